This is an optimization exercise on Yosys and OpenROAD, whose aim is small area, not a production implementation.
The RTL was checked by simulation tests, not by an equivalence proof against the original design.
The runs stand in the order in which they began. Some may have run side by side, so a run need not build on the results above it, and the first need not be the original design.
Not every run is shown, and edits may drop behaviour that the tests do not exercise.
Power figures rest on the tool's default switching activity, not on a simulated workload. The flow treats the clock pin as an ideal source, which a real chip does not have.

<file path="flow/run.sh">
#!/bin/bash
# synth_recipe.tcl (not shown) runs the flow's synth.tcl, then flattens the netlist and writes it again
# the make line also repeats each setting of config.mk as NAME=value (left out here)
make -C /OpenROAD-flow-scripts/flow DESIGN_CONFIG=/design/flow/config.mk WORK_HOME=/design/flow/orfs CLKGATE_MAP_FILE= SYNTH_SCRIPT=/design/flow/synth_recipe.tcl finish
</file>
<file path="flow/config.mk">
export PLATFORM = sky130hd
export DESIGN_NAME = rv_fetch_decode
export DESIGN_NICKNAME = rv_fetch_decode
export VERILOG_FILES = /design/flow/design.v
export SDC_FILE = /design/flow/constraint.sdc
export NUM_CORES = 4
export LEC_CHECK = 0
export CAP_MARGIN = 20
export CORE_MARGIN = 2
export CORE_UTILIZATION = 40
export SLEW_MARGIN = 20
</file>
<file path="flow/constraint.sdc">
create_clock -name core_clock -period 6.0 [get_ports {clk}]
set_input_delay 1.2000 -clock core_clock [delete_from_list [all_inputs] [get_ports {clk}]]
set_output_delay 1.2000 -clock core_clock [all_outputs]
set_load 0.01 [all_outputs]
</file>
<file path="flow/design.v">
package rv_pkg;
  localparam int OPC_LSB = 0;
  localparam int OPC_MSB = 6;
  localparam int RD_LSB  = 7;
  localparam int RD_MSB  = 11;
  localparam int FN3_LSB = 12;
  localparam int FN3_MSB = 14;
  localparam int RS1_LSB = 15;
  localparam int RS1_MSB = 19;
  localparam int RS2_LSB = 20;
  localparam int RS2_MSB = 24;
  localparam int FN7_LSB = 25;
  localparam int FN7_MSB = 31;
  localparam logic [1:0] OPC_LOW = 2'b11;
  typedef struct packed {
    logic [6:0] opcode;
    logic [4:0] rd;
    logic [2:0] fn3;
    logic [4:0] rs1;
    logic [4:0] rs2;
    logic [6:0] fn7;
    logic       illegal;
  } decoded_t;
  function automatic logic reg_in_range(input logic [4:0] r, input int nreg);
    reg_in_range = (nreg == 32) || (r[4] == 1'b0);
  endfunction
  function automatic decoded_t decode(input logic [31:0] instr, input int nreg);
    decoded_t d;
    d.opcode  = instr[OPC_MSB:OPC_LSB];
    d.rd      = instr[RD_MSB:RD_LSB];
    d.fn3     = instr[FN3_MSB:FN3_LSB];
    d.rs1     = instr[RS1_MSB:RS1_LSB];
    d.rs2     = instr[RS2_MSB:RS2_LSB];
    d.fn7     = instr[FN7_MSB:FN7_LSB];
    d.illegal = (d.opcode[1:0] != OPC_LOW) ||
                !reg_in_range(d.rd, nreg) ||
                !reg_in_range(d.rs1, nreg) ||
                !reg_in_range(d.rs2, nreg);
    decode = d;
  endfunction
endpackage
module rv_regfile
#(
  parameter int XLEN = 32,
  parameter int NREG = 32
) (
  input  logic            clk,
  input  logic            reset,
  input  logic            wb_en,
  input  logic [4:0]      wb_addr,
  input  logic [XLEN-1:0] wb_data,
  input  logic [4:0]      rs1,
  input  logic [4:0]      rs2,
  output logic [XLEN-1:0] rdata1,
  output logic [XLEN-1:0] rdata2
);
  localparam int AW = $clog2(NREG);
  logic [XLEN-1:0] regs [NREG];
  logic            wb_ok;
  assign wb_ok = wb_en && (wb_addr != 5'd0) && rv_pkg::reg_in_range(wb_addr, NREG);
  always_ff @(posedge clk) begin
    if (reset) begin
      for (int i = 0; i < NREG; i++) regs[i] <= '0;
    end else if (wb_ok) begin
      regs[wb_addr[AW-1:0]] <= wb_data;
    end
  end
  function automatic logic [XLEN-1:0] read_port(input logic [4:0] a);
    if (a == 5'd0 || !rv_pkg::reg_in_range(a, NREG)) read_port = '0;
    else if (wb_en && wb_addr == a) read_port = wb_data;
    else read_port = regs[a[AW-1:0]];
  endfunction
  always_comb begin
    rdata1 = read_port(rs1);
    rdata2 = read_port(rs2);
  end
endmodule
module rv_fetch_decode
#(
  parameter  int XLEN       = 32,
  parameter  int IMEM_DEPTH = 32,
  parameter  int NREG       = 32,
  parameter  int RESET_PC   = 0,
  localparam int PC_W       = $clog2(IMEM_DEPTH)
) (
  input  logic            clk,
  input  logic            reset,
  input  logic            imem_we,
  input  logic [PC_W-1:0] imem_waddr,
  input  logic [31:0]     imem_wdata,
  input  logic            redirect_valid,
  input  logic [PC_W-1:0] redirect_pc,
  input  logic            wb_en,
  input  logic [4:0]      wb_addr,
  input  logic [XLEN-1:0] wb_data,
  output logic            out_valid,
  input  logic            out_ready,
  output logic [PC_W-1:0] out_pc,
  output logic [31:0]     out_instr,
  output logic [6:0]      out_opcode,
  output logic [4:0]      out_rd,
  output logic [2:0]      out_fn3,
  output logic [4:0]      out_rs1,
  output logic [4:0]      out_rs2,
  output logic [6:0]      out_fn7,
  output logic [XLEN-1:0] out_rdata1,
  output logic [XLEN-1:0] out_rdata2,
  output logic            out_illegal
);
  logic [31:0]     imem [IMEM_DEPTH];
  logic [PC_W-1:0] pc;
  logic [PC_W-1:0] f_pc;
  logic [31:0]     f_instr;
  logic            f_valid;
  logic            adv1;
  logic            adv2;
  rv_pkg::decoded_t        f_dec;
  rv_pkg::decoded_t        out_dec;
  logic [4:0]      rd_addr1;
  logic [4:0]      rd_addr2;
  logic [XLEN-1:0] rdata1;
  logic [XLEN-1:0] rdata2;
  assign adv2  = !out_valid || out_ready;
  assign adv1  = adv2 || !f_valid;
  assign f_dec = rv_pkg::decode(f_instr, NREG);
  always_ff @(posedge clk) begin
    if (imem_we) imem[imem_waddr] <= imem_wdata;
    if (adv1) f_instr <= imem[pc];
  end
  always_ff @(posedge clk) begin
    if (reset) begin
      pc        <= PC_W'(RESET_PC);
      f_pc      <= '0;
      f_valid   <= 1'b0;
      out_valid <= 1'b0;
      out_pc    <= '0;
      out_instr <= '0;
      out_dec   <= '0;
    end else if (redirect_valid) begin
      pc        <= redirect_pc;
      f_valid   <= 1'b0;
      out_valid <= 1'b0;
    end else begin
      if (adv1) begin
        f_pc    <= pc;
        f_valid <= 1'b1;
        pc      <= pc + PC_W'(1);
      end
      if (adv2) begin
        out_valid <= f_valid;
        out_pc    <= f_pc;
        out_instr <= f_instr;
        out_dec   <= f_dec;
      end
    end
  end
  assign rd_addr1 = adv2 ? f_dec.rs1 : out_dec.rs1;
  assign rd_addr2 = adv2 ? f_dec.rs2 : out_dec.rs2;
  rv_regfile #(
    .XLEN (XLEN),
    .NREG (NREG)
  ) u_regfile (
    .clk     (clk),
    .reset   (reset),
    .wb_en   (wb_en),
    .wb_addr (wb_addr),
    .wb_data (wb_data),
    .rs1     (rd_addr1),
    .rs2     (rd_addr2),
    .rdata1  (rdata1),
    .rdata2  (rdata2)
  );
  always_ff @(posedge clk) begin
    if (reset) begin
      out_rdata1 <= '0;
      out_rdata2 <= '0;
    end else begin
      out_rdata1 <= rdata1;
      out_rdata2 <= rdata2;
    end
  end
  assign out_opcode  = out_dec.opcode;
  assign out_rd      = out_dec.rd;
  assign out_fn3     = out_dec.fn3;
  assign out_rs1     = out_dec.rs1;
  assign out_rs2     = out_dec.rs2;
  assign out_fn7     = out_dec.fn7;
  assign out_illegal = out_dec.illegal;
endmodule
</file>
==> results.txt, run 1 <==
Setup violations remaining at the end of the flow were counted as 0. The worst setup path is launched from an input port. For the final worst-path setup slack, the log shows 1.35 ns. The required time reported for the critical path endpoint is 6.69 ns, and the post-layout net count is 7942. The width of the die was 515 um; the final critical delay including setup and external delays was 4.65 ns. The number of placement rows is 187, and the share of post-route cells with drive strength above 1 is 15.7%. The post-synthesis cell area is 104000 um2, and the relative slew slack is 17.2%. Path type of the worst min-delay path: reg -> reg. For this design, the sink count on the clock tree is 2194. For the pin with the worst max-slew slack, the measured transition is 1.23 ns. Counting every instance in the synthesized netlist gives 7783. The synthesized flop and latch total works out to 2194. The initial utilization of the core area, before any placement, comes to 40.2%.

In this run the worst path has a maximum fanout of 29. The design internal power came out at 0.0284 W. Of the synthesized area, sequential elements account for 62.0%. Yosys instantiated no cell more often than sky130_fd_sc_hd__edfxtp_1. Post-place setup slack: 0.588 ns. Fraction of registers with async set or reset after synthesis: 0%. The master cell of the clock root buffer was sky130_fd_sc_hd__clkbuf_16. The flow ran to the end and the layout has no timing, DRC or antenna violations. For this design the total switching power over the nets is 0.0110 W. The clock network is responsible for 37.3% of the overall power. STA classifies the critical path endpoint as a flip-flop. Input and output buffers added on the ports amount to 219.

For this run, the top clock speed supported by timing is 0.215 GHz. For this run, design rule violations remaining after detail routing come to 0. The share of total power dissipated in combinational logic is 16.9%. For this design the static power due to leakage is 40.8 nW. Final max-slew violation count: 0.

Of the total power, the share spent switching nets is 27.9%. The final-report hold violation count was 0; the first-pass GRT wire length was 499 mm. In the post-synthesis netlist, the biggest area contributors are sky130_fd_sc_hd__edfxtp_1 (60%), sky130_fd_sc_hd__mux4_2 (6.9%), sky130_fd_sc_hd__and2_1 (6.0%), sky130_fd_sc_hd__mux2i_1 (5.6%), sky130_fd_sc_hd__a211oi_1 (5.4%). For this design the ratio of total power to cell area is 329 nW/um2. Routability-driven placement finished with a final weighted congestion of 0.894.

Averaged over all synthesized cells, the footprint is 13.4 um2. The pin count of the biggest net entering global routing is 134, and the utilization after layout is 46.2%. Across the run, the number of max-cap violations was 0.

The count of cell types in the netlist was 64. The detailed router put a total of 138 mm of wire on met1. The vertical die dimension is 515 um, and the count of TritonRoute iterations in the first routing pass is 8.

After clock tree synthesis, the clock-pin slew on the worst setup and hold paths is 0.06 ns. In this run the most critical hold path is launched from out_pc[2]$_SDFFE_PP0P_. Sequential cells burn 45.8% of the power. Detailed routing inserted a total of 71000 vias. The wire-length estimate of the detail-placed layout is 209 mm. The tools report the die area as 265000 um2.

Dividing the detail-routed wire length by the instance count gives 30.6 um. Share of the clock period used by the worst path: 77.5%. Summing all placed instances gives a cell area of 112000 um2.

The biggest area contributor in the post-synthesis netlist is sky130_fd_sc_hd__edfxtp_1. Counting along the longest clock path gives a buffer depth of 4. The number of antenna violations at the first check in global routing was 38. The region available for standard cell placement spans 259000 um2.

Final hold analysis gives a worst-case slack of 0.458 ns. In the detailed route, the total length drawn on met3 is 32.9 mm. The final setup skew came out at 0.0857 ns. The flip-flop cell with the highest count after synthesis is sky130_fd_sc_hd__edfxtp_1. The run gives 0 as the total of cells resized after clock tree synthesis. After global routing the overflow that remains totals 0.

IR analysis of the VDD net gives a maximum drop of 289 uV. The area fraction of the dominant cell type after synthesis works out to 59.8%. Type of the setup path with the least slack: in -> reg. The number of routed nets with antenna violations came out at 0. The number of warning messages in the yosys log was 2; the layout overhead on the synthesized area was 14.8%. The number of global-route vias before repair came out at 69500.

For this block, the routed nets add up to 351 mm of wire. Global routing consumed, over all layers together, 25.8% of the routing resources. The finished layout holds 11500 standard cells, fillers aside.

Setup repair after global routing left no endpoint under its margin. The highest metal layer carrying signal wires in the routed design is met5. Yosys mapped a number of flops with a built-in enable equal to 2080. Buffers added to address setup during post-CTS repair amount to 0. The TritonCTS buffer count is 238. The tools report the worst-skew pair later-pin latency as 0.92 ns. Once placement completed, the tool counted placed cells totaling 11000. The logs give 120000 um2 for the post-route standard cell area excluding fillers and 10000 for the iteration-0 DRC count of the detailed router. In the synthesized netlist, the cells that appear most often are sky130_fd_sc_hd__edfxtp_1 (2080), sky130_fd_sc_hd__and2_1 (994), sky130_fd_sc_hd__a211oi_1 (751).

In this run the critical register-to-register path is launched from out_valid$_SDFFE_PP0N_. TritonCTS built the clock tree. For the worst setup path, the data arrival time is 5.34 ns. Tracing the worst setup path back leads to its startpoint at out_ready. The number of hold buffers added after CTS was 0. After detailed routing, the met2 layer carries 161 mm of wire.

After detailed routing, the number of vias per cell comes to 6.18. The tools report the number of top-level pins as 220. CTS built an H-tree with a depth of 4.
## layer usage
| metal | vias up | GRT usage (%) |
|---|---|---|
| met5 | - | 0 |
| met4 | 14 | 12.4 |
| met3 | 892 | 4.49 |
| met2 | 4258 | 40.3 |
| met1 | 36000 | 35.0 |
| li1 | 29800 | - |
## kinds of logic (layout without fill, tap and decap cells)
kind of cell	count (synthesis)	in the layout	synth area share (%)
xor+xnor	14	14	0.117
mux	945	945	12.9
fa+ha+maj	1	1	0.0120
simple gates	1928	1928	9.54
flops	2194	2194	62.0
buf+inv	1045	1284	4.22
other cells	1	54	0.00359
compound gates	1655	1655	11.1
## final cells by class
| cell class | count | area, um2 |
|---|---|---|
| Clock inverter | 133 | 1340 |
| Clock buffer | 304 | 6380 |
| Multi-Input combinational cell | 4575 | 36400 |
| Fill cell | 22400 | 140000 |
| Timing Repair Buffer | 589 | 5670 |
| Tap cell | 3402 | 4260 |
| Antenna cell | 22 | 55.1 |
| Inverter | 258 | 968 |
| Sequential cell | 2194 | 64800 |
## per-stage QoR
stage	power (W)	setup TNS, ns
floorplan	0.0217	0
global placement	0.0248	-0.106
detailed placement	0.0249	0
CTS	0.0394	0
global route	0.0404	0
finish	0.0394	0
## power by group through the flow
| stage | Clock, W | Combinational [W] | Sequential, W |
|---|---|---|---|
| 2_1_floorplan | 0 | 0.00366 | 0.0181 |
| 3_3_place_gp | 0 | 0.00642 | 0.0183 |
| 3_5_place_dp | 0 | 0.00652 | 0.0183 |
| 4_1_cts | 0.0148 | 0.00653 | 0.0180 |
| 5_1_grt | 0.0154 | 0.00690 | 0.0181 |
| 6_report | 0.0147 | 0.00665 | 0.0180 |
## cell usage in the layout (no fill, tap or decap), types with 194 or more instances in the layout
cell type / count
sky130_fd_sc_hd__edfxtp_1: 2080
sky130_fd_sc_hd__clkdlybuf4s50_1: 194
sky130_fd_sc_hd__nand2_1: 660
sky130_fd_sc_hd__mux2i_1: 584
sky130_fd_sc_hd__mux4_2: 320
sky130_fd_sc_hd__a21oi_1: 297
sky130_fd_sc_hd__a211oi_1: 751
sky130_fd_sc_hd__and2_1: 994
sky130_fd_sc_hd__clkbuf_16: 240
sky130_fd_sc_hd__buf_4: 307
sky130_fd_sc_hd__inv_1: 256
## final timing paths
kind / depth (start not counted) / endpoint / slack, ns
worst max-delay path: 11 / out_rdata1[6]$_SDFF_PP0_ / 1.35
worst max register to register: 9 / out_rdata1[6]$_SDFF_PP0_ / 1.56
worst min register to register: 2 / out_pc[2]$_SDFFE_PP0P_ / 0.46
worst min-delay path: 2 / out_pc[2]$_SDFFE_PP0P_ / 0.46
## worst max-delay path, stage by stage
cell,delay [ns]
sky130_fd_sc_hd__clkdlybuf4s50_1,0.65
sky130_fd_sc_hd__buf_4,0.26
sky130_fd_sc_hd__and3b_4,0.36
sky130_fd_sc_hd__a21oi_4,0.72
sky130_fd_sc_hd__buf_12,0.25
sky130_fd_sc_hd__buf_12,0.19
sky130_fd_sc_hd__buf_4,0.34
sky130_fd_sc_hd__mux2i_1,0.23
sky130_fd_sc_hd__o22ai_1,0.10
sky130_fd_sc_hd__o311ai_1,0.81
sky130_fd_sc_hd__o21ai_1,0.17
## registers in the layout, summed over array words and instances, names as in the netlist
signal / cells
out_dec: 32
out_instr: 1
imem: 1024
out_valid: 1
out_rdata2: 32
out_pc: 5
out_rdata1: 32
u_regfile.regs: 1024
f_instr: 32
f_valid: 1
pc: 5
f_pc: 5
==> inputs of run 2 (changes only) <==
==> flow/design.v (replaced) <==
package rv_pkg;
  localparam int OPC_LSB = 0;
  localparam int OPC_MSB = 6;
  localparam int RD_LSB  = 7;
  localparam int RD_MSB  = 11;
  localparam int FN3_LSB = 12;
  localparam int FN3_MSB = 14;
  localparam int RS1_LSB = 15;
  localparam int RS1_MSB = 19;
  localparam int RS2_LSB = 20;
  localparam int RS2_MSB = 24;
  localparam int FN7_LSB = 25;
  localparam int FN7_MSB = 31;
  localparam logic [1:0] OPC_LOW = 2'b11;
endpackage
module rv_dec5 (
  input  logic [4:0]  a,
  output logic [31:0] s
);
  for (genvar i = 0; i < 32; i++) begin : g_s
    assign s[i] = (a == 5'(i));
  end
endmodule
module rv_ao222n (
  input  logic [2:0] s,
  input  logic [2:0] d,
  output logic       yn
);
  assign yn = !((s[0] && d[0]) || (s[1] && d[1]) || (s[2] && d[2]));
endmodule
module rv_selN #(
  parameter int N = 32
) (
  input  logic [N-1:0] s,
  input  logic [N-1:0] d,
  output logic         y
);
  localparam int G = N / 3;
  localparam int R = N - 3 * G;
  logic [G:0] gn;
  for (genvar g = 0; g < G; g++) begin : g_g
    rv_ao222n u_ao (.s(s[3*g +: 3]), .d(d[3*g +: 3]), .yn(gn[g]));
  end
  if (R == 0) begin : g_r0
    assign gn[G] = 1'b1;
  end else if (R == 1) begin : g_r1
    assign gn[G] = !(s[N-1] && d[N-1]);
  end else begin : g_r2
    assign gn[G] = !((s[N-1] && d[N-1]) || (s[N-2] && d[N-2]));
  end
  assign y = !(&gn);
endmodule
module rv_rdport #(
  parameter int N = 32,
  parameter int W = 32
) (
  input  logic [N-1:0]   s,
  input  logic [N*W-1:0] d,
  output logic [W-1:0]   y
);
  for (genvar b = 0; b < W; b++) begin : g_b
    logic [N-1:0] col;
    for (genvar i = 0; i < N; i++) begin : g_i
      assign col[i] = d[i*W + b];
    end
    rv_selN #(.N(N)) u_sel (.s(s), .d(col), .y(y[b]));
  end
endmodule
module rv_regfile
#(
  parameter int XLEN = 32,
  parameter int NREG = 32
) (
  input  logic            clk,
  input  logic            reset,
  input  logic            wb_en,
  input  logic [4:0]      wb_addr,
  input  logic [XLEN-1:0] wb_data,
  input  logic [4:0]      rs1,
  input  logic [4:0]      rs2,
  output logic [XLEN-1:0] rdata1,
  output logic [XLEN-1:0] rdata2
);
  logic [(NREG-1)*XLEN-1:0] flat;    
  logic [XLEN-1:0]          wdata;
  logic [31:0]              s1;
  logic [31:0]              s2;
  assign wdata = reset ? '0 : wb_data;
  for (genvar i = 1; i < NREG; i++) begin : g_reg
    logic [XLEN-1:0] r;
    always_ff @(posedge clk) begin
      if (reset || (wb_en && wb_addr == 5'(i))) r <= wdata;
    end
    assign flat[(i-1)*XLEN +: XLEN] = r;
  end
  rv_dec5 u_dec1 (.a(rs1), .s(s1));
  rv_dec5 u_dec2 (.a(rs2), .s(s2));
  rv_rdport #(.N(NREG-1), .W(XLEN)) u_rd1 (.s(s1[NREG-1:1]), .d(flat), .y(rdata1));
  rv_rdport #(.N(NREG-1), .W(XLEN)) u_rd2 (.s(s2[NREG-1:1]), .d(flat), .y(rdata2));
endmodule
module rv_fetch_decode
#(
  parameter  int XLEN       = 32,
  parameter  int IMEM_DEPTH = 32,
  parameter  int NREG       = 32,
  parameter  int RESET_PC   = 0,
  localparam int PC_W       = $clog2(IMEM_DEPTH)
) (
  input  logic            clk,
  input  logic            reset,
  input  logic            imem_we,
  input  logic [PC_W-1:0] imem_waddr,
  input  logic [31:0]     imem_wdata,
  input  logic            redirect_valid,
  input  logic [PC_W-1:0] redirect_pc,
  input  logic            wb_en,
  input  logic [4:0]      wb_addr,
  input  logic [XLEN-1:0] wb_data,
  output logic            out_valid,
  input  logic            out_ready,
  output logic [PC_W-1:0] out_pc,
  output logic [31:0]     out_instr,
  output logic [6:0]      out_opcode,
  output logic [4:0]      out_rd,
  output logic [2:0]      out_fn3,
  output logic [4:0]      out_rs1,
  output logic [4:0]      out_rs2,
  output logic [6:0]      out_fn7,
  output logic [XLEN-1:0] out_rdata1,
  output logic [XLEN-1:0] out_rdata2,
  output logic            out_illegal
);
  logic [IMEM_DEPTH*32-1:0] imem;    
  logic [IMEM_DEPTH-1:0]    psel;
  logic [PC_W-1:0] pc;
  logic [PC_W-1:0] npc;
  logic            warm;    
  logic [31:0]     w;       
  logic [31:0]     nw;      
  for (genvar i = 0; i < IMEM_DEPTH; i++) begin : g_imem
    always_ff @(posedge clk) begin
      if (imem_we && imem_waddr == PC_W'(i)) imem[i*32 +: 32] <= imem_wdata;
    end
  end
  always_comb begin
    if (reset)                        npc = PC_W'(RESET_PC);
    else if (redirect_valid)          npc = redirect_pc;
    else if (out_valid && out_ready)  npc = pc + PC_W'(1);
    else                              npc = pc;
  end
  always_ff @(posedge clk) begin
    pc <= npc;
    w  <= nw;
    if (reset || redirect_valid) begin
      warm      <= 1'b0;
      out_valid <= 1'b0;
    end else begin
      warm      <= 1'b1;
      out_valid <= warm;
    end
  end
  rv_dec5 u_pdec (.a(npc), .s(psel));
  rv_rdport #(.N(IMEM_DEPTH), .W(32)) u_ird (.s(psel), .d(imem), .y(nw));
  rv_regfile #(
    .XLEN (XLEN),
    .NREG (NREG)
  ) u_regfile (
    .clk     (clk),
    .reset   (reset),
    .wb_en   (wb_en),
    .wb_addr (wb_addr),
    .wb_data (wb_data),
    .rs1     (w[rv_pkg::RS1_MSB:rv_pkg::RS1_LSB]),
    .rs2     (w[rv_pkg::RS2_MSB:rv_pkg::RS2_LSB]),
    .rdata1  (out_rdata1),
    .rdata2  (out_rdata2)
  );
  assign out_pc      = pc;
  assign out_instr   = w;
  assign out_opcode  = w[rv_pkg::OPC_MSB:rv_pkg::OPC_LSB];
  assign out_rd      = w[rv_pkg::RD_MSB:rv_pkg::RD_LSB];
  assign out_fn3     = w[rv_pkg::FN3_MSB:rv_pkg::FN3_LSB];
  assign out_rs1     = w[rv_pkg::RS1_MSB:rv_pkg::RS1_LSB];
  assign out_rs2     = w[rv_pkg::RS2_MSB:rv_pkg::RS2_LSB];
  assign out_fn7     = w[rv_pkg::FN7_MSB:rv_pkg::FN7_LSB];
  assign out_illegal = w[1:0] != rv_pkg::OPC_LOW;
endmodule
--- a/flow/config.mk
+++ b/flow/config.mk
@@ -7,5 +7,8 @@
 export LEC_CHECK = 0
 export CAP_MARGIN = 20
 export CORE_MARGIN = 2
-export CORE_UTILIZATION = 40
+export CORE_UTILIZATION = 60
+export CTS_CLUSTER_DIAMETER = 100
+export CTS_CLUSTER_SIZE = 25
 export SLEW_MARGIN = 20
+export SYNTH_HIERARCHICAL = 1
==> results.txt, run 2 <==
The count of H-tree levels built during CTS is 3. TritonCTS built the clock tree. For this run, global-route usage on met2 was measured as 60.2%.

In this run the most used layer during global routing was met2. The average cell area after synthesis was 20.1 um2; the core outline area was 125000 um2. Setup repair after global routing left no endpoint under its margin. The worst path uses 100% of the clock period. The tools report the final worst-path setup slack as -0.0118 ns.

The detailed router finished its first iteration with 14300 violations. The critical path goes through nand2b_1, nor2_2, buf_4, a222oi_1, nand4_1, a2111o_1, clkdlybuf4s50_1. The number of global-route vias before repair was 48400; the average wire per standard cell was 44.3 um. Post-synthesis instance total: 3775.

The routed design has 264 mm of wire. The logs give 83000 um2 for the area after detailed placement and 2055 for the TritonCTS sink count. Detailed routing inserted a total of 50100 vias. For the final-report hold violation count, the log shows 0.

In this run the static leakage power is 26.9 nW. The run finished, with violations left. Ranked by flip-flop count, first place goes to imem. STA puts the critical path data required time at 4.80 ns. The pin slew with the least headroom to its limit works out to 1.29 ns.

The number of cells on the worst hold path works out to 1. The peak per-stage delay on the critical path was 1.13 ns. The tools report the final number of setup-violating endpoints as 1. The number of stages on the worst setup path came out at 7.

For the post-layout net count, the log shows 4341. For the worst setup path, the data arrival time is 4.81 ns. Clock latency on the worst-skew pair, taken at its later pin, is 0.74 ns. The cell sitting at the root of the clock tree is a sky130_fd_sc_hd__clkbuf_16. The power per cell area is 335 nW/um2, and the detailed-route vias per instance is 8.41. For this run, the number of Yosys warnings is 8. The initial utilization of the core area, before any placement, comes to 60.4%. The TritonCTS buffer count is 92. In the layout the commonest cells are sky130_fd_sc_hd__edfxtp_1 (2016), sky130_fd_sc_hd__a222oi_1 (960), sky130_fd_sc_hd__clkdlybuf4s50_1 (202). The slowest cell on the critical path was sky130_fd_sc_hd__nor2_2.

The post-synthesis cell area was 75800 um2. In this run the tool buffered the top-level ports with 219 buffer cells. Counting cells, the worst reg-to-reg path comes to 12. After global routing the overflow that remains totals 0.

The final max-slew violation count came out at 0. The clock-pin slew on the worst setup and hold paths is 0.10 ns. The longest clock path from root to sink contains 3 buffers.

The number of placed instances, taps included, is 5807. At the placement stage, the worst setup path has a slack of 0.756 ns. The count of buffering cells on the critical path with inverters included is 2. The vertical die dimension was 359 um; the number of flip-flops under the largest register name was 1024. The layout overhead on the synthesized area is 13.2%, and the total power is 0.0287 W. Hold is met by 0.442 ns. In this run the tightest slew margin relative to its limit is 13.7%. Once layout is complete, the cells apart from fillers number 5961. The critical path endpoint category is an output port.

The launching element type of the critical path was a flip-flop. After clock tree synthesis, the setup repair step added 0 buffers. The layout checks failed on negative setup slack. The number of placement rows is 130, and the number of buffers added to fix hold violations after cts is 0.

The number of routed nets with antenna violations is 0, and the overall fraction of global-route tracks in use is 40.2%. Max-cap violations in this run came to 0. After clock tree synthesis, the repair step resized 0 gates.

For the number of antenna violations at the first check in global routing, the log shows 25. The wire-length estimate of the detail-placed layout is 160 mm. Leaving out fill and tap cells, the most frequent cell in the layout is sky130_fd_sc_hd__edfxtp_1. The placer congestion estimate came out at 0.956. The highest attainable clock frequency came out at 0.166 GHz. The tools report the first-pass GRT wire length as 363 mm.

For this run, global-route usage on met3 was measured as 11.8%. The worst path in the final design needs a cycle of 6.01 ns, including I/O delays and setup. The number of top-level pins was 220; the pin count of the biggest net entering global routing was 33.

In the global route stage, met1 resource usage came out at 52.0%. Once layout is done, the placed cells without fillers occupy 85800 um2. Among cell families on the critical path, the largest total delay comes from simple AND/OR/NAND/NOR gates.

The width of the die was 359 um. The type of the setup path with the least slack was reg -> out. VDD sags by at most 237 uV. The die area is 129000 um2. The largest registers in the layout are imem x1024, u_regfile.g.r x992, w x32. In the final layout, the share of cells above drive strength 1 is 13.5%. The tightest min-delay check is of the reg -> reg type.

The worst-path maximum fanout works out to 16. The final setup skew is 0.0255 ns, and the number of filler instances in the final layout is 7895. In the routed design, unresolved DRC markers number 0.

For the count of TritonRoute iterations in the first routing pass, the log shows 15.
[run 2: metal layers]
metal / routed length [um] / vias up
li1: - / 19100
met1: 83700 / 24900
met2: 117000 / 5196
met3: 42600 / 981
met4: 20200 / 26
met5: 195 / -
[run 2: through the flow]
stage / TNS (ns) / utilization [%]
after CTS: 0 / 68.2
after floorplan: 0 / -
after detailed placement: 0 / 66.2
after global routing: 0 / 68.4
after global placement: 0 / 65.9
final: -0.0118 / 68.4
[run 2: final timing paths]
| path | from | end | slack (ns) |
|---|---|---|---|
| max | w[17]$_DFF_P_ | out_rdata1[2] | -0.01 |
| min | warm$_DFF_P_ | out_valid$_SDFF_PN0_ | 0.44 |
| max reg2reg | pc[0]$_DFF_P_ | w[12]$_DFF_P_ | 1.83 |
| min reg2reg | warm$_DFF_P_ | out_valid$_SDFF_PN0_ | 0.44 |
[run 2: final cells by class]
type	instances	area (um2)	area share (%)
inverters	5	18.8	0.0219
well taps	1650	2060	2.41
repair buffers	440	4360	5.09
diodes	10	25.0	0.0292
clock buffers	133	2480	2.89
flip-flops and latches	2055	61300	71.5
multi-input cells	1661	15400	17.9
clock inverters	7	121	0.142
[run 2: worst register-to-register path, cell delays in order (launching register included)]
cell                       delay, ns
sky130_fd_sc_hd__dfxtp_1        0.43
sky130_fd_sc_hd__ha_1           0.20
sky130_fd_sc_hd__nand3_2        0.10
sky130_fd_sc_hd__or3_1          0.36
sky130_fd_sc_hd__a311oi_1       0.65
sky130_fd_sc_hd__nand2b_1       0.49
sky130_fd_sc_hd__buf_4          0.27
sky130_fd_sc_hd__nor2_4         0.12
sky130_fd_sc_hd__buf_16         0.19
sky130_fd_sc_hd__buf_8          0.17
sky130_fd_sc_hd__a222oi_1       0.43
sky130_fd_sc_hd__nand4_1        0.14
sky130_fd_sc_hd__or4_4          0.51
[run 2: power by group]
group,switching (W),internal [W],leakage [nW],total (W)
logic,0.00285,0.00164,6.50,0.00450
registers,0.000464,0.0165,19.1,0.0170
clock network,0.00427,0.00292,1.25,0.00719
total,0.00759,0.0211,26.9,0.0287
==> inputs of run 3 (changes only) <==
==> flow/flow/run.sh (new file) <==
#!/bin/bash
# The standard layout (standard.sh, unchanged synthesis and steps), with two
# placement/CTS arguments changed: ports get the smallest buffer, and CTS uses
# larger sink clusters and no dummy loads. Each tool's output goes to its own
# log here; ORFS's per-step logs stay under orfs/logs.
set -euo pipefail
export BUFFER_PORTS_ARGS="-buffer_cell sky130_fd_sc_hd__buf_1"
export CTS_ARGS="-sink_clustering_enable -repair_clock_nets -sink_clustering_size 25 -sink_clustering_max_diameter 100 -dont_use_dummy_load"
bash standard.sh synth > synth.log 2>&1
bash standard.sh finish > layout.log 2>&1
==> flow/standard.sh (new file) <==
#!/bin/bash
# synth_recipe.tcl (not shown) runs the flow's synth.tcl, then flattens the netlist and writes it again
# the make line also repeats each setting of config.mk as NAME=value (left out here)
make -C /OpenROAD-flow-scripts/flow DESIGN_CONFIG=/design/flow/config.mk WORK_HOME=/design/flow/orfs CLKGATE_MAP_FILE= SYNTH_SCRIPT=/design/flow/synth_recipe.tcl "${@:-finish}"
--- a/flow/config.mk
+++ b/flow/config.mk
@@ -8,7 +8,5 @@
 export CAP_MARGIN = 20
 export CORE_MARGIN = 2
 export CORE_UTILIZATION = 60
-export CTS_CLUSTER_DIAMETER = 100
-export CTS_CLUSTER_SIZE = 25
 export SLEW_MARGIN = 20
 export SYNTH_HIERARCHICAL = 1
removed: flow/run.sh
==> results.txt, run 3 <==
For the final number of setup-violating endpoints, the log shows 0. At the worst endpoint, the required time is 4.80 ns. Hold is met by 0.448 ns. Subtracting the final worst setup slack from the clock period gives 5.74 ns. The number of top-level pins was 220; the post-layout net count was 4339. The flow ran to the end and the layout has no timing, DRC or antenna violations. For this run, the detailed router's first-pass iteration total came to 16. The startpoint identified for the worst register-to-register timing path is pc[0]$_DFF_P_. The remaining design rule violation count came out at 0. The layout overhead on the synthesized area came out at 10.7%.

STA classifies the critical path endpoint as an output port. Aggregate global routing overflow: 0. Entering global routing, the biggest net connects 41 pins. Headroom to the max-slew limit came out at 11.7%. The number of buffers between clock root and the deepest sink was 3.

The Yosys step of the flow raised 8 warnings. In this run the most critical hold path is launched from warm$_DFF_P_. The depth of the worst register-to-register path works out to 11.

In this run the vertical extent of the chip is 359 um. The run gives 0.874 ns as the post-place setup slack. The register with the most flip-flops in the layout has 1024 of them. Dividing total power by cell area gives a power density of 333 nW/um2. Counting the buffers created by CTS gives 92. The register with the highest flop count was imem.

The setup total negative slack is 0 ns. The number of filler instances in the final layout came out at 8149. The run gives 48200 as the number of global-route vias before repair. The largest registers in the layout are imem x1024, u_regfile.g.r x992, w x32.

The leakage power figure is 26.2 nW. The final-report hold violation count is 0. The number of setup buffers added after CTS is 0.

TritonCTS built the clock tree. The design draws 0.0279 W. The average wire per standard cell was 44.6 um. The slowest cell on the critical path is sky130_fd_sc_hd__dfxtp_1. For this run, the top clock speed supported by timing is 0.174 GHz. The critical path is of the reg -> out type. In the layout the commonest cells are sky130_fd_sc_hd__edfxtp_1 (2016), sky130_fd_sc_hd__a222oi_1 (960), sky130_fd_sc_hd__buf_4 (200). The critical path goes through or3b_4, nor2_2, buf_4, buf_4, a222oi_1, nand4_1, a2111o_1, buf_1. The die area came out at 129000 um2. The first global-routing pass estimated 360 mm of wire.

Number of antenna violations at the first check in global routing: 20. Clock-pin slew was measured on the worst setup and hold paths at 0.09 ns. For the worst-skew pair, the clock arrives at the later sink with an insertion delay of 0.75 ns. After clock tree synthesis, the flow added hold-fix buffers numbering 0. The endpoint identified for the worst register-to-register timing path is w[16]$_DFF_P_. The clock net in this run drives a total of 2055 sinks.

The clock arrives with 0.0441 ns of skew. In this run the mean area of a mapped cell was 20.1 um2. In the finished design, the share of the clock period the worst path needs comes to 95.7%. The run gives 75800 um2 as the post-synthesis cell area. Setup slack closes at 0.257 ns.

The tools report the arrival time of data at the critical path endpoint as 4.54 ns. Counting stages on the worst path, the most repeated cell is sky130_fd_sc_hd__buf_4. The worst-path maximum fanout works out to 14. IR analysis of the VDD net gives a maximum drop of 228 uV. The count of nets left with antenna violations once routing finished came out at 0.

The tool flagged a number of max-cap violations equal to 0. The largest single stage delay on the critical path is 0.78 ns. The detailed router placed 49800 vias in this run. The H-tree was split into 3 levels. The width of the die came out at 359 um.

The iteration-0 DRC count of the detailed router was 14300; the reg-to-reg setup timing slack was 1.61 ns. The total wire length was 264 mm. The pin slew with the least headroom to its limit was 1.32 ns; the number of port buffers was 219. The utilization after layout was 66.9%. The worst hold endpoint was out_valid$_SDFF_PN0_. The master cell of the clock root buffer is sky130_fd_sc_hd__clkbuf_16.

The overall fraction of global-route tracks in use is 40.0%, and the core outline area is 125000 um2. Gates resized during post-CTS repair numbered 0. Setup repair after global routing left no endpoint under its margin.

The count of buffering cells on the critical path with inverters included is 3. At the end of routability-driven placement, the weighted congestion stood at 0.960. The library cell used most frequently in the layout, excluding fill and tap cells, is sky130_fd_sc_hd__edfxtp_1.

In this run the worst hold path is classified as reg -> reg. Using the TritonRoute via totals, the vias-per-cell ratio works out to 8.42. The multi-input combinational cells in the finished layout cover a total of 15400 um2. The launching element type of the critical path is a flip-flop. Final max-slew violation count: 0. Gate family responsible for the most delay along the worst path: simple AND/OR/NAND/NOR gates. Summed over all nets, the half-perimeter wirelength after detailed placement is 155 mm.

The post-synthesis instance total is 3775, and the number of placement rows is 130. The number of cells on the worst hold path is 1. The sequential cell area came out at 61300 um2. In the final layout, the share of cells above drive strength 1 is 13.6%.

The starting utilization of the core area came out at 60.4%.
run 3: metal layers:
| metal | vias up | GRT usage, % | routed length (um) | part of all wire (%) |
|---|---|---|---|---|
| li1 | 19000 | - | - | - |
| met1 | 24700 | 51.3 | 83800 | 32 |
| met2 | 5068 | 61.5 | 120000 | 45 |
| met3 | 951 | 12.1 | 42300 | 16 |
| met4 | 28 | 22.4 | 17600 | 6.7 |
| met5 | - | 0 | 172 | 0.065 |
run 3: where the power goes:
group / internal [W] / switching, W
clock: 0.00274 / 0.00410
sequential: 0.0165 / 0.000460
combinational: 0.00111 / 0.00294
run 3: layout make-up:
cell class | instances | share of cell area, %
well taps | 1650 | 2.46
multi-input cells | 1661 | 18.3
clock buffers | 92 | 2.74
repair buffers | 438 | 3.32
diodes | 8 | 0.0239
inverters | 5 | 0.0224
flip-flops and latches | 2055 | 73.1
run 3: worst max path at each step:
stage	start	to	slack, ns	depth (start not counted)
3_5_place_dp	out_ready	w[16]$_DFF_P_	0.87	11
6_report	w[23]$_DFF_P_	out_rdata2[11]	0.26	8
5_1_grt	w[23]$_DFF_P_	out_rdata2[11]	0.24	8
3_3_place_gp	out_ready	w[19]$_DFF_P_	1.08	9
2_1_floorplan	wb_addr[0]	u_regfile.g_reg[3].r[0]$_DFFE_PP_	1.59	3
4_1_cts	w[23]$_DFF_P_	out_rdata2[11]	0.42	8
run 3: worst reg2reg max path: cells and delay by family, from the launching register on:
kind                     cells  cell delay, ns
flip-flops                   1            0.45
adder cells (fa/ha/maj)      1            0.24
XOR/XNOR                     1            0.18
buffers and inverters        2            0.62
AO/OA/AOI/OAI                2            1.36
AND/OR/NAND/NOR              5            1.42
run 3: metrics by stage:
step                      cell area, um2  instances
final                              83900       5909
after CTS                          83700       5898
after detailed placement           81400       5806
after global placement             81200       5799
after floorplan                    75800       3775
after global routing               83900       5904
==> inputs of run 4 (changes only) <==
--- a/flow/config.mk
+++ b/flow/config.mk
@@ -5,8 +5,9 @@
 export SDC_FILE = /design/flow/constraint.sdc
 export NUM_CORES = 4
 export LEC_CHECK = 0
-export CAP_MARGIN = 20
+export CAP_MARGIN = 10
 export CORE_MARGIN = 2
-export CORE_UTILIZATION = 60
-export SLEW_MARGIN = 20
+export CORE_UTILIZATION = 50
+export SETUP_SLACK_MARGIN = 0.2
+export SLEW_MARGIN = 10
 export SYNTH_HIERARCHICAL = 1
==> results.txt, run 4 <==
Setup violations remaining at the end of the flow were counted as 0. The design internal power is 0.0204 W, and the switching share of power is 27.3%. The final-report hold violation count is 0, and the required time reported for the critical path endpoint is 4.80 ns. The post-synthesis instance total came out at 3775.

The register with the highest flop count is imem. The flow ran to the end and the layout has no timing, DRC or antenna violations. The depth of the worst register-to-register path came out at 8. Summing every instance area after synthesis gives 75800 um2.

For the final setup skew, the log shows 0.0403 ns. Summing over every cut layer, the via total after detailed routing is 48600. The worst register-to-register path ends at w[19]$_DFF_P_. Dividing the detail-routed via count by the number of cells gives 7.75. The aggregate global routing overflow is 0, and the relative slew slack is 9.36%.

The pre-antenna-repair detailed-routing pass consisted of 11 iterations. After detailed routing, the total wire length is 263 mm. The register with the most flip-flops in the layout has 1024 of them. The number of buffers added to fix hold violations after cts was 0. The startpoint identified for the worst register-to-register timing path is pc[2]$_DFF_P_. For the post-layout net count, the log shows 4345. The clock drives 2055 sinks. The vertical die dimension was 393 um. For the number of antenna violations at the first check in global routing, the log shows 25.

For the number of global-route vias before repair, the log shows 45700. The largest registers in the layout are imem x1024, u_regfile.g.r x992, w x32. Setup repair after global routing left no endpoint under its margin. The power per cell area was 333 nW/um2. The worst setup path is launched from a flip-flop. Net load switching power: 0.00765 W. Routability-driven placement finished with a final weighted congestion of 0.912. 220 I/O pins were placed.

The initial utilization of the core area, before any placement, comes to 50.5%. Worst hold endpoint: out_valid$_SDFF_PN0_. Measured along the x axis, the die boundary spans 393 um. The first global-routing pass estimated 357 mm of wire.

The clock network accounts for 24.7% of the total power. The core outline area was 150000 um2; the clock-pin slew on the worst setup and hold paths was 0.09 ns. Across the run, the number of max-cap violations was 0. TritonCTS built the clock tree. The layout has 11400 filler cells. Worst-skew pair later-pin latency: 0.75 ns.

The tools report the utilization after layout as 56.1%. The highest attainable clock frequency was 0.171 GHz; the average cell area after synthesis was 20.1 um2. The number of cells on the worst hold path is 1, and the arrival time of data at the critical path endpoint is 4.66 ns.

The count of H-tree levels built during CTS was 3; the total power was 0.0280 W. Startpoint of the worst hold path: warm$_DFF_P_. The min-delay analysis places its worst path in the category reg -> reg. Critical path endpoint category: an output port. In this run the clock root is driven by a sky130_fd_sc_hd__clkbuf_16. The die area was 155000 um2. The reg-to-reg setup timing slack is 1.45 ns, and the number of post-CTS setup repair buffers is 0. No sink is reached through more buffers than the 3 on the longest clock path.

By startpoint and endpoint, the worst setup path is classified as reg -> out. Combinational logic burns 14.7% of the power. The tools report the remaining design rule violation count as 0. VDD sags by at most 258 uV. Counting the buffers created by CTS gives 92.

Of the total power, registers draw 60.6%. Detailed placement ended at an HPWL of 158 mm. The pin slew with the least headroom to its limit works out to 1.36 ns.

In the final timing run, aggregate negative setup slack is 0 ns. After layout, the minimum clock period comes to 5.86 ns. In this run the worst path has a maximum fanout of 21. In this run the tool buffered the top-level ports with 219 buffer cells.

The share of post-route cells with drive strength above 1 was 13.2%. The average wire per standard cell is 41.9 um. Most frequent standard cell in the layout excluding fill and tap cells: sky130_fd_sc_hd__edfxtp_1. The pin count of the biggest net entering global routing was 33. The number of placement rows is 142, and the number of routed nets with antenna violations is 0. For this run, the number of Yosys warnings is 8. Leaving out fill and tap cells, the most frequent cells in the layout are sky130_fd_sc_hd__edfxtp_1 (2016), sky130_fd_sc_hd__a222oi_1 (960), sky130_fd_sc_hd__buf_4 (215). Global routing used 33.4% of the available tracks. Relative to the synthesized area, the layout overhead comes to 11.1%. Share of the clock period used by the worst path: 97.6%. The run gives 0 as the total of cells resized after clock tree synthesis. For this block, the initial DRC count from the detailed router was 12600.

The logs give 0 for the final max-slew violation count and 26.0 nW for the leakage power figure.
-- run 4: area by class of cell --
type,count,area [um2],area share [%]
antenna,6,15.0,0.0178
clock buffer,92,2300,2.74
inverter,5,18.8,0.0223
multi-input combinational,1661,15400,18.3
sequential,2055,61300,72.9
tap,2016,2520,3.00
timing repair buffer,444,2620,3.11
-- run 4: how the worst max path moves through the flow --
stage	from	slack (ns)	to
floorplan	wb_addr[0]	1.59	u_regfile.g_reg[3].r[0]$_DFFE_PP_
global placement	out_ready	0.74	w[18]$_DFF_P_
detailed placement	out_ready	0.65	w[19]$_DFF_P_
CTS	w[22]$_DFF_P_	0.58	out_rdata2[10]
global route	w[17]$_DFF_P_	0.21	out_rdata1[16]
finish	w[17]$_DFF_P_	0.14	out_rdata1[16]
-- run 4: through the flow --
step           setup slack [ns]  hold slack (ns)  instance area [um2]  instances
6_report                  0.142            0.433                84200       6279
5_1_grt                   0.209            0.475                84200       6275
4_1_cts                   0.576            0.437                84100       6269
3_5_place_dp              0.648            0.418                81700       6177
3_3_place_gp              0.744            0.412                81700       6177
2_1_floorplan              1.59            0.406                75800       3775
-- run 4: metal layers --
metal	share of wire (%)	wire length, um	track usage [%]
met1	34	89700	43.3
met2	45	119000	51.5
met3	15	39300	10.8
met4	5.4	14200	15.2
met5	0.24	640	0.861
-- run 4: power groups by stage --
stage                     clock network, W  registers, W  logic [W]
after floorplan                          0        0.0172    0.00174
final                              0.00693        0.0170    0.00412
after global placement                   0        0.0173    0.00382
after detailed placement                 0        0.0173    0.00384
after CTS                          0.00695        0.0170    0.00385
after global routing               0.00743        0.0171    0.00415
-- run 4: worst max-delay path, stage by stage (launching register included) --
cell	delay [ns]
sky130_fd_sc_hd__dfxtp_1	0.68
sky130_fd_sc_hd__nand2b_1	0.61
sky130_fd_sc_hd__nor2_4	0.84
sky130_fd_sc_hd__buf_4	0.66
sky130_fd_sc_hd__a222oi_1	0.24
sky130_fd_sc_hd__nand2_1	0.10
sky130_fd_sc_hd__a2111o_1	0.27
sky130_fd_sc_hd__buf_1	0.50
==> inputs of run 5 (changes only) <==
--- a/flow/design.v
+++ b/flow/design.v
@@ -28,6 +28,13 @@
 );
   assign yn = !((s[0] && d[0]) || (s[1] && d[1]) || (s[2] && d[2]));
 endmodule
+module rv_a2n (
+  input  logic s,
+  input  logic d,
+  output logic yn
+);
+  assign yn = !(s && d);
+endmodule
 module rv_selN #(
   parameter int N = 32
 ) (
@@ -37,18 +44,15 @@
 );
   localparam int G = N / 3;
   localparam int R = N - 3 * G;
-  logic [G:0] gn;
+  localparam int T = G + R;
+  logic [T-1:0] tn;
   for (genvar g = 0; g < G; g++) begin : g_g
-    rv_ao222n u_ao (.s(s[3*g +: 3]), .d(d[3*g +: 3]), .yn(gn[g]));
+    rv_ao222n u_ao (.s(s[3*g +: 3]), .d(d[3*g +: 3]), .yn(tn[g]));
   end
-  if (R == 0) begin : g_r0
-    assign gn[G] = 1'b1;
-  end else if (R == 1) begin : g_r1
-    assign gn[G] = !(s[N-1] && d[N-1]);
-  end else begin : g_r2
-    assign gn[G] = !((s[N-1] && d[N-1]) || (s[N-2] && d[N-2]));
+  for (genvar r = 0; r < R; r++) begin : g_r
+    rv_a2n u_a (.s(s[3*G + r]), .d(d[3*G + r]), .yn(tn[G + r]));
   end
-  assign y = !(&gn);
+  assign y = !(&tn);
 endmodule
 module rv_rdport #(
   parameter int N = 32,
==> flow/config.mk (replaced) <==
export PLATFORM = sky130hd
export DESIGN_NAME = rv_fetch_decode
export DESIGN_NICKNAME = rv_fetch_decode
export VERILOG_FILES = /design/flow/design.v
export SDC_FILE = /design/flow/constraint.sdc
export NUM_CORES = 4
export LEC_CHECK = 0
export CAP_MARGIN = 20
export CORE_MARGIN = 2
export CORE_UTILIZATION = 60
export SLEW_MARGIN = 20
export SYNTH_HIERARCHICAL = 1
==> results.txt, run 5 <==
The run finished with no timing, DRC or antenna violations. The tree is rooted in a sky130_fd_sc_hd__clkbuf_16. Cells fill 66.6% of the core in the end. The design draws 0.0278 W. The worst-skew pair later-pin latency is 0.73 ns, and the width of the die is 359 um.

The remaining design rule violation count came out at 0. The relative contribution of combinational cells to total power came out at 14.1%. The run gives 4.46 ns as the arrival time of data at the critical path endpoint.

The largest registers in the layout are imem x1024, u_regfile.g.r x992, w x32. The run gives 3 as the count of H-tree levels built during CTS. Number of buffers added to fix hold violations after cts: 0. The total instance count after detailed placement was 5908. Overall fraction of global-route tracks in use: 38.8%.

The number of placement rows is 130. The most frequent standard cell in the layout excluding fill and tap cells is sky130_fd_sc_hd__edfxtp_1. More flip-flops sit in one register than any other, and that register is imem. Entering global routing, the biggest net connects 33 pins. The largest individual stage delay along the critical path comes from the cell sky130_fd_sc_hd__nand2b_1.

The clock period could shrink to 5.66 ns. The tools report the required time reported for the critical path endpoint as 4.80 ns. Traced cell by cell, the critical path runs through nand2b_1, nor2_4, a222oi_1, nand4_1, or3_1, buf_1.

Leaving out fill and tap cells, the most frequent cells in the layout are sky130_fd_sc_hd__edfxtp_1 (2016), sky130_fd_sc_hd__a222oi_1 (960), sky130_fd_sc_hd__nand4_1 (227). The design internal power was 0.0203 W; the clock-pin slew on the worst setup and hold paths was 0.10 ns. TritonCTS built the clock tree. The tools report the post-layout net count as 4439. Relative to the synthesized area, the layout overhead comes to 10.4%. The number of antenna violations at the first check in global routing was 20. Before antenna repair, the detailed router went through 14 iterations. The final max-slew violation count is 0. After detailed routing, the total wire length is 256 mm.

The number of filler instances in the final layout is 8398, and the number of buffers between clock root and the deepest sink is 3. The logs give 45600 for the number of global-route vias before repair and 0.0459 ns for the final setup skew. The die covers 129000 um2. The detailed-route vias per instance was 8.10; the number of routed nets with antenna violations was 0. The worst setup path is captured at an output port.

Dividing the synthesized area by the synthesized cell count gives 19.5 um2. In this run switching power makes up 27.0% of total power. The final critical path takes up 94.4% of the cycle. Setup violations remaining at the end of the flow were counted as 0.

The worst setup path is of the reg -> out kind. For this run, the top clock speed supported by timing is 0.177 GHz. The first global-routing pass estimated 348 mm of wire.

In this run the power spent charging and discharging nets is 0.00752 W. The mapped netlist covers 75600 um2. The average wire per standard cell came out at 42.5 um. The number of flip-flops under the largest register name is 1024, and the TritonCTS buffer count is 92. For this run the aggregate overflow at the end of global routing stands at 0. Across the VDD grid, the largest voltage drop is 309 uV.

The count of vias placed by the detailed router was 48700. The core region is 125000 um2. The launching element type of the critical path is a flip-flop. The run gives 3871 as the post-synthesis instance total. The logs give 0 ns for the setup total negative slack and 61.1% for the proportion of power drawn by flip-flops and latches. For the power share of the clock group, the log shows 24.8%.

For the total of cells resized after clock tree synthesis, the log shows 0. The TritonCTS sink count is 2055. Power per cell area: 333 nW/um2.

The tools report the placer congestion estimate as 0.990. The starting utilization of the core area was 60.3%. Pin placement for this block handled 220 I/O pins. Setup repair after global routing left no endpoint under its margin.

The worst-path maximum fanout is 20, and the pin slew with the least headroom to its limit is 1.21 ns. The post-route netlist has 12.6% of its cells at a drive strength greater than 1. For the final-report hold violation count, the log shows 0. The logs give 8 for the number of warning messages in the yosys log and 19.1% for the relative slew slack.

The peak per-stage delay on the critical path was 0.75 ns; the max-capacitance violation count was 0. Path type of the worst min-delay path: reg -> reg. For the iteration-0 DRC count of the detailed router, the log shows 12600.

Excluding fillers, the count of instances in the completed layout stands at 6010. Detailed placer's ending HPWL: 152 mm. The leakage power figure is 25.7 nW, and the number of post-CTS setup repair buffers is 0.

The number of port buffers is 219. The vertical die dimension came out at 359 um.
==> run 5: path summary, 6_finish.rpt <==
path                                     from              endpoint  slack, ns  cells past startpoint
worst max-delay path            w[19]$_DFF_P_        out_rdata1[15]       0.34                      6
worst min-delay path             warm$_DFF_P_  out_valid$_SDFF_PN0_       0.45                      1
worst max register to register  pc[0]$_DFF_P_         w[19]$_DFF_P_       1.92                     10
worst min register to register   warm$_DFF_P_  out_valid$_SDFF_PN0_       0.45                      1
==> run 5: stage by stage <==
step / setup WS (ns) / area (um2) / hold slack, ns
after floorplan: 1.59 / 75600 / 0.406
after global placement: 1.24 / 81100 / 0.416
after detailed placement: 1.24 / 81200 / 0.414
after CTS: 0.535 / 83500 / 0.440
after global routing: 0.330 / 83500 / 0.484
final: 0.335 / 83500 / 0.447
==> run 5: area by class of cell <==
type	count	area, um2	share of cell area, %
diodes	9	22.5	0.0270
clock buffers	92	2300	2.76
inverters	5	18.8	0.0225
multi-input cells	1757	15200	18.1
flip-flops and latches	2055	61300	73.4
well taps	1650	2060	2.47
repair buffers	442	2670	3.19
==> run 5: critical path: cells and delay by family (launching register included) <==
family | cells | cell delay, ns
flip-flops | 1 | 0.62
AO/OA/AOI/OAI | 1 | 0.55
buffers and inverters | 1 | 0.16
AND/OR/NAND/NOR | 4 | 2.39
==> run 5: metal layers <==
layer  share of wire [%]  global-route usage, %
met2                  46                   60.1
met5               0.038                      0
met3                  14                   8.46
met4                 6.9                   23.6
met1                  33                   50.8
==> run 5: power groups by stage <==
stage	Combinational, W	Sequential (W)	Clock (W)
after floorplan	0.00163	0.0172	0
after global placement	0.00369	0.0173	0
after detailed placement	0.00372	0.0173	0
after CTS	0.00372	0.0170	0.00691
after global routing	0.00392	0.0171	0.00739
final	0.00392	0.0170	0.00690
==> inputs of run 6 (changes only) <==
--- a/flow/config.mk
+++ b/flow/config.mk
@@ -5,8 +5,9 @@
 export SDC_FILE = /design/flow/constraint.sdc
 export NUM_CORES = 4
 export LEC_CHECK = 0
-export CAP_MARGIN = 20
+export CAP_MARGIN = 10
 export CORE_MARGIN = 2
-export CORE_UTILIZATION = 60
-export SLEW_MARGIN = 20
+export CORE_UTILIZATION = 50
+export SETUP_SLACK_MARGIN = 0.2
+export SLEW_MARGIN = 10
 export SYNTH_HIERARCHICAL = 1
==> results.txt, run 6 <==
Compared with the post-synthesis result, the final layout area differs by 11.3%. Critical path endpoint category: an output port. The final max-slew violation count is 0, and the share of the clock period used by the worst path is 95.2%. For the highest attainable clock frequency, the log shows 0.175 GHz.

The top cell types in the final layout, fill and taps aside, are sky130_fd_sc_hd__edfxtp_1 (2016), sky130_fd_sc_hd__a222oi_1 (960), sky130_fd_sc_hd__nand4_1 (227). Count of H-tree levels built during CTS: 3. TritonCTS built the clock tree. In the final routing, the length of wire on met1 measures 89.3 mm. Buffers inserted to repair hold after CTS numbered 0.

The most frequent standard cell in the layout excluding fill and tap cells is sky130_fd_sc_hd__edfxtp_1. The floorplan step defined a core boundary enclosing 150000 um2. Setup violations remaining at the end of the flow were counted as 0.

The floorplan step defined a die boundary enclosing 154000 um2. Global routing used 33.5% of the available tracks. The run gives 75600 um2 as the post-synthesis cell area.

Starting utilization of the core area: 50.4%. Measured against its own limit, the worst slew margin works out to 13.1%. Setup repair after global routing left no endpoint under its margin. Averaged over all synthesized cells, the footprint is 19.5 um2.

The number of buffers between clock root and the deepest sink is 3, and the remaining design rule violation count is 0. The critical path is of the reg -> out type. The number of placement rows was 142; the final-report hold violation count was 0.

Counting the buffers created by CTS gives 92. The path type of the worst min-delay path is reg -> reg. Depth of the worst register-to-register path: 8. Dividing the detail-routed wire length by the instance count gives 41.3 um. Using the TritonRoute via totals, the vias-per-cell ratio works out to 7.65. For the detailed placer's ending HPWL, the log shows 158 mm. Clock-pin slew on the worst setup and hold paths: 0.10 ns. The run finished with no timing, DRC or antenna violations. Once detail routing completed, the nets flagged for antenna violations numbered 0. After the last flow step, the layout net total stands at 4454. The number of warning messages in the yosys log was 8. The number of port buffers works out to 219.

The largest registers in the layout are imem x1024, u_regfile.g.r x992, w x32. Counting I/O delays and the setup requirement, the final critical path takes 5.71 ns. The path with the worst hold slack has its endpoint at out_valid$_SDFF_PN0_. Post-CTS timing repair inserted 0 buffers for setup. Number of flip-flops under the largest register name: 1024.

The congestion estimate from routability-driven global placement came to 0.949. The aggregate global routing overflow was 0; the total of cells resized after clock tree synthesis was 0. Entering global routing, the biggest net connects 33 pins.

Once placement completed, the tool counted placed cells totaling 6285. The launching element type of the critical path is a flip-flop. The first global-routing pass estimated 356 mm of wire. The total wire length was 264 mm. Launch point of the worst reg-to-reg path: out_valid$_SDFF_PN0_. Across the VDD grid, the largest voltage drop is 316 uV.

Synthesis handed over a netlist of 3871 instances. In this run the most critical hold path is launched from warm$_DFF_P_. In the detailed route, the total length drawn on met3 is 35.4 mm. Register with the highest flop count: imem. The run gives 0 as the max-capacitance violation count. Excluding fillers, the count of instances in the completed layout stands at 6396.

Worst-skew pair later-pin latency: 0.76 ns. Vertical die dimension: 393 um. The number of antenna violations at the first check in global routing is 14, and the number of cells on the worst hold path is 1. Summed over all cells, the static leakage comes to 25.8 nW.

Endpoint of the lowest-slack register-to-register path: w[8]$_DFF_P_. TritonCTS sink count: 2055. The pin slew with the least headroom to its limit was 1.30 ns. The top routing layer in use was met5. For the final setup skew, the log shows 0.0400 ns. The root buffer cell chosen for the clock tree is sky130_fd_sc_hd__clkbuf_16.

Reg-to-reg setup timing slack: 1.85 ns. Share of post-route cells with drive strength above 1: 12.6%. At the worst endpoint, the arrival time is 4.51 ns. In the final timing run, aggregate negative setup slack is 0 ns. The count of TritonRoute iterations in the first routing pass was 13.

Detailed routing placed a total of 122 mm of wire on met2. The required time reported for the critical path endpoint was 4.80 ns; the iteration-0 DRC count of the detailed router was 11500. The width of the die was 393 um; the worst-path maximum fanout was 22. The count of vias placed by the detailed router is 48900, and the number of global-route vias before repair is 45500. The number of top-level pins is 220, and the power per cell area is 332 nW/um2.
[run 6: final cells by class]
cell class                      instances  area [um2]
Fill cell                           11500       65800
Sequential cell                      2055       61300
Multi-Input combinational cell       1757       15200
Timing Repair Buffer                  457        2780
Tap cell                             2016        2520
Clock buffer                           92        2300
Antenna cell                           14        35.0
Inverter                                5        18.8
[run 6: power by group]
| group | internal, W | switching (W) |
|---|---|---|
| clock | 0.00275 | 0.00418 |
| combinational | 0.00102 | 0.00298 |
| sequential | 0.0165 | 0.000447 |
| total | 0.0203 | 0.00761 |
[run 6: per-layer routing]
layer / up-vias / track usage, %
li1: 19300 / -
met5: - / 0
met1: 24900 / 43.3
met2: 4074 / 52.6
met4: 8 / 18.3
met3: 646 / 7.82
[run 6: worst max-delay path, cell delays in order, from the launching register on]
cell                       delay (ns)
sky130_fd_sc_hd__dfxtp_1         0.74
sky130_fd_sc_hd__nand2b_1        0.81
sky130_fd_sc_hd__nor2_4          0.36
sky130_fd_sc_hd__buf_4           0.33
sky130_fd_sc_hd__a222oi_1        0.33
sky130_fd_sc_hd__nand4_1         0.47
sky130_fd_sc_hd__or3_1           0.56
sky130_fd_sc_hd__buf_1           0.15
[run 6: how the worst max path moves through the flow]
stage / start / end / slack [ns]
2_1_floorplan: wb_addr[0] / u_regfile.g_reg[3].r[0]$_DFFE_PP_ / 1.59
3_3_place_gp: redirect_valid / w[14]$_DFF_P_ / 0.87
3_5_place_dp: redirect_valid / w[14]$_DFF_P_ / 0.91
4_1_cts: w[24]$_DFF_P_ / out_rdata2[6] / 0.34
5_1_grt: w[24]$_DFF_P_ / out_rdata2[6] / 0.27
6_report: w[24]$_DFF_P_ / out_rdata2[6] / 0.29
[run 6: stage by stage]
| step | total power [W] | util (%) | setup WS [ns] | cell area (um2) | hold WS, ns |
|---|---|---|---|---|---|
| 2_1_floorplan | 0.0188 | - | 1.59 | 75600 | 0.406 |
| 3_3_place_gp | 0.0210 | 54.5 | 0.874 | 81700 | 0.416 |
| 3_5_place_dp | 0.0211 | 54.5 | 0.906 | 81700 | 0.415 |
| 4_1_cts | 0.0277 | 56.1 | 0.340 | 84100 | 0.438 |
| 5_1_grt | 0.0285 | 56.1 | 0.267 | 84100 | 0.480 |
| 6_report | 0.0279 | 56.1 | 0.291 | 84200 | 0.440 |
==> inputs of run 7 (changes only) <==
==> flow/run.sh (new file) <==
#!/bin/bash
# synth_recipe.tcl (not shown) runs the flow's synth.tcl, then flattens the netlist and writes it again
# the make line also repeats each setting of config.mk as NAME=value (left out here)
make -C /OpenROAD-flow-scripts/flow DESIGN_CONFIG=/design/flow/config.mk WORK_HOME=/design/flow/orfs CLKGATE_MAP_FILE= SYNTH_SCRIPT=/design/flow/synth_recipe.tcl finish
==> flow/config.mk (replaced) <==
export PLATFORM = sky130hd
export DESIGN_NAME = rv_fetch_decode
export DESIGN_NICKNAME = rv_fetch_decode
export VERILOG_FILES = /design/flow/design.v
export SDC_FILE = /design/flow/constraint.sdc
export NUM_CORES = 4
export LEC_CHECK = 0
export CAP_MARGIN = 20
export CORE_MARGIN = 2
export CORE_UTILIZATION = 50
export CTS_CLUSTER_DIAMETER = 100
export CTS_CLUSTER_SIZE = 25
export SETUP_SLACK_MARGIN = 0.3
export SLEW_MARGIN = 20
export SYNTH_HIERARCHICAL = 1
removed: flow/flow/run.sh
removed: flow/standard.sh
==> results.txt, run 7 <==
The max-capacitance violation count is 0. The initial utilization of the core area, before any placement, comes to 50.4%. The relative slew slack came out at 22.0%. The die covers 154000 um2. The routed design has 256 mm of wire.

Of the total power, the clock network draws 25.2%. The final max-slew violation count came out at 0. Of the cells placed in the final design, the portion with a size suffix greater than 1 is 13.1%.

The area growth from synthesis to layout is 13.7%. For the placer congestion estimate, the log shows 0.992. The pin slew with the least headroom to its limit was 1.17 ns; the proportion of power drawn by flip-flops and latches was 59.0%. Ranked by flip-flop count, first place goes to imem. At the end of the flow, the number of nets in the layout was 4452. The tools report the relative contribution of combinational cells to total power as 15.8%. In this run the horizontal extent of the chip is 393 um. For this design, the sink count on the clock tree is 2055. Count of TritonRoute iterations in the first routing pass: 13. The remaining design rule violation count is 0. The run gives 33 as the pin count of the biggest net entering global routing. Hold repair after CTS inserted 0 buffers.

TritonCTS built the clock tree. Leaving out fill and tap cells, the most frequent cell in the layout is sky130_fd_sc_hd__edfxtp_1. The critical path contains buffers and inverters numbering 2 combined. Walking the worst path, the cells encountered are nand3b_1, nor2_4, buf_4, a222oi_1, nand4_1, or3_1, clkdlybuf4s50_1. The number of global-route vias before repair is 45800, and the peak per-stage delay on the critical path is 0.79 ns. The final-report hold violation count was 0. Highest attainable clock frequency: 0.173 GHz. Setup repair after global routing could not meet its margin everywhere. The tools report the number of top-level pins as 220. Yosys printed 8 warnings. Buffers placed on the I/O ports in this run total 219. The tools report the critical path endpoint category as an output port.

After filler insertion, the fill cell instance count of the layout stands at 11500. From bottom edge to top edge, the die measures 393 um. The clock reaches the later pin of the worst-skew pair after 0.78 ns. A synthesized cell averages 19.5 um2. Worst-path maximum fanout: 15. No sink is reached through more buffers than the 3 on the longest clock path. Across the VDD grid, the largest voltage drop is 261 uV.

The first global-routing pass estimated 348 mm of wire. Of the available clock period, the critical path in the final layout requires 96.1%. The utilization after layout is 57.3%.

The count of H-tree levels built during CTS was 3. Clock tree synthesis inserted a total of 92 buffers. The floorplan has 142 rows. The largest registers in the layout are imem x1024, u_regfile.g.r x992, w x32. The path type of the worst min-delay path was reg -> reg. The flow ran to the end and the layout has no timing, DRC or antenna violations.

The detailed-route vias per instance came out at 7.56. The final number of setup-violating endpoints was 0; the average wire per standard cell was 39.7 um. Setup total negative slack on the finished layout was measured at 0 ns. On the final layout, the worst clock skew is 0.0401 ns. The run gives 26.5 nW as the leakage power figure. The slowest cell on the critical path was sky130_fd_sc_hd__dfxtp_1.

Clock-pin slew on the worst setup and hold paths: 0.10 ns. The tools report the master cell of the clock root buffer as sky130_fd_sc_hd__clkbuf_16. STA classifies the critical path startpoint as a flip-flop. The logs give 0 for the aggregate global routing overflow and 0.00781 W for the net load switching power. Summing every instance area after synthesis gives 75600 um2. The switching share of power came out at 27.1%.

The iteration-0 DRC count of the detailed router is 10700, and the required time reported for the critical path endpoint is 4.80 ns. For the number of antenna violations at the first check in global routing, the log shows 18. After floorplanning, the core was sized to cover 150000 um2.

Global routing used 32.3% of the available tracks. The routed design could run at a clock period as short as 5.77 ns. Number of routed nets with antenna violations: 0.

STA puts the critical path data arrival time at 4.57 ns. The top cell types in the final layout, fill and taps aside, are sky130_fd_sc_hd__edfxtp_1 (2016), sky130_fd_sc_hd__a222oi_1 (960), sky130_fd_sc_hd__nand4_1 (227). Internal power comes to 0.0210 W. The count of vias placed by the detailed router came out at 48700. The power per cell area is 336 nW/um2. Type of the setup path with the least slack: reg -> out. The number of flip-flops under the largest register name is 1024, and the detailed placer's ending HPWL is 154 mm. After technology mapping, the gate count stands at 3871.

The gate family responsible for the most delay along the worst path was simple AND/OR/NAND/NOR gates.
run 7: routing by layer:
layer  track usage (%)  vias to the layer above  part of all wire, %
li1                  -                    19300                    -
met1              42.4                    24800                   35
met2              50.6                     4010                   46
met3              6.98                      647                   13
met4              17.4                        8                  6.5
met5                 0                        -                0.022
run 7: power by group through the flow:
| stage | Combinational, W | Clock (W) | Sequential, W |
|---|---|---|---|
| after global placement | 0.00427 | 0 | 0.0173 |
| after global routing | 0.00460 | 0.00780 | 0.0171 |
| final | 0.00456 | 0.00729 | 0.0170 |
| after floorplan | 0.00163 | 0 | 0.0172 |
| after CTS | 0.00434 | 0.00733 | 0.0170 |
| after detailed placement | 0.00430 | 0 | 0.0173 |
run 7: worst paths after layout:
kind	from	to	slack [ns]	cells past startpoint
worst max-delay path	w[21]$_DFF_P_	out_rdata2[0]	0.23	7
worst min-delay path	warm$_DFF_P_	out_valid$_SDFF_PN0_	0.44	1
worst max register to register	pc[0]$_DFF_P_	w[20]$_DFF_P_	1.79	11
worst min register to register	warm$_DFF_P_	out_valid$_SDFF_PN0_	0.44	1
run 7: area by class of cell:
cell class              count  area (um2)  area share [%]
well taps                2016        2520            2.93
multi-input cells        1765       15400            17.9
repair buffers            447        4110            4.78
clock buffers             139        2500            2.91
clock inverters             9         129           0.150
diodes                      9        22.5          0.0262
inverters                   5        18.8          0.0218
flip-flops and latches   2055       61300            71.3
run 7: metrics by stage:
step	worst slack, ns	power (W)	cells	hold slack, ns	area [um2]
after floorplan	1.59	0.0188	3871	0.406	75600
after global placement	0.569	0.0215	6251	0.413	82800
after detailed placement	0.591	0.0216	6254	0.420	82900
after CTS	0.224	0.0287	6415	0.443	85700
after global routing	0.284	0.0295	6437	0.463	86000
final	0.232	0.0289	6445	0.441	86000
run 7: what timing repair did:
action	in CTS	in global routing
setup endpoints to repair	62	47
resized for setup	10	15
gates cloned	4	4
pin swaps	6	13
setup buffers	9	17
==> inputs of run 8 (changes only) <==
==> flow/flow/run.sh (new file) <==
#!/bin/bash
# The standard layout (standard.sh, unchanged synthesis and steps), with two
# placement/CTS arguments changed: ports get the smallest buffer, and CTS uses
# larger sink clusters and no dummy loads. Each tool's output goes to its own
# log here; ORFS's per-step logs stay under orfs/logs.
set -euo pipefail
export BUFFER_PORTS_ARGS="-buffer_cell sky130_fd_sc_hd__buf_1"
export CTS_ARGS="-sink_clustering_enable -repair_clock_nets -sink_clustering_size 30 -sink_clustering_max_diameter 100 -dont_use_dummy_load"
bash standard.sh synth > synth.log 2>&1
bash standard.sh finish > layout.log 2>&1
==> flow/standard.sh (new file) <==
#!/bin/bash
# synth_recipe.tcl (not shown) runs the flow's synth.tcl, then flattens the netlist and writes it again
# the make line also repeats each setting of config.mk as NAME=value (left out here)
make -C /OpenROAD-flow-scripts/flow DESIGN_CONFIG=/design/flow/config.mk WORK_HOME=/design/flow/orfs CLKGATE_MAP_FILE= SYNTH_SCRIPT=/design/flow/synth_recipe.tcl "${@:-finish}"
--- a/flow/config.mk
+++ b/flow/config.mk
@@ -7,9 +7,6 @@
 export LEC_CHECK = 0
 export CAP_MARGIN = 20
 export CORE_MARGIN = 2
-export CORE_UTILIZATION = 50
-export CTS_CLUSTER_DIAMETER = 100
-export CTS_CLUSTER_SIZE = 25
-export SETUP_SLACK_MARGIN = 0.3
+export CORE_UTILIZATION = 60
 export SLEW_MARGIN = 20
 export SYNTH_HIERARCHICAL = 1
removed: flow/run.sh
==> results.txt, run 8 <==
Data on the critical path is required at its endpoint by 4.80 ns. The run gives 271 uV as the largest voltage drop on the vdd net. The tools report the reg-to-reg setup timing slack as 1.92 ns.

The clock tree synthesis step divided the H-tree into 3 levels. The largest registers in the layout are imem x1024, u_regfile.g.r x992, w x32. In the synthesized netlist, the number of instances is 3871. For the worst-skew pair, the clock arrives at the later sink with an insertion delay of 0.70 ns.

The floorplan step defined a die boundary enclosing 129000 um2. Setup violations remaining at the end of the flow were counted as 0. Net load switching power: 0.00743 W. Master cell of the clock root buffer: sky130_fd_sc_hd__clkbuf_16. Once the clock tree was built, the resizer swapped 0 gates to a different size. The HPWL after detailed placement is 152 mm. For the total instance count after detailed placement, the log shows 5908.

For the relative slew slack, the log shows 21.6%. STA classifies the critical path startpoint as a flip-flop. Hold repair after CTS inserted 0 buffers. The post-route netlist has 12.3% of its cells at a drive strength greater than 1. Register with the highest flop count: imem.

The tools report the final worst-path setup slack as 0.352 ns. The total wire length came out at 256 mm. Walking the worst path, the cells encountered are nand2b_1, nor2_4, a222oi_1, nand4_1, or3_1, buf_1. The starting utilization of the core area came out at 60.3%.

The worst register-to-register path begins at pc[0]$_DFF_P_. The overall fraction of global-route tracks in use is 38.6%. The worst setup path is of the reg -> out kind. The placer congestion estimate was 0.990; the power per cell area was 329 nW/um2. The library cell used most frequently in the layout, excluding fill and tap cells, is sky130_fd_sc_hd__edfxtp_1.

The logs give 0 for the number of routed nets with antenna violations and 0 for the max-capacitance violation count. Post-CTS timing repair inserted 0 buffers for setup. Gate family responsible for the most delay along the worst path: simple AND/OR/NAND/NOR gates. Number of warning messages in the yosys log: 8. In the final design database the tool counted 4426 nets.

For this design the static power due to leakage is 25.6 nW. Once layout is done, the placed cells without fillers occupy 83200 um2. The run gives 14.3% as the relative contribution of combinational cells to total power.

The worst hold path belongs to the class reg -> reg. The floorplan has 130 rows. The run gives 0 as the aggregate global routing overflow. The design internal power is 0.0199 W, and the area after detailed placement is 81200 um2. The register with the most flip-flops in the layout has 1024 of them. TritonCTS built the clock tree.

The first TritonRoute pass finished after 14 iterations. Along the worst path, the maximum fanout reaches 20. For the pin with the worst max-slew slack, the measured transition is 1.17 ns. After layout, the worst path uses 94.1% of the clock period. The flow ran to the end and the layout has no timing, DRC or antenna violations.

In this design, the stage delay of the slowest critical-path cell is 0.79 ns. The final-report hold violation count came out at 0. The layout overhead on the synthesized area is 10.0%.

The finished layout holds 5996 standard cells, fillers aside. The floorplan step defined a core boundary enclosing 125000 um2. The run gives 4.45 ns as the arrival time of data at the critical path endpoint.

The average wire per standard cell works out to 42.6 um. The final max-slew violation count was 0; the first-pass GRT wire length was 347 mm. Count of buffering cells on the critical path with inverters included: 1. On the critical path, the stage with the largest delay is an instance of sky130_fd_sc_hd__nand2b_1. Setup repair after global routing left no endpoint under its margin. The beginning of the critical path was w[24]$_DFF_P_.

The detailed router finished its first iteration with 12600 violations. Entering global routing, the biggest net connects 33 pins. Switching share of power: 27.2%.

Input and output buffers added on the ports amount to 219. Using the TritonRoute via totals, the vias-per-cell ratio works out to 8.13. For this design, the sink count on the clock tree is 2055.

Derived from the worst setup path, the maximum achievable clock frequency is 0.177 GHz. The number of global-route vias before repair is 45300. Count of vias placed by the detailed router: 48800. After detailed routing, the number of remaining DRC violations is 0.

Per report_power, the sequential group accounts for 62.1% of the total. The final critical delay including setup and external delays was 5.65 ns; the post-place setup slack was 1.24 ns. The clock-pin slew on the worst setup and hold paths is 0.11 ns.

The power share of the clock group came out at 23.6%. The worst hold path begins at warm$_DFF_P_. Summed over all failing endpoints, the final setup total negative slack is 0 ns. For the TritonCTS buffer count, the log shows 79. The top cell types in the final layout, fill and taps aside, are sky130_fd_sc_hd__edfxtp_1 (2016), sky130_fd_sc_hd__a222oi_1 (960), sky130_fd_sc_hd__nand4_1 (227). 220 I/O pins were placed.

The logs give 3 for the number of buffers between clock root and the deepest sink and 75600 um2 for the post-synthesis cell area. From bottom edge to top edge, the die measures 359 um. The number of antenna violations at the first check in global routing came out at 18. STA classifies the critical path endpoint as an output port. In this run the mean area of a mapped cell was 19.5 um2. For the final database, setup skew stands at 0.0255 ns. Width of the die: 359 um.
run 8: final cells by class:
cell class	instances	area (um2)
tap	1650	2060
inverter	5	18.8
clock buffer	79	1980
multi-input combinational	1757	15200
timing repair buffer	442	2670
sequential	2055	61300
antenna	8	20.0
fill	8421	42200
run 8: per-stage QoR:
step                      total power, W  utilization (%)  hold WS [ns]
final                             0.0274             66.4         0.454
after global routing              0.0279             66.3         0.492
after CTS                         0.0271             66.3         0.451
after detailed placement          0.0210             64.7         0.414
after global placement            0.0209             64.7         0.416
after floorplan                   0.0188                -         0.406
run 8: final timing paths:
kind | endpoint | depth (start not counted)
min reg2reg | out_valid$_SDFF_PN0_ | 1
max reg2reg | w[17]$_DFF_P_ | 10
min | out_valid$_SDFF_PN0_ | 1
max | out_rdata2[18] | 6
run 8: power by group through the flow:
stage | registers, W | logic, W | clock network [W]
floorplan | 0.0172 | 0.00163 | 0
global placement | 0.0173 | 0.00369 | 0
detailed placement | 0.0173 | 0.00372 | 0
CTS | 0.0170 | 0.00372 | 0.00644
global route | 0.0171 | 0.00393 | 0.00690
finish | 0.0170 | 0.00392 | 0.00645
run 8: per-layer routing:
metal	global-route usage (%)	part of all wire [%]	vias up
li1	-	-	19200
met1	50.7	33	24600
met2	60.0	46	4321
met3	8.71	14	662
met4	23.0	7.2	22
met5	0	0.054	-
run 8: worst reg2reg max path, cell delays in order (launching register included):
cell and delay, ns:
sky130_fd_sc_hd__dfxtp_1 0.46, sky130_fd_sc_hd__ha_1 0.20, sky130_fd_sc_hd__nand3_2 0.10, sky130_fd_sc_hd__or3_1 0.36, sky130_fd_sc_hd__a311oi_1 0.48, sky130_fd_sc_hd__nand2b_1 0.72, sky130_fd_sc_hd__nor2_4 0.28, sky130_fd_sc_hd__buf_4 0.35
sky130_fd_sc_hd__a222oi_1 0.41, sky130_fd_sc_hd__nand4_1 0.17, sky130_fd_sc_hd__or3_1 0.42

separate check: timing with driven ports:
The flow's constraints put no driver on any port. The routed layouts listed below were extracted and timed again, unchanged, in two steps.
Step 1 assumes that a clkbuf_16 drives the clock port and a buf_2 every other input.
Step 2 also shifts input and output timing later by t, the mid clock arrival at the registers, as if the neighbouring blocks saw the same clock.
Slacks: no drivers / after step 1 / after step 2; pairs: no drivers / after step 1.
run	t (ns)	setup slack, ns	cell pins on the clock port's net
run 1	0.976	1.348 / 1.408 / 0.431	1
run 2	0.811	-0.012 / -0.093 / 0.660	1
run 3	0.811	0.257 / 0.179 / 0.868	1
run 4	0.811	0.142 / 0.056 / 0.338	1
run 5	0.797	0.335 / 0.249 / 1.047	1
run 6	0.815	0.291 / 0.216 / 0.668	1
run 7	0.835	0.232 / 0.151 / 0.406	1
run 8	0.764	0.352 / 0.272 / 1.036	1
The setup slack of run 1, which loses most, moves by +0.060 ns with the drivers and by -0.917 ns with both steps.
